This design comes from an exercise in tuning for small area on the open sky130 flow, not from production work.
The RTL was checked by simulation tests, not by an equivalence proof against the original design.
Order is by start time. A run may have started before the one above it ended, and the first run may already hold edits.
The series may have gaps, and a smaller design here may also do less where the tests do not look.
Power figures rest on the tool's default switching activity, not on a simulated workload.

==> flow/run.sh <==
#!/bin/bash
# synth_recipe.tcl (not shown) runs the flow's synth.tcl, then flattens the netlist and writes it again
# the make line also repeats each setting of config.mk as NAME=value (left out here)
make -C /OpenROAD-flow-scripts/flow DESIGN_CONFIG=/design/flow/config.mk WORK_HOME=/design/flow/orfs CLKGATE_MAP_FILE= SYNTH_SCRIPT=/design/flow/synth_recipe.tcl finish
==> flow/constraint.sdc <==
create_clock -name core_clock -period 12.0 [get_ports {clk}]
set_input_delay 2.4000 -clock core_clock [delete_from_list [all_inputs] [get_ports {clk}]]
set_output_delay 2.4000 -clock core_clock [all_outputs]
set_load 0.01 [all_outputs]
==> flow/design.v <==
package imem_loader_pkg;
    localparam int IMEM_DEPTH = 256;
    localparam int IMEM_AW    = 8;
    localparam int MAX_WORDS  = 256;
endpackage
module imem_ram (
    input  logic        clk,
    input  logic        we,
    input  logic [7:0]  waddr,
    input  logic [15:0] wdata,
    input  logic [7:0]  raddr,
    output logic [15:0] rdata
);
    logic         phase_q;
    logic [15:0]  mem_q [256];
    logic [15:0]  mem_d [256];
    logic [255:0] wsel;      
    logic [255:0] wsel_n;
    logic [255:0] rsel_n;    
    logic [15:0]  wbits;
    logic [15:0]  whi, whi_n, wlo, wlo_n, rhi, rlo;
    always_comb begin
        for (int i = 0; i < 16; i++) begin
            whi[i]   = we && (waddr[7:4] == 4'(i));
            whi_n[i] = ~(we && (waddr[7:4] == 4'(i)));
            wlo[i]   = (waddr[3:0] == 4'(i));
            wlo_n[i] = ~(waddr[3:0] == 4'(i));
            rhi[i]   = (raddr[7:4] == 4'(i));
            rlo[i]   = (raddr[3:0] == 4'(i));
        end
    end
    for (genvar r = 0; r < 256; r++) begin : g_dec
        imem_nor2  u_ws  (.a (whi_n[r / 16]), .b (wlo_n[r % 16]), .y (wsel[r]));
        imem_nand2 u_wsn (.a (whi[r / 16]),   .b (wlo[r % 16]),   .y (wsel_n[r]));
        imem_nand2 u_rsn (.a (rhi[r / 16]),   .b (rlo[r % 16]),   .y (rsel_n[r]));
    end
    assign wbits = wdata ^ {16{phase_q}};
    always_ff @(posedge clk) begin
        phase_q <= ~phase_q;
        for (int r = 0; r < 256; r++) mem_q[r] <= mem_d[r];
    end
    for (genvar r = 0; r < 256; r++) begin : g_row
        for (genvar b = 0; b < 16; b++) begin : g_bit
            imem_hold u_hold (
                .q  (mem_q[r][b]),
                .s  (wsel[r]),
                .sn (wsel_n[r]),
                .d  (wbits[b]),
                .y  (mem_d[r][b])
            );
        end
    end
    for (genvar b = 0; b < 16; b++) begin : g_rd
        logic [127:0] l0;   
        logic [7:0]   l2;   
        for (genvar k = 0; k < 128; k++) begin : g_l0
            imem_or2and2_n u_l0 (
                .a0 (mem_q[2*k][b]),   .a1 (rsel_n[2*k]),
                .b0 (mem_q[2*k+1][b]), .b1 (rsel_n[2*k+1]),
                .y  (l0[k])
            );
        end
        for (genvar k = 0; k < 8; k++) begin : g_l2
            imem_nor4_nand4 u_l2 (.a (l0[16*k+15:16*k]), .y (l2[k]));
        end
        imem_rd_last u_l3 (.a (l2), .p (phase_q), .y (rdata[b]));
    end
endmodule
module imem_hold (
    input  logic q,
    input  logic s,
    input  logic sn,
    input  logic d,
    output logic y
);
    assign y = ~((q | s) & (sn | d));
endmodule
module imem_or2and2_n (
    input  logic a0,
    input  logic a1,
    input  logic b0,
    input  logic b1,
    output logic y
);
    assign y = ~((a0 | a1) & (b0 | b1));
endmodule
module imem_nor4_nand4 (
    input  logic [15:0] a,
    output logic        y
);
    logic [3:0] n;
    for (genvar i = 0; i < 4; i++) begin : g_n
        assign n[i] = ~|a[4*i+3:4*i];
    end
    assign y = ~&n;
endmodule
module imem_rd_last (
    input  logic [7:0] a,
    input  logic       p,
    output logic       y
);
    assign y = ((~|a[3:0]) & (~|a[7:4])) ^ p;
endmodule
module imem_nand2 (
    input  logic a,
    input  logic b,
    output logic y
);
    assign y = ~(a & b);
endmodule
module imem_nor2 (
    input  logic a,
    input  logic b,
    output logic y
);
    assign y = ~(a | b);
endmodule
module imem_loader (
    input  logic        clk,
    input  logic        rst_n,
    input  logic [7:0]  rx_data,
    input  logic        rx_valid,
    output logic        rx_ready,
    input  logic [15:0] pc,
    output logic [15:0] instruction,
    output logic        cpu_rst_n,
    output logic        load_error,
    output logic [8:0]  words_loaded
);
    localparam logic [2:0] CNT_HI  = 3'd0;
    localparam logic [2:0] CNT_LO  = 3'd1;
    localparam logic [2:0] DATA_HI = 3'd2;
    localparam logic [2:0] DATA_LO = 3'd3;
    localparam logic [2:0] DONE    = 3'd5;
    localparam logic [2:0] ERROR   = 3'd6;
    logic [2:0] state_q;
    logic [7:0] hi_q;       
    logic [8:0] cnt_q;      
    logic [8:0] words_q;    
    logic [8:0] words_inc;
    logic       accept;
    logic       we;
    assign rx_ready     = ~state_q[2];
    assign cpu_rst_n    = (state_q == DONE);
    assign load_error   = (state_q == ERROR);
    assign words_loaded = words_q;
    assign accept       = rx_valid & ~state_q[2];
    assign words_inc    = words_q + 9'd1;
    assign we           = accept & rst_n & (state_q == DATA_LO);
    always_ff @(posedge clk) begin
        if (!rst_n) begin
            state_q <= CNT_HI;
            hi_q    <= 8'h00;
            cnt_q   <= 9'd0;
            words_q <= 9'd0;
        end else if (accept) begin
            case (state_q)
                CNT_HI: begin
                    hi_q    <= rx_data;
                    state_q <= CNT_LO;
                end
                CNT_LO: begin
                    cnt_q <= {hi_q[0], rx_data};
                    if ((hi_q[7:1] != 7'd0) || (hi_q[0] && rx_data != 8'd0))
                        state_q <= ERROR;
                    else if (!hi_q[0] && rx_data == 8'd0)
                        state_q <= DONE;
                    else
                        state_q <= DATA_HI;
                end
                DATA_HI: begin
                    hi_q    <= rx_data;
                    state_q <= DATA_LO;
                end
                default: begin   
                    words_q <= words_inc;
                    state_q <= (words_inc == cnt_q) ? DONE : DATA_HI;
                end
            endcase
        end
    end
    imem_ram u_ram (
        .clk   (clk),
        .we    (we),
        .waddr (words_q[7:0]),
        .wdata ({hi_q, rx_data}),
        .raddr (pc[7:0]),
        .rdata (instruction)
    );
endmodule
==> flow/config.mk <==
export PLATFORM = sky130hd
export DESIGN_NAME = imem_loader
export DESIGN_NICKNAME = imem_loader
export VERILOG_FILES = /design/flow/design.v
export SDC_FILE = /design/flow/constraint.sdc
export NUM_CORES = 4
export LEC_CHECK = 0
export CAP_MARGIN = 20
export CORE_MARGIN = 2
export CORE_UTILIZATION = 50
export PLACE_DENSITY = 0.6
export SLEW_MARGIN = 20
export SYNTH_HIERARCHICAL = 1
==> results of run 1 <==
==> per-module statistics from Yosys (local to each module, per instance) <==
module	flops+latches	copies in the design	cells	cell area, um^2
imem_ram	4097	1	4256	82870
imem_loader	29	1	185	1476
imem_hold	0	4096	1	6.256
imem_or2and2_n	0	2048	1	6.256
imem_nor2	0	256	1	3.754
imem_rd_last	0	16	4	25.02
imem_nand2	0	512	1	3.754
imem_nor4_nand4	0	128	5	31.28
==> cell usage in the layout, fill, tap and decap left out, drive strengths merged, types with 3 or more instances in the layout <==
| cell type | synthesis | layout |
|---|---|---|
| o22ai | 6144 | 6144 |
| dfxtp | 4126 | 4126 |
| clkbuf | 5 | 598 |
| nand2 | 583 | 583 |
| nor4 | 551 | 551 |
| nor2 | 316 | 316 |
| buf | 13 | 220 |
| nand4 | 131 | 131 |
| clkinv | 1 | 75 |
| bufinv | 0 | 48 |
| clkdlybuf4s50 | 0 | 46 |
| diode | 0 | 33 |
| nor3 | 28 | 28 |
| xnor2 | 26 | 26 |
| xor2 | 20 | 20 |
| inv | 7 | 19 |
| nand3 | 18 | 18 |
| clkinvlp | 0 | 17 |
| a21oi | 15 | 15 |
| nand2b | 15 | 15 |
| nor2b | 9 | 9 |
| mux2i | 8 | 8 |
| o21ai | 7 | 7 |
| nor3b | 5 | 5 |
| and3 | 4 | 4 |
| nand3b | 3 | 3 |
| or3 | 3 | 3 |
==> cell usage after synthesis, drive strengths merged (7+ instances only) <==
cell type	count	area [um^2]
o22ai	6144	38440
dfxtp	4126	82600
nand2	583	2188
nor4	551	3453
nor2	316	1186
nand4	131	819.5
nor3	28	150.1
xnor2	26	227.7
xor2	20	175.2
nand3	18	90.09
a21oi	15	75.07
nand2b	15	93.84
buf	13	75.07
nor2b	9	56.30
mux2i	8	80.08
inv	7	26.27
o21ai	7	35.03
==> cell families after synthesis <==
family / synth area share, %
simple gates: 6.334
buf+inv: 0.09523
fa+ha+maj: 0.009618
compound gates: 29.68
flops: 63.51
mux: 0.06157
xor+xnor: 0.3098
==> metrics by stage <==
step	setup WS, ns	hold slack [ns]	cells	utilization, %	area, um^2
4_1_cts	1.216	0.4456	16450	58.54	151800
3_5_place_dp	1.217	0.4377	15700	52.99	137400
2_1_floorplan	0.9228	0.4225	12060	-	130100
6_report	0.5327	0.4416	16490	58.77	152400
5_1_grt	0.7537	0.4508	16460	58.74	152300
3_3_place_gp	1.251	0.4295	15700	52.94	137200
==> power by group <==
group	leakage [nW]	total, mW	internal, mW	switching [mW]
Combinational	12.7	1.04	0.247	0.797
Sequential	37.8	13.7	13.7	0.0150
Clock	7.09	13.6	8.12	5.49
==> sequential cells by signal (all words and copies together) (netlist names) <==
signal         count
u_ram.phase_q      1
words_q            9
hi_q               8
cnt_q              9
u_ram.mem_q     4096
state_q            3
==> metal layers <==
| metal | up-vias | part of all wire (%) | track usage (%) |
|---|---|---|---|
| li1 | 52480 | - | - |
| met1 | 61690 | 39 | 52.57 |
| met2 | 8795 | 42 | 55.80 |
| met3 | 1708 | 13 | 12.45 |
| met4 | 12 | 6.7 | 24.44 |
| met5 | - | 0.014 | 0.2009 |
==> layout make-up <==
class | count | area [um^2]
fill | 21750 | 106900
sequential | 4126 | 82600
multi-input combinational | 7905 | 48690
clock buffer | 598 | 12300
tap | 3402 | 4257
timing repair buffer | 266 | 2295
clock inverter | 151 | 2101
antenna | 33 | 82.58
inverter | 8 | 30.03
==> worst max path at each step <==
stage | from | to | cells after the start
global placement | pc[2] | instruction[2] | 12
global route | pc[1] | instruction[9] | 12
detailed placement | pc[1] | instruction[9] | 12
CTS | pc[1] | instruction[9] | 12
finish | pc[1] | instruction[9] | 12
floorplan | u_ram.phase_q | u_ram.mem_q[0][9] | 4
==> run summary, run 1 <==
- STA puts the critical path data required time at 9.60 ns.
* Tightest Pin Transition: roughly 1.4 ns
- The detailed router finished its first iteration with just under 20000 violations.
- Async set or reset register ratio after synthesis: 0%
- Dominant register cell in the synthesized netlist: sky130_fd_sc_hd__dfxtp_1
- Power per Cell Area: 186.3 nW/um^2
- The number of clock buffers added by TritonCTS is slightly above 400.
- Maximum number of buffers from clock root to sink: 4
* Worst slew slack as a fraction of its limit: 8.691%
* Endpoint of the worst-slack reg-to-reg timing path: u_ram.mem_q[201][11]
- Of the cells placed in the final design, the portion with a size suffix greater than 1 is under 10%.
- The die is roughly 510 um tall.
- Total Die Area: between 200000 and 300000 um^2
- RSZ-0062 raised after global routing: false
- Synthesis instantiated 42 different standard cells from the library.
- Top cell family by delay on the critical path: simple AND/OR/NAND/NOR gates
- Post-CTS Hold Fix Bufs: 0
* Share of the yosys chip area belonging to registers: between 60 and 70%
- Entering global routing, the biggest net connects 146 pins.
- The core region is between 200000 and 300000 um^2.
* Root buffer selected by CTS: sky130_fd_sc_hd__clkbuf_16
* Final Hold Vio Count: 0
- Synthesized flop and latch total: between 4000 and 5000
- Among all stages on the critical path, the largest delay is contributed by sky130_fd_sc_hd__nor4_1.
- Clock-pin slew was measured on the worst setup and hold paths at approximately 0.050 ns.
- Critical path cell sequence: clkdlybuf4s50_1 -> nand2b_1 -> nor2_4 -> buf_4 -> nand2_1 -> o22ai_1 -> nor4_1 -> nand4_1 -> nor4_1 -> nand2_1 -> xnor2_1 -> clkdlybuf4s50_1
- After synthesis the cells add up to 130100 um^2.
- The first global-routing pass estimated slightly below 800 mm of wire.
* Hold path startpoint: u_ram.mem_q[111][9]
* Total via count after detailed routing: around 120k
- Clock Sinks: about 4100
* Worst flop-to-flop path startpoint: u_ram.phase_q
- DP Wirelength: around 340 mm
- The worst hold path terminates at u_ram.mem_q[111][9].
- Total I/O pin count: 55
- The cell count after synthesis came out at between 10000 and 15000.
- In the final design database the tool counted 12750 nets.
* Drt wl/cell: about 34 um
- For this run, design rule violations remaining after detail routing come to 0.
- Startpoint class of the critical path: input pin
* Detailed-routing iteration count for the pre-antenna-repair pass: 9
* Max-cap violations: 0
- The detail route stage leaves a number of antenna-violating nets equal to 0.
- In the global route stage, overall resource usage came out at 39.57%.
- TritonCTS built the clock tree.
- The critical path contains buffers and inverters numbering 3 combined.
- The worst hold path belongs to the class reg2reg.
- Number of gates resized after cts: 0
- Overall power consumption after layout is estimated at about 28 mW.
- The analysis attributes to cell leakage a power of 57.59 nW.
- The run finished with no timing, DRC or antenna violations.
* Setup slack, reg-to-reg: 7.22 ns
* Endpoint type of the worst setup path: output pin
* Synth Warn #: 11
* Worst clock skew: slightly below 0.03 ns
- Once the floorplan was initialized, standard cells occupied 50.17% of the core.
* Pins over their slew limit: 0
- Final Wtd Congestion: 1.005
- Port-buffer cells: 46
- For the worst-skew pair, the clock arrives at the later sink with an insertion delay of ~0.96 ns.
* Data arrival at the endpoint of the critical path: a little over 9 ns
* Maximum operating frequency: between 80 and 90 MHz
- Summed negative setup slack over all endpoints: 0 ns
* Minimum clock period after layout: around 11 ns
- On the worst path, the slowest cell contributes a delay of between 1 and 1.5 ns.
- In this run the horizontal extent of the chip is 514.0 um.
- In this run the post-CTS setup repair buffer count came out at 0.
- Biggest fanout along the worst timing path: 16
- In this run the mean area of a mapped cell was between 10 and 15 um^2.
- The number of antenna violations at the first check in global routing is 35.
* Number of flops mapped to enable cells by yosys: 0
- Setup CP Type: in2out
* Count of endpoints failing setup in the final report: 0
- Peak supply drop: 0.0001630 V
- The number of nets in the synthesized netlist is approximately 12000.
* Per-cell via count in the routed design: approximately 7.6
* Number of global-route vias before repair: between 100k and 150k
* Worst Hold Path Cells: 1
- Total congestion overflow: 0
- Measured in cells, the most critical reg-to-reg path has a length of 6.
- Row Count: approximately 190
- The routed design has about 550 mm of wire.
- P&R area growth vs syn: 17.13%
- Depth of the CTS H-tree: 5
- In the finished design, the share of the clock period the worst path needs comes to between 90 and 100%.
==> run 2, diff against run 1 <==
--- a/flow/config.mk
+++ b/flow/config.mk
@@ -10,2 +10,5 @@
 export CORE_UTILIZATION = 50
+export CTS_BUF_LIST = sky130_fd_sc_hd__clkbuf_16
+export CTS_CLUSTER_DIAMETER = 60
+export CTS_CLUSTER_SIZE = 30
 export PLACE_DENSITY = 0.6
==> run summary, run 2 <==
- The worst-case clock buffer depth came to 4 (unchanged).
* Leading cell types by count after synthesis: sky130_fd_sc_hd__o22ai_1 (6144), sky130_fd_sc_hd__dfxtp_1 (4126), sky130_fd_sc_hd__nand2_1 (583), sky130_fd_sc_hd__nor4_1 (550), sky130_fd_sc_hd__nor2_1 (316)
* RSZ-0062 raised after global routing: false
* Hold slack final: 0.4450 ns (+0.003410 ns)
* Endpoint type of the worst setup path: output pin
* Clock transition at the registers of the reported paths: 0.08 ns (+0.03 ns)
* Share of the yosys chip area belonging to registers: 63.51% (unchanged)
* Port-buffer cells: 46 (unchanged)
* Number of cells traversed by the worst register-to-register path: 6 (unchanged)
* Largest registers: u_ram.mem_q: 4096 flops, cnt_q: 9 flops, words_q: 9 flops
* Total detailed-routing wirelength: 547.4 mm (-0.94%)
- Fin crit share: 93.16% (-2.4 points)
- In the post-synthesis netlist, the biggest area contributors are sky130_fd_sc_hd__dfxtp_1 (64%), sky130_fd_sc_hd__o22ai_1 (30%), sky130_fd_sc_hd__nor4_1 (2.6%).
- Among all cell types in the netlist, the one instantiated most often is sky130_fd_sc_hd__o22ai_1.
- Worst clock skew: 0.06418 ns (+0.03454 ns)
- Initial antenna violation count: 35 (unchanged)
* Depth of the CTS H-tree: 4 (-1)
* Power per Cell Area: 166.5 nW/um^2 (-11%)
- The total negative setup slack came to 0 ns (unchanged).
- Async set or reset register ratio after synthesis: 0% (unchanged)
* Setup slack, reg-to-reg: 7.24 ns (+0.02 ns)
- The post-synthesis net count is 12090 (unchanged).
- Maximum operating frequency: 89.45 MHz (+2.6%)
* Total I/O pin count: 55 (unchanged)
- Status: finished clean
* Post-route core utilization: 56.53% (-2.2 points)
* Adder-Cell Fraction of Synth Area: 0.009620% (unchanged)
- The xor-xnor portion of the synthesized cell area was 0.3098% (unchanged).
- The cell area after technology mapping was 130100 um^2 (unchanged).
- The share of layout cells above drive strength 1 came to 7.613% (-1.7 points).
- The post-placement setup slack came to 1.217 ns (unchanged).
- The static leakage power came to 54.67 nW (-5.1%).
- The number of hold-slack violations in the final timing report was 0 (unchanged).
- Worst Hold Path Cells: 1 (unchanged)
* P&R area growth vs syn: 12.68%
- Largest Register: u_ram.mem_q
- The number of sinks on the clock net is 4126 (unchanged).
- The compound-cell area share of the yosys netlist was 29.68% (unchanged).
- The HPWL after detailed placement is 342.8 mm (unchanged).
* Final Wtd Congestion: 1.005 (unchanged)
- The largest net degree at the start of global routing came to 146 (unchanged).
- Dominant combinational cell family by area after synthesis: compound AO/OA/AOI/OAI gates
* Synthesized flop and latch total: 4126 (unchanged)
- Count of filler cells inserted in the layout: 22250 (+2.3%)
- Highest-count cells in the layout ignoring fill and taps: sky130_fd_sc_hd__o22ai_1 (6144), sky130_fd_sc_hd__dfxtp_1 (4125), sky130_fd_sc_hd__nand2_1 (565), sky130_fd_sc_hd__nor4_1 (521), sky130_fd_sc_hd__clkbuf_16 (238)
- Hold path startpoint: u_ram.mem_q[111][9]
- The startpoint identified for the worst register-to-register timing path is u_ram.phase_q.
- For this run, the leading register cell type out of synthesis is sky130_fd_sc_hd__dfxtp_1.
- Number of global-route vias before repair: 112800 (-1.7%)
* Buffers inserted by post-CTS timing repair: 0 (unchanged)
- The number of setup violations in the final report was 0 (unchanged).
- The finished layout cell area was 146600 um^2 (-3.8%).
* Peak supply drop: 0.0001605 V (-1.5%)
- For hold timing, the worst endpoint is u_ram.mem_q[111][9].
* Synth Warn #: 11 (unchanged)
- The net total in the final layout was 12570 (-1.4%).
- The core box area came to 259200 um^2 (unchanged).
* Total congestion overflow: 0 (unchanged)
- The library cell used most frequently in the layout, excluding fill and tap cells, is sky130_fd_sc_hd__o22ai_1.
- The area after detailed placement is 137400 um^2 (unchanged).
- The clock insertion delay at the later pin of the skew report is 1.00 ns (+0.04 ns).
- The number of buffers created by CTS is 234 (-43%).
* Flip-flop count of the largest register, all copies and words added: 4096 (unchanged)
* Tightest Pin Transition: 1.349 ns (-0.007892 ns)
- The final worst slack is 0.8204 ns (+0.2878 ns).
* Global-route wire length before repair: 778.4 mm (-1.1%)
* Post-synthesis share of cell area spent on and, or, nand and nor gates: 6.334% (unchanged)
* First-iteration detailed-routing DRC count: 19520 (+0.13%)
- The post-detailed-route via-to-cell ratio was 7.606 (+0.58%).
- Max-cap violations: 0 (unchanged)
* Residual DRC: 0 (unchanged)
- The share of synthesized area spent on multiplexers is 0.06157% (unchanged).
* Number of library cell types mapped by synthesis: 42 (unchanged)
- The biggest area contributor in the post-synthesis netlist is sky130_fd_sc_hd__dfxtp_1.
* Post-Syn Area per Cell: 10.79 um^2 (unchanged)
- The routed wirelength normalized by instance count is 33.86 um (+1.0%).
- Number of gates resized after cts: 0 (unchanged)
* Power, Total: 24.40 mW (-14%)
* Detailed-routing iteration count for the pre-antenna-repair pass: 9 (unchanged)
- Total via count after detailed routing: 123000 (-1.4%)
* Biggest fanout along the worst timing path: 16 (unchanged)
- The post-placement cell count came to 15700 (unchanged).
* Startpoint class of the critical path: input pin
* Minimum clock period after layout: 11.18 ns (-0.2878 ns)
- The final cell count without fillers is 16170 (-1.9%).
- Setup CP Type: in2out
* Number of flops mapped to enable cells by yosys: 0 (unchanged)
- Data arrival at the endpoint of the critical path: 8.78 ns (-0.29 ns)
* Total Die Area: 264200 um^2 (unchanged)
* Worst slew slack as a fraction of its limit: 9.222% (+0.53 points)
- Pins over their slew limit: 0 (unchanged)
- Antenna Nets Post-Route: 0 (unchanged)
- The initial cell density of the core came to 50.17% (unchanged).
- The global-route usage over all layers was 39.14% (-0.43 points).
- In this run the critical register-to-register path is captured at u_ram.mem_q[220][9].
* Post-CTS Hold Fix Bufs: 0 (unchanged)
- The number of standard-cell rows in the floorplan came to 187 (unchanged).
* Worst EP required: 9.60 ns (about the same)
- The vertical die dimension was 514.0 um (unchanged).
- Proportion of netlist area held by the largest area contributor: 63.51% (unchanged)
- The number of instances in the synthesized netlist was 12060 (unchanged).
- TritonCTS built the clock tree.
- The min-delay analysis places its worst path in the category reg2reg.
* Die X-Extent: 514.0 um (unchanged)
- The tree is rooted in a sky130_fd_sc_hd__clkbuf_16.
run 2: worst max-delay path, stage by stage:
cell	delay, ns
sky130_fd_sc_hd__clkdlybuf4s50_1	0.82
sky130_fd_sc_hd__nand2b_1	0.40
sky130_fd_sc_hd__nor2_4	0.19
sky130_fd_sc_hd__buf_4	0.37
sky130_fd_sc_hd__nand2_1	0.62
sky130_fd_sc_hd__o22ai_1	0.19
sky130_fd_sc_hd__nor4_1	1.11
sky130_fd_sc_hd__nand4_1	0.71
sky130_fd_sc_hd__nor4_1	0.74
sky130_fd_sc_hd__nand2_1	0.14
sky130_fd_sc_hd__xnor2_1	0.40
sky130_fd_sc_hd__clkdlybuf4s50_1	0.63
run 2: Yosys stat by module (local to each module, per instance):
module	copies in the design	cells inside	flip-flops and latches	cell area [um^2]
imem_ram	1	4256	4097	82870
imem_loader	1	185	29	1476
imem_nor4_nand4	128	5	0	31.28
imem_rd_last	16	4	0	25.02
imem_hold	4096	1	0	6.256
imem_or2and2_n	2048	1	0	6.256
imem_nand2	512	1	0	3.754
imem_nor2	256	1	0	3.754
run 2: cell type report:
cell class / instances / area, um^2 / area share (%)
flip-flops and latches: 4126 / 82600 / 56.36
multi-input cells: 7905 / 48680 / 33.22
clock buffers: 238 / 5956 / 4.064
well taps: 3402 / 4257 / 2.904
clock inverters: 199 / 2671 / 1.823
repair buffers: 265 / 2287 / 1.561
diodes: 26 / 65.06 / 0.04440
inverters: 8 / 30.03 / 0.02049
run 2: logic make-up (layout without fill, tap and decap cells):
group	Yosys count	count (layout)
xor gates and xnor gates	46	46
AOI/OAI and AO/OA	6173	6173
DFF	4126	4126
and+or+nand+nor	1677	1677
other	0	26
muxes	8	8
adders and majority gates	1	1
buffers and inverters	26	710
run 2: where the power goes:
part           switching, mW  internal, mW  total (mW)
Combinational          0.796         0.247        1.04
Sequential            0.0152          13.7        13.7
Clock                   5.40          4.24        9.64
Total                   6.21          18.2        24.4
run 2: layer usage:
| layer | global-route usage, % | up-vias | part of all wire (%) |
|---|---|---|---|
| li1 | - | 51970 | - |
| met1 | 52.07 | 61100 | 39 |
| met2 | 54.85 | 8300 | 41 |
| met3 | 12.68 | 1591 | 12 |
| met4 | 24.13 | 14 | 6.7 |
| met5 | 0 | - | 0.020 |
run 2: how the worst max path moves through the flow:
stage                     slack, ns           from                end
after floorplan                0.92  u_ram.phase_q  u_ram.mem_q[0][9]
after global placement         1.25          pc[2]     instruction[2]
after detailed placement       1.22          pc[1]     instruction[9]
after CTS                      1.22          pc[1]     instruction[9]
after global routing            1.0          pc[1]     instruction[9]
final                          0.82          pc[1]     instruction[9]
==> run 3, diff against run 2 <==
==> flow/flow/run.sh (new file) <==
#!/bin/bash
set -euo pipefail
CTS="-sink_clustering_enable -repair_clock_nets -sink_clustering_size 20 -sink_clustering_max_diameter 50 -buf_list sky130_fd_sc_hd__clkbuf_8 -dont_use_dummy_load"
bash standard.sh "CTS_ARGS=$CTS" finish > standard_flow.log 2>&1
==> flow/standard.sh (new file) <==
#!/bin/bash
# synth_recipe.tcl (not shown) runs the flow's synth.tcl, then flattens the netlist and writes it again
# the make line also repeats each setting of config.mk as NAME=value (left out here)
make -C /OpenROAD-flow-scripts/flow DESIGN_CONFIG=/design/flow/config.mk WORK_HOME=/design/flow/orfs CLKGATE_MAP_FILE= SYNTH_SCRIPT=/design/flow/synth_recipe.tcl "${@:-finish}"
--- a/flow/config.mk
+++ b/flow/config.mk
@@ -10,5 +10,2 @@
 export CORE_UTILIZATION = 50
-export CTS_BUF_LIST = sky130_fd_sc_hd__clkbuf_16
-export CTS_CLUSTER_DIAMETER = 60
-export CTS_CLUSTER_SIZE = 30
 export PLACE_DENSITY = 0.6
removed: flow/run.sh
==> run summary, run 3 <==
- Worst clock skew: 0.1115 ns (+0.04732 ns)
- Endpoint type of the worst setup path: output pin
- The total of buffers placed on input and output ports came to 46 (unchanged).
- Sorting the synthesized cells by area gives the leading types as sky130_fd_sc_hd__dfxtp_1 (64%), sky130_fd_sc_hd__o22ai_1 (30%), sky130_fd_sc_hd__nor4_1 (2.6%).
- STA classifies the critical path startpoint as an input pin.
- Total I/O pin count: 55 (unchanged)
- The buffers plus inverters on the worst setup path came to 3 (unchanged).
* Drt wl/cell: 34.02 um (+0.49%)
- Highest-count cells in the layout ignoring fill and taps: sky130_fd_sc_hd__o22ai_1 (6144), sky130_fd_sc_hd__dfxtp_1 (4125), sky130_fd_sc_hd__nand2_1 (567), sky130_fd_sc_hd__nor4_1 (521), sky130_fd_sc_hd__clkbuf_8 (372)
- Tightest Pin Transition: 1.294 ns (-0.05548 ns)
- Post-CTS Hold Fix Bufs: 0 (unchanged)
- The final total power came to 21.96 mW (-10%).
- The worst slew margin relative to its limit was 12.95% (+3.7 points).
* Largest net degree at the start of global routing: 146 (unchanged)
- The startpoint identified for the worst hold timing path is u_ram.mem_q[111][9].
- Buffers inserted by post-CTS timing repair: 0 (unchanged)
* Area of the multi-input gates: 48680 um^2 (about the same)
- The total power density per cell area is 153.5 nW/um^2 (-7.8%).
- First-iteration detailed-routing DRC count: 18670 (-4.4%)
- P&R area growth vs syn: 9.993%
- Traced cell by cell, the critical path runs through clkdlybuf4s50_1 -> nand2b_1 -> nor2_4 -> buf_4 -> nand2_1 -> o22ai_1 -> nor4_1 -> nand4_1 -> nor4_1 -> nand2_1 -> xnor2_1 -> clkdlybuf4s50_1.
- The post-detailed-route via-to-cell ratio was 7.647 (+0.54%).
- Critical-path cell with the highest stage delay: sky130_fd_sc_hd__nor4_1
- The core box area came to 259200 um^2 (unchanged).
- The number of sinks on the clock net was 4126 (unchanged).
* Summed negative setup slack over all endpoints: 0 ns (unchanged)
* Leading cell types by count after synthesis: sky130_fd_sc_hd__o22ai_1 (6144), sky130_fd_sc_hd__dfxtp_1 (4126), sky130_fd_sc_hd__nand2_1 (583), sky130_fd_sc_hd__nor4_1 (550), sky130_fd_sc_hd__nor2_1 (316)
* Count of endpoints failing setup in the final report: 0 (unchanged)
- Top cell type by total area after synthesis: sky130_fd_sc_hd__dfxtp_1
- Number of nets produced by synthesis: 12090 (unchanged)
- Net count, final: 12710 (+1.1%)
- The run finished with no timing, DRC or antenna violations.
* Global-route wire length before repair: 778.6 mm (about the same)
- The library cell used most frequently in the layout, excluding fill and tap cells, is sky130_fd_sc_hd__o22ai_1.
- The HPWL after detailed placement was 342.8 mm (unchanged).
- The post-placement setup slack is 1.217 ns (unchanged).
- The worst IR drop on VDD is 0.0001241 V (-23%).
* Worst flop-to-flop path startpoint: u_ram.phase_q
- Proportion of netlist area held by the largest area contributor: 63.51% (unchanged)
- The total number of yosys warnings is 11 (unchanged).
- Setup repair after global routing left no endpoint under its margin.
* Largest Register: u_ram.mem_q
* Path category of the worst min-delay check: reg2reg
* CP max stage delay: 1.02 ns (-0.09 ns)
- Instance count of the mapped netlist: 12060 (unchanged)
- Row Count: 187 (unchanged)
- Post-Synthesis Cell Area: 130100 um^2 (unchanged)
- Total detailed-routing wirelength: 548.1 mm (+0.13%)
- The arrival time at the worst endpoint is 8.85 ns (+0.07 ns).
* Most frequently used cell type in the post-synthesis netlist: sky130_fd_sc_hd__o22ai_1
- The worst setup path is of the in2out kind.
- The synthesized area per cell came to 10.79 um^2 (unchanged).
* Clock transition at the registers of the reported paths: 0.05 ns (-0.03 ns)
* Total via count after detailed routing: 123200 (+0.19%)
* Combined flip-flop and latch cell area: 82600 um^2 (unchanged)
- Chip Height: 514.0 um (unchanged)
- In this run the clock root is driven by a sky130_fd_sc_hd__clkbuf_8.
- Post-route core utilization: 55.18% (-1.3 points)
- The number of hold-slack violations in the final timing report came to 0 (unchanged).
* Count of filler cells inserted in the layout: 22710 (+2.1%)
* Total cell area at the placement stage: 137400 um^2 (unchanged)
- Flip-flop count of the largest register, all copies and words added: 4096 (unchanged)
- Max-cap violations: 0 (unchanged)
* Skew-Pair Late Insertion Delay: 1.14 ns (+0.14 ns)
- The final estimated routing congestion in global placement was 1.005 (unchanged).
- The register-to-register setup slack is 7.15 ns (-0.09 ns).
- The static leakage power is 53.18 nW (-2.7%).
- Layout Cell Area excl Fill: 143100 um^2 (-2.4%)
- Biggest fanout along the worst timing path: 16 (unchanged)
- Overall fraction of global-route tracks in use: 39.18% (+0.046 points)
* Maximum operating frequency: 88.90 MHz (-0.61%)
- Depth of the CTS H-tree: 5 (+1)
- Among cell families on the critical path, the largest total delay comes from simple AND/OR/NAND/NOR gates.
- Dominant register cell in the synthesized netlist: sky130_fd_sc_hd__dfxtp_1
* Async set or reset register ratio after synthesis: 0% (unchanged)
- Worst EP required: 9.60 ns (about the same)
- Number of flops mapped to enable cells by yosys: 0 (unchanged)
* Maximum number of buffers from clock root to sink: 4 (unchanged)
- Pins over their slew limit: 0 (unchanged)
* Startpoint of the most critical setup path: pc[1]
* Worst path setup slack after routing: 0.7515 ns (-0.06892 ns)
- The area of the die came to 264200 um^2 (unchanged).
* Starting density of the core: 50.17% (unchanged)
- Die X-Extent: 514.0 um (unchanged)
* Num CTS Buffers: 372 (+59%)
- The number of library cell types mapped by synthesis came to 42 (unchanged).
* Proportion of layout cells with a drive suffix above 1: 7.186% (-0.43 points)
- Initial antenna violation count: 43 (+23%)
* Total congestion overflow: 0 (unchanged)
* Largest registers: u_ram.mem_q: 4096 flops, cnt_q: 9 flops, words_q: 9 flops
* Minimum clock period after layout: 11.25 ns (+0.06892 ns)
- The total iterations of the first detailed-routing run was 10 (+1).
- Synthesized flop and latch total: 4126 (unchanged)
* Number of gates resized after cts: 0 (unchanged)
* Antenna Nets Post-Route: 0 (unchanged)
* Number of global-route vias before repair: 113600 (+0.70%)
- Clock tree from TritonCTS: done
- Residual DRC: 0 (unchanged)
- The fraction of the cycle the final worst path needs was 93.74% (+0.57 points).
* Share of the yosys chip area belonging to registers: 63.51% (unchanged)
==> run 3: cell counts after synthesis <==
Identical to the previous run, type by type.
==> run 3: layout make-up <==
type	count	area share, %
timing repair buffer	266	1.604
antenna	33	0.05772
multi-input combinational	7905	34.02
clock buffer	372	3.579
sequential	4126	57.74
tap	3402	2.975
inverter	8	0.02099
==> run 3: Yosys stat by module (local to each module, per instance) <==
module	times used	flip-flops and latches	cells	cell area (um^2)
imem_ram	1	4097	4256	82870
imem_loader	1	29	185	1476
imem_nor4_nand4	128	0	5	31.28
imem_rd_last	16	0	4	25.02
imem_hold	4096	0	1	6.256
imem_or2and2_n	2048	0	1	6.256
imem_nand2	512	0	1	3.754
imem_nor2	256	0	1	3.754
==> run 3: cell families (layout without fill, tap and decap cells) <==
family	Yosys count	count (layout)	synth area share, %
other cells	0	33	0
fa+ha+maj	1	1	0.009618
mux	8	8	0.06157
simple gates	1677	1677	6.334
compound gates	6173	6173	29.68
buf+inv	26	646	0.09523
xor+xnor	46	46	0.3098
flops	4126	4126	63.51
==> run 3: power breakdown <==
part	switching, mW	internal [mW]	leakage [nW]	total, mW
registers	0.0152	13.7	37.8	13.7
logic	0.796	0.247	12.7	1.04
clock network	4.44	2.76	2.67	7.20
==> run 3: metal layers <==
layer / vias to the layer above / GRT usage (%) / part of all wire [%]
met1: 61130 / 51.97 / 39
met3: 1653 / 12.89 / 12
li1: 51890 / - / -
met2: 8515 / 55.10 / 42
met4: 26 / 23.84 / 6.6
met5: - / 0 / 0.046
==> run 3: final timing paths <==
| kind | endpoint | cells past startpoint |
|---|---|---|
| setup / recovery | instruction[9] | 12 |
| hold / removal | u_ram.mem_q[111][9] | 1 |
| setup reg to reg | u_ram.mem_q[75][11] | 6 |
| hold reg to reg | u_ram.mem_q[111][9] | 1 |
==> run 3: through the flow <==
stage	instances	hold WS, ns
5_1_grt	16080	0.4531
3_3_place_gp	15700	0.4295
4_1_cts	16080	0.4453
6_report	16110	0.4418
3_5_place_dp	15700	0.4377
2_1_floorplan	12060	0.4225
==> run 4, diff against run 3 <==
--- a/flow/design.v
+++ b/flow/design.v
@@ -9,3 +9,4 @@
     input  logic [7:0]  waddr,
-    input  logic [15:0] wdata,
+    input  logic [7:0]  wbyte_hi,
+    input  logic [7:0]  wbyte_lo,
     input  logic [7:0]  raddr,
@@ -14,27 +15,44 @@
     logic         phase_q;
+    logic         set_q;     
+    logic [7:0]   lo_q;
+    logic [15:0]  word;
+    logic [7:0]   paddr_q;
+    logic [7:0]   uaddr;     
+    logic         busy;
+    logic         hit;
     logic [15:0]  mem_q [256];
     logic [15:0]  mem_d [256];
-    logic [255:0] wsel;      
-    logic [255:0] wsel_n;
+    logic [255:0] wsel_n;    
     logic [255:0] rsel_n;    
-    logic [15:0]  wbits;
-    logic [15:0]  whi, whi_n, wlo, wlo_n, rhi, rlo;
-    always_comb begin
-        for (int i = 0; i < 16; i++) begin
-            whi[i]   = we && (waddr[7:4] == 4'(i));
-            whi_n[i] = ~(we && (waddr[7:4] == 4'(i)));
-            wlo[i]   = (waddr[3:0] == 4'(i));
-            wlo_n[i] = ~(waddr[3:0] == 4'(i));
-            rhi[i]   = (raddr[7:4] == 4'(i));
-            rlo[i]   = (raddr[3:0] == 4'(i));
-        end
+    logic [15:0]  col;       
+    logic [15:0]  rbits;
+    logic [15:0]  whi, wlo, rhi, rlo;
+    assign busy  = we | set_q;
+    assign uaddr = set_q ? paddr_q : waddr;
+    assign word  = {wbyte_hi, lo_q};
+    logic [3:0] whi_a_n, whi_b_n, wlo_a_n, wlo_b_n, rhi_a_n, rhi_b_n, rlo_a_n, rlo_b_n;
+    imem_dec2e_n u_whi_a (.a (uaddr[5:4]), .e (busy), .y_n (whi_a_n));
+    imem_dec2_n  u_whi_b (.a (uaddr[7:6]), .y_n (whi_b_n));
+    imem_dec2_n  u_wlo_a (.a (uaddr[1:0]), .y_n (wlo_a_n));
+    imem_dec2_n  u_wlo_b (.a (uaddr[3:2]), .y_n (wlo_b_n));
+    imem_dec2_n  u_rhi_a (.a (raddr[5:4]),   .y_n (rhi_a_n));
+    imem_dec2_n  u_rhi_b (.a (raddr[7:6]),   .y_n (rhi_b_n));
+    imem_dec2_n  u_rlo_a (.a (raddr[1:0]),   .y_n (rlo_a_n));
+    imem_dec2_n  u_rlo_b (.a (raddr[3:2]),   .y_n (rlo_b_n));
+    for (genvar i = 0; i < 16; i++) begin : g_pre
+        imem_nor2 u_whi (.a (whi_a_n[i % 4]), .b (whi_b_n[i / 4]), .y (whi[i]));
+        imem_nor2 u_wlo (.a (wlo_a_n[i % 4]), .b (wlo_b_n[i / 4]), .y (wlo[i]));
+        imem_nor2 u_rhi (.a (rhi_a_n[i % 4]), .b (rhi_b_n[i / 4]), .y (rhi[i]));
+        imem_nor2 u_rlo (.a (rlo_a_n[i % 4]), .b (rlo_b_n[i / 4]), .y (rlo[i]));
     end
     for (genvar r = 0; r < 256; r++) begin : g_dec
-        imem_nor2  u_ws  (.a (whi_n[r / 16]), .b (wlo_n[r % 16]), .y (wsel[r]));
-        imem_nand2 u_wsn (.a (whi[r / 16]),   .b (wlo[r % 16]),   .y (wsel_n[r]));
-        imem_nand2 u_rsn (.a (rhi[r / 16]),   .b (rlo[r % 16]),   .y (rsel_n[r]));
-    end
-    assign wbits = wdata ^ {16{phase_q}};
+        imem_nand2 u_wsn (.a (whi[r / 16]), .b (wlo[r % 16]), .y (wsel_n[r]));
+        imem_nand2 u_rsn (.a (rhi[r / 16]), .b (rlo[r % 16]), .y (rsel_n[r]));
+    end
+    assign col = {16{set_q}} & (word ^ {16{phase_q}});
     always_ff @(posedge clk) begin
         phase_q <= ~phase_q;
+        set_q   <= we;
+        paddr_q <= waddr;
+        if (we) lo_q <= wbyte_lo;
         for (int r = 0; r < 256; r++) mem_q[r] <= mem_d[r];
@@ -45,5 +63,4 @@
                 .q  (mem_q[r][b]),
-                .s  (wsel[r]),
                 .sn (wsel_n[r]),
-                .d  (wbits[b]),
+                .d  (col[b]),
                 .y  (mem_d[r][b])
@@ -65,4 +82,6 @@
         end
-        imem_rd_last u_l3 (.a (l2), .p (phase_q), .y (rdata[b]));
-    end
+        imem_rd_last u_l3 (.a (l2), .p (phase_q), .y (rbits[b]));
+    end
+    assign hit   = set_q && (raddr == paddr_q);
+    assign rdata = hit ? word : rbits;
 endmodule
@@ -70,3 +89,2 @@
     input  logic q,
-    input  logic s,
     input  logic sn,
@@ -75,3 +93,3 @@
 );
-    assign y = ~((q | s) & (sn | d));
+    assign y = ~(q & (sn | d));
 endmodule
@@ -116,2 +134,19 @@
     assign y = ~(a | b);
+endmodule
+module imem_dec2_n (
+    input  logic [1:0] a,
+    output logic [3:0] y_n
+);
+    for (genvar k = 0; k < 4; k++) begin : g_y
+        assign y_n[k] = ~(a == 2'(k));
+    end
+endmodule
+module imem_dec2e_n (
+    input  logic [1:0] a,
+    input  logic       e,
+    output logic [3:0] y_n
+);
+    for (genvar k = 0; k < 4; k++) begin : g_y
+        assign y_n[k] = ~(e && (a == 2'(k)));
+    end
 endmodule
@@ -150,5 +185,7 @@
     always_ff @(posedge clk) begin
+        if (rst_n && accept && !state_q[0]) hi_q <= rx_data;   
+    end
+    always_ff @(posedge clk) begin
         if (!rst_n) begin
             state_q <= CNT_HI;
-            hi_q    <= 8'h00;
             cnt_q   <= 9'd0;
@@ -158,3 +195,2 @@
                 CNT_HI: begin
-                    hi_q    <= rx_data;
                     state_q <= CNT_LO;
@@ -171,3 +207,2 @@
                 DATA_HI: begin
-                    hi_q    <= rx_data;
                     state_q <= DATA_LO;
@@ -185,3 +220,4 @@
         .waddr (words_q[7:0]),
-        .wdata ({hi_q, rx_data}),
+        .wbyte_hi (hi_q),
+        .wbyte_lo (rx_data),
         .raddr (pc[7:0]),
==> flow/flow/run.sh (replaced) <==
#!/bin/bash
set -euo pipefail
CTS="-sink_clustering_enable -repair_clock_nets -sink_clustering_size 18 -sink_clustering_max_diameter 45 -buf_list sky130_fd_sc_hd__clkbuf_8 -dont_use_dummy_load"
bash standard.sh "CTS_ARGS=$CTS" "BUFFER_PORTS_ARGS=-buffer_cell sky130_fd_sc_hd__buf_1" finish > standard_flow.log 2>&1
==> run summary, run 4 <==
* Leading cell types by count after synthesis: sky130_fd_sc_hd__dfxtp_1 (4127), sky130_fd_sc_hd__o21ai_1 (4096), sky130_fd_sc_hd__o22ai_1 (2048), sky130_fd_sc_hd__nand2_1 (560), sky130_fd_sc_hd__nor4_1 (550)
- Tightest Pin Transition: 1.331 ns (+0.03736 ns)
* Biggest fanout along the worst timing path: 16 (unchanged)
- Instance count of the mapped netlist: 11800 (-2.2%)
- The via total after detailed routing came to 105300 (-15%).
* Clock transition at the registers of the reported paths: 0.04 ns (about the same)
- Path category of the worst min-delay check: reg2reg
- Number of nets produced by synthesis: 11820 (-2.2%)
* Skew-Pair Late Insertion Delay: 1.13 ns (about the same)
* Top cell type by total area after synthesis: sky130_fd_sc_hd__dfxtp_1
* Multiplexer area fraction after synthesis: 0.2250% (+0.16 points)
* Dominant combinational cell family by area after synthesis: compound AO/OA/AOI/OAI gates
- Synthesized flop and latch total: 4143 (+0.41%)
* Per-cell via count in the routed design: 6.670 (-13%)
- Most common cell after layout, fill and taps aside: sky130_fd_sc_hd__dfxtp_1
- The global-route usage over all layers came to 34.21% (-5.0 points).
- The synthesized-area fraction occupied by and/or/nand/nor cells was 5.698% (-0.64 points).
* Number of gates resized after cts: 0 (unchanged)
* Maximum number of buffers from clock root to sink: 4 (unchanged)
- Power per Cell Area: 160.9 nW/um^2 (+4.8%)
- The final total power was 21.98 mW (about the same).
* Buffers inserted by post-CTS timing repair: 0 (unchanged)
- The setup skew after layout is 0.09203 ns (-0.01947 ns).
- Inst Count DP: 15320 (-2.5%)
- The number of standard-cell rows in the floorplan came to 183 (-2.1%).
- Initial antenna violation count: 20 (-53%)
* RSZ-0062 raised after global routing: false
* Synth top area cells: sky130_fd_sc_hd__dfxtp_1 (66%), sky130_fd_sc_hd__o21ai_1 (16%), sky130_fd_sc_hd__o22ai_1 (10%)
- Clock tree synthesis selected as its root buffer the cell sky130_fd_sc_hd__clkbuf_8.
- Pins over their slew limit: 0 (unchanged)
* Summed negative setup slack over all endpoints: 0 ns (unchanged)
- The die outline width is 503.1 um (-2.1%).
- The flip-flop count of the largest register, all copies and words added is 4096 (unchanged).
- By startpoint and endpoint, the worst setup path is classified as in2out.
- Minimum clock period after layout: 10.56 ns (-0.6894 ns)
- The final antenna-violating net count came to 0 (unchanged).
- Status: finished clean
* Proportion of netlist area held by the largest area contributor: 66.33% (+2.8 points)
- Starting density of the core: 50.18% (about the same)
- Async set or reset register ratio after synthesis: 0% (unchanged)
- Number of library cell types mapped by synthesis: 48 (+14%)
- Final standard cell count with taps included and fillers excluded: 15780 (-2.1%)
- Number of flops mapped to enable cells by yosys: 16 (+16)
* Post-route core utilization: 55.04% (-0.15 points)
- The largest net degree at the start of global routing came to 177 (+21%).
- Endpoint type of the worst setup path: output pin
- The routed wire length came to 452.3 mm (-17%).
- TritonCTS built the clock tree.
* Highest-count cells in the layout ignoring fill and taps: sky130_fd_sc_hd__dfxtp_1 (4125), sky130_fd_sc_hd__o21ai_1 (4096), sky130_fd_sc_hd__o22ai_1 (2048), sky130_fd_sc_hd__nand2_1 (560), sky130_fd_sc_hd__nor4_1 (539)
- Maximum operating frequency: 94.71 MHz (+6.5%)
- First-iteration detailed-routing DRC count: 13190 (-29%)
- The area after detailed placement came to 130500 um^2 (-5.0%).
- Total Die Area: 253100 um^2 (-4.2%)
- The max capacitance violation total was 0 (unchanged).
- The number of sinks on the clock net is 4143 (+0.41%).
- The slowest stage of the critical path belongs to the cell sky130_fd_sc_hd__nor4_1.
- Peak supply drop: 0.0001112 V (-10%)
- P&R area growth vs syn: 9.683%
- Data arrival at the endpoint of the critical path: 8.16 ns (-0.69 ns)
- The cell area after technology mapping came to 124500 um^2 (-4.2%).
* CP max stage delay: 1.18 ns (+0.16 ns)
- Layout Cell Area excl Fill: 136600 um^2 (-4.5%)
- The vertical die dimension is 503.1 um (-2.1%).
* Dominant register cell in the synthesized netlist: sky130_fd_sc_hd__dfxtp_1
* Area share of xor/xnor cells in the synthesized design: 0.3797% (+0.070 points)
- Num CTS Buffers: 440 (+18%)
- The count of hold-fix buffers inserted at cts is 0 (unchanged).
* Complex-gate fraction of the synthesized area: 26.91% (-2.8 points)
- The fraction of the cycle the final worst path needs was 87.99% (-5.7 points).
- The residual overflow from global routing was 0 (unchanged).
* Port-buffer cells: 46 (unchanged)
- The arithmetic-cell share of the synthesized area counting full adders, half adders and majority gates came to 0.01005% (+0.00043 points).
- The required time at the endpoint of the critical path came to 9.60 ns (about the same).
- Share of the yosys chip area belonging to registers: 66.72% (+3.2 points)
- The core box area was 248200 um^2 (-4.3%).
- The wire length of the first global-routing pass is 650.8 mm (-16%).
* Drt wl/cell: 28.67 um (-16%)
- The share of layout cells above drive strength 1 is 5.584% (-1.6 points).
- Largest Register: u_ram.mem_q
- The critical path goes through buf_1 -> nand2b_1 -> nor2_4 -> buf_4 -> nand2_1 -> o22ai_1 -> nor4_1 -> nand4_1 -> nor4_1 -> nand2_1 -> xnor2_1 -> mux2_2 -> buf_1.
* Depth of the CTS H-tree: 5 (unchanged)
- Final Hold Vio Count: 0 (unchanged)
- Largest registers: u_ram.mem_q: 4096 flops, cnt_q: 9 flops, words_q: 9 flops
- Detailed-routing iteration count for the pre-antenna-repair pass: 6 (-4)
- The HPWL after detailed placement came to 285.7 mm (-17%).
- Number of global-route vias before repair: 98440 (-13%)
- Net count, final: 12460 (-2.0%)
- The worst slew margin relative to its limit is 10.44% (-2.5 points).
* Leakage: 52.01 nW (-2.2%)
- Total I/O pin count: 55 (unchanged)
* Synth Warn #: 11 (unchanged)
* Most frequently used cell type in the post-synthesis netlist: sky130_fd_sc_hd__dfxtp_1
- Post-Syn Area per Cell: 10.56 um^2 (-2.1%)
- Startpoint class of the critical path: input pin
- The DRC violation count after routing was 0 (unchanged).
- The final estimated routing congestion in global placement was 0.9493 (-5.5%).
* Count of endpoints failing setup in the final report: 0 (unchanged)
[run 4: changes by cell type after synthesis, sizes merged, moves of 13 or more]
cell,previous run,this run
nor2,316,75
o21ai,7,4099
mux2,0,24
nor3,28,7
o22ai,6144,2048
and2,1,17
nand3,18,5
nand2,583,560
edfxtp,0,16
[run 4: per-stage QoR]
stage | hold slack, ns | setup WS, ns
after floorplan | 0.3740 | 5.121
after global placement | 0.3798 | 1.886
after detailed placement | 0.3867 | 1.836
after CTS | 0.3979 | 1.835
after global routing | 0.4071 | 1.699
final | 0.3965 | 1.441
[run 4: worst max-delay path: cells and delay by family]
family | cells | cell delay, ns
buffers and inverters | 3 | 0.73
muxes | 1 | 0.32
and+or+nand+nor | 7 | 4.17
xor gates and xnor gates | 1 | 0.30
AOI/OAI and AO/OA | 1 | 0.18
[run 4: path summary, 6_finish.rpt]
| check | start | end | slack [ns] | cells past startpoint |
|---|---|---|---|---|
| worst max-delay path | pc[3] | instruction[9] | 1.44 | 13 |
| worst min-delay path | u_ram.mem_q[241][1] | u_ram.mem_q[241][1] | 0.40 | 1 |
| worst max register to register | u_ram.phase_q | u_ram.mem_q[251][15] | 7.77 | 5 |
| worst min register to register | u_ram.mem_q[241][1] | u_ram.mem_q[241][1] | 0.40 | 1 |
[run 4: metal layers]
metal  track usage (%)  share of wire, %
met1             46.43                41
met3             6.182               8.8
met4             19.89               6.4
met2             51.21                43
met5                 0             0.011
[run 4: cell families after synthesis]
kind of cell / after synthesis
buf+inv: 15
flops: 4143
mux: 25
compound gates: 6173
xor+xnor: 54
simple gates: 1384
fa+ha+maj: 1
[run 4: final cells by class]
class	count	area, um^2
Timing Repair Buffer	204	1475
Multi-Input combinational cell	7637	41740
Clock buffer	440	6056
Sequential cell	4143	83100
Tap cell	3330	4167
Fill cell	21820	111600
Antenna cell	22	55.05
Inverter	4	15.01
[run 4: modules after synthesis (local to each module, per instance)]
| module | flip-flops and latches | cell area [um^2] | cells | times used |
|---|---|---|---|---|
| imem_dec2_n | 0 | 22.52 | 4 | 7 |
| imem_dec2e_n | 0 | 28.78 | 4 | 1 |
| imem_hold | 0 | 5.005 | 1 | 4096 |
| imem_loader | 29 | 1390 | 149 | 1 |
| imem_nand2 | 0 | 3.754 | 1 | 512 |
| imem_nor2 | 0 | 3.754 | 1 | 64 |
| imem_nor4_nand4 | 0 | 31.28 | 5 | 128 |
| imem_or2and2_n | 0 | 6.256 | 1 | 2048 |
| imem_ram | 4114 | 83090 | 4190 | 1 |
| imem_rd_last | 0 | 25.02 | 4 | 16 |
[run 4: power breakdown]
part	switching (mW)	leakage [nW]	internal [mW]
combinational	0.397	10.9	0.122
clock	4.43	3.16	3.24
sequential	0.0134	38.0	13.8
total	4.84	52.0	17.1
==> run 5, diff against run 4 <==
--- a/flow/config.mk
+++ b/flow/config.mk
@@ -10,3 +10,3 @@
 export CORE_UTILIZATION = 50
-export PLACE_DENSITY = 0.6
+export PLACE_DENSITY = 0.7
 export SLEW_MARGIN = 20
==> run summary, run 5 <==
* Largest registers: u_ram.mem_q: 4096 flops, cnt_q: 9 flops, words_q: 9 flops
- The number of hold-slack violations in the final timing report came to 0 (unchanged).
- The area after detailed placement is 130000 um^2 (-0.31%).
* Initial antenna violation count: 32 (+60%)
- The share of synthesized registers carrying an async set or reset is 0% (unchanged).
* Maximum number of buffers from clock root to sink: 4 (unchanged)
- Die X-Extent: 503.1 um (unchanged)
- The area share of the leading cell type in the synthesized netlist was 66.33% (unchanged).
- The cell area after technology mapping came to 124500 um^2 (unchanged).
* Relative contribution of combinational cells to total power: 2.3% (about the same)
- Synth top area cells: sky130_fd_sc_hd__dfxtp_1 (66%), sky130_fd_sc_hd__o21ai_1 (16%), sky130_fd_sc_hd__o22ai_1 (10%)
* Post-route core utilization: 54.61% (-0.43 points)
- The number of setup violations in the final report is 0 (unchanged).
- The via count of the first global-routing pass is 99180 (+0.75%).
* Leakage: 51.43 nW (-1.1%)
- The worst IR drop on VDD was 0.0001221 V (+9.8%).
- The clock slew at the register clock pins of the worst setup and hold paths is 0.05 ns (about the same).
- Leading cell types by count after synthesis: sky130_fd_sc_hd__dfxtp_1 (4127), sky130_fd_sc_hd__o21ai_1 (4096), sky130_fd_sc_hd__o22ai_1 (2048), sky130_fd_sc_hd__nand2_1 (560), sky130_fd_sc_hd__nor4_1 (550)
- The flip-flop count of the largest register, all copies and words added was 4096 (unchanged).
* Clock Sinks: 4143 (unchanged)
- DP Wirelength: 275.3 mm (-3.6%)
- Dominant combinational cell family by area after synthesis: compound AO/OA/AOI/OAI gates
- The portion of total power attributed to the clock network came to 33.6% (-1.3 points).
* Pre-CTS setup slack: 2.057 ns (+0.2207 ns)
- Total Die Area: 253100 um^2 (unchanged)
* Starting density of the core: 50.18% (unchanged)
* Total detailed-routing wirelength: 435.1 mm (-3.8%)
* Dominant register cell in the synthesized netlist: sky130_fd_sc_hd__dfxtp_1
* Final standard cell count with taps included and fillers excluded: 15680 (-0.63%)
- Grouping stages by cell kind, the critical path spends the most delay in simple AND/OR/NAND/NOR gates.
* Post-synthesis share of cell area spent on and, or, nand and nor gates: 5.698% (unchanged)
- First-iteration detailed-routing DRC count: 15090 (+14%)
- In this run the worst hold path is classified as reg2reg.
* Antenna Nets Post-Route: 0 (unchanged)
* Summed negative setup slack over all endpoints: 0 ns (unchanged)
* Overall fraction of global-route tracks in use: 32.71% (-1.5 points)
- The number of buffers created by CTS was 391 (-11%).
* Critical path cell sequence: buf_1 -> nand2b_1 -> nor2_4 -> buf_4 -> nand2_1 -> o22ai_1 -> nor4_1 -> nand4_1 -> nor4_1 -> nand2_1 -> xnor2_1 -> mux2_2 -> buf_1
- Total congestion overflow: 0 (unchanged)
* Clock tree from TritonCTS: done
- The number of library cell types mapped by synthesis is 48 (unchanged).
- The xor-xnor portion of the synthesized cell area was 0.3797% (unchanged).
- Largest Register: u_ram.mem_q
- The switching part of the total power is 21.91% (-0.11 points).
- The post-placement cell count was 15270 (-0.31%).
- Top cell type by total area after synthesis: sky130_fd_sc_hd__dfxtp_1
- The number of top-level pins came to 55 (unchanged).
- Startpoint class of the critical path: input pin
* Layout Cell Area excl Fill: 135600 um^2 (-0.77%)
* Synthesized flop and latch total: 4143 (unchanged)
- The largest individual stage delay along the critical path comes from the cell sky130_fd_sc_hd__nor4_1.
- Sequential fraction of design power: 64.1% (+1.4 points)
* Share of the yosys chip area belonging to registers: 66.72% (unchanged)
- Row Count: 183 (unchanged)
- The total number of yosys warnings is 11 (unchanged).
* Internal power contribution: 16.79 mW (-2.0%)
- The total iterations of the first detailed-routing run came to 8 (+2).
- The tree is rooted in a sky130_fd_sc_hd__clkbuf_8.
- Complex-gate fraction of the synthesized area: 26.91% (unchanged)
- Adder-Cell Fraction of Synth Area: 0.01005% (unchanged)
- The setup skew after layout was 0.1092 ns (+0.01718 ns).
- The share of synthesized area spent on multiplexers was 0.2250% (unchanged).
- Biggest fanout along the worst timing path: 16 (unchanged)
* Pins over their slew limit: 0 (unchanged)
- The flow ran to the end and the layout has no timing, DRC or antenna violations.
* Endpoint type of the worst setup path: output pin
- Among all cell types in the netlist, the one instantiated most often is sky130_fd_sc_hd__dfxtp_1.
- The total power density per cell area is 158.6 nW/um^2 (-1.4%).
* Net count, final: 12360 (-0.78%)
- The share of layout cells above drive strength 1 is 4.866% (-0.72 points).
- The number of instances in the synthesized netlist is 11800 (unchanged).
- Net switching power: 4.709 mW (-2.7%)
* Residual DRC: 0 (unchanged)
* Skew-Pair Late Insertion Delay: 1.16 ns (+0.03 ns)
- The routed wirelength normalized by instance count was 27.75 um (-3.2%).
- Setup CP Type: in2out
* Worst EP required: 9.60 ns (about the same)
* Worst path buffer plus inverter count: 3 (unchanged)
* Total via count after detailed routing: 106000 (+0.67%)
- The core box area was 248200 um^2 (unchanged).
- Number of nets produced by synthesis: 11820 (unchanged)
- Number of gates resized after cts: 0 (unchanged)
- The shortest clock period the worst path allows after layout is 10.31 ns (-0.2486 ns).
- The largest net degree at the start of global routing was 195 (+10%).
* Highest-count cells in the layout ignoring fill and taps: sky130_fd_sc_hd__dfxtp_1 (4126), sky130_fd_sc_hd__o21ai_1 (4096), sky130_fd_sc_hd__o22ai_1 (2048), sky130_fd_sc_hd__nand2_1 (560), sky130_fd_sc_hd__nor4_1 (535)
- Port-buffer cells: 46 (unchanged)
* Tightest Pin Transition: 1.338 ns (+0.006638 ns)
- The wire length of the first global-routing pass came to 632.0 mm (-2.9%).
- Chip Height: 503.1 um (unchanged)
- Fin crit share: 85.92% (-2.1 points)
- The worst slew margin relative to its limit came to 9.994% (-0.45 points).
- The maximum frequency from static timing analysis is 96.99 MHz (+2.4%).
- CP max stage delay: 0.97 ns (-0.21 ns)
* Post-Syn Area per Cell: 10.56 um^2 (unchanged)
* Final Wtd Congestion: 0.9997 (+5.3%)
- Max-cap violations: 0 (unchanged)
* Buffers inserted by post-CTS timing repair: 0 (unchanged)
* Post-CTS Hold Fix Bufs: 0 (unchanged)
- Most common cell after layout, fill and taps aside: sky130_fd_sc_hd__dfxtp_1
- P&R area growth vs syn: 8.833%
- Per-cell via count in the routed design: 6.757 (+1.3%)
- The number of synthesized flops with an enable pin is 16 (unchanged).
- The final worst slack is 1.690 ns (+0.2486 ns).
- Data arrival at the endpoint of the critical path: 7.91 ns (-0.25 ns)
* RSZ-0062 raised after global routing: false
- The deepest level of the CTS H-tree is 5 (unchanged).
==> run 5: cell counts after synthesis <==
Identical to the previous run, type by type.
==> run 5: logic make-up (layout without fill, tap and decap cells) <==
group                    after synthesis  count (layout)
adder cells (fa/ha/maj)                1               1
XOR/XNOR                              54              54
other                                  0              20
AO/OA/AOI/OAI                       6173            6173
flip-flops                          4143            4143
buffers and inverters                 15             551
multiplexers                          25              25
AND/OR/NAND/NOR                     1384            1384
==> run 5: path summary, 6_finish.rpt <==
path | slack [ns] | endpoint | start | depth (start not counted)
setup reg to reg | 7.58 | u_ram.mem_q[54][13] | state_q[1] | 7
setup / recovery | 1.69 | instruction[3] | pc[0] | 13
hold reg to reg | 0.40 | u_ram.mem_q[22][1] | u_ram.mem_q[22][1] | 1
hold / removal | 0.40 | u_ram.mem_q[22][1] | u_ram.mem_q[22][1] | 1
==> run 5: power by group through the flow <==
stage	sequential, mW	clock [mW]	combinational, mW
2_1_floorplan	14.1	0	0.186
3_3_place_gp	14.1	0	0.452
3_5_place_dp	14.1	0	0.457
4_1_cts	13.8	7.26	0.458
5_1_grt	13.8	7.79	0.485
6_report	13.8	7.22	0.495
==> run 5: worst register-to-register path, delay by kind of cell, from the launching register on <==
| family | cells | cell delay [ns] |
|---|---|---|
| simple gates | 6 | 3.49 |
| compound gates | 1 | 0.34 |
| flops | 1 | 0.48 |
==> run 5: per-module statistics from Yosys (local to each module, per instance), a selection <==
module          area [um^2]  flops+latches
imem_nor2             3.754              0
imem_ram              83090           4114
imem_rd_last          25.02              0
imem_nand2            3.754              0
imem_or2and2_n        6.256              0
imem_loader            1390             29
==> run 5: final cells by class <==
cell class | count | area (um^2)
antenna | 20 | 50.05
clock buffer | 391 | 5381
fill | 21340 | 112700
inverter | 4 | 15.01
multi-input combinational | 7637 | 41770
sequential | 4143 | 83100
tap | 3330 | 4167
timing repair buffer | 156 | 1069
==> run 5: metal layers <==
| metal | vias to the layer above | share of wire (%) | global-route usage [%] |
|---|---|---|---|
| met5 | - | 0.034 | 0 |
| met3 | 1213 | 11 | 7.823 |
| met2 | 6209 | 43 | 48.10 |
| li1 | 46740 | - | - |
| met1 | 51770 | 40 | 43.18 |
| met4 | 20 | 6.8 | 20.86 |
==> run 5: through the flow <==
step                      hold WS (ns)  power, mW
final                           0.3977      21.50
after CTS                       0.3984      21.50
after global routing            0.4072      22.06
after detailed placement        0.3867      14.56
after global placement          0.3799      14.55
after floorplan                 0.3740      14.28
==> run 6, diff against run 5 <==
--- a/flow/config.mk
+++ b/flow/config.mk
@@ -10,3 +10,3 @@
 export CORE_UTILIZATION = 50
-export PLACE_DENSITY = 0.7
+export PLACE_DENSITY = 0.8
 export SLEW_MARGIN = 20
==> run summary, run 6 <==
* Total cell area at the placement stage: 130000 um^2 (about the same)
- The largest registers in the layout are u_ram.mem_q: 4096 flops, cnt_q: 9 flops, words_q: 9 flops.
* Hold slack final: 0.3977 ns (-0.00004800 ns)
- The die outline width came to 503.1 um (unchanged).
- Pre-CTS setup slack: 1.927 ns (-0.1299 ns)
* Pins over their slew limit: 0 (unchanged)
- Highest-count cells in the layout ignoring fill and taps: sky130_fd_sc_hd__dfxtp_1 (4126), sky130_fd_sc_hd__o21ai_1 (4096), sky130_fd_sc_hd__o22ai_1 (2048), sky130_fd_sc_hd__nand2_1 (560), sky130_fd_sc_hd__nor4_1 (539)
* Tightest Pin Transition: 1.269 ns (-0.06896 ns)
- The run finished with no timing, DRC or antenna violations.
- Number of global-route vias before repair: 95690 (-3.5%)
* Peak supply drop: 0.0001382 V (+13%)
* Clock Sinks: 4143 (unchanged)
- Setup CP Type: in2out
- The combinational power share was 2.4% (about the same).
- Walking the worst path, the cells encountered are buf_1 -> nand2b_1 -> nor2_4 -> buf_4 -> nand2_1 -> o22ai_1 -> nor4_1 -> nand4_1 -> nor4_1 -> nand2_1 -> xnor2_1 -> mux2_2 -> buf_1.
- Fin crit share: 87.46% (+1.5 points)
* Async set or reset register ratio after synthesis: 0% (unchanged)
- By area the synthesized netlist is led by sky130_fd_sc_hd__dfxtp_1 (66%), sky130_fd_sc_hd__o21ai_1 (16%), sky130_fd_sc_hd__o22ai_1 (10%).
- The count of fill cells added during filler insertion came to 21410 (+0.29%).
- The number of antenna violations at the first check in global routing was 17 (-47%).
* Largest net degree at the start of global routing: 216 (+11%)
- Most frequently used cell type in the post-synthesis netlist: sky130_fd_sc_hd__dfxtp_1
- The total power density per cell area came to 155.2 nW/um^2 (-2.1%).
- Synthesized flop and latch total: 4143 (unchanged)
- Proportion of total power due to net switching: 21.98% (+0.072 points)
- The total negative setup slack was 0 ns (unchanged).
- Net count, final: 12300 (-0.53%)
- The final total power is 20.90 mW (-2.8%).
* Total detailed-routing wirelength: 406.5 mm (-6.6%)
- The slowest stage of the critical path is the sky130_fd_sc_hd__nor4_1 cell.
- The number of setup violations in the final report is 0 (unchanged).
* Clock tree from TritonCTS: done
* Num CTS Buffers: 323 (-17%)
* Top cell type by total area after synthesis: sky130_fd_sc_hd__dfxtp_1
- Data arrival at the endpoint of the critical path: 8.10 ns (+0.19 ns)
* Post-Syn Area per Cell: 10.56 um^2 (unchanged)
- Row Count: 183 (unchanged)
- The static leakage power came to 50.97 nW (-0.89%).
- The max capacitance violation total was 0 (unchanged).
- The count of hold-fix buffers inserted at cts was 0 (unchanged).
- Busiest metal layer after global routing: met2
* Antenna Nets Post-Route: 0 (unchanged)
- The residual overflow from global routing came to 0 (unchanged).
- The detailed router's first-iteration violation count is 16120 (+6.8%).
- Global-route wire length before repair: 596.3 mm (-5.6%)
- The worst slew margin relative to its limit is 14.63% (+4.6 points).
- Clock transition at the registers of the reported paths: 0.05 ns (about the same)
- The worst hold path cell count was 1 (unchanged).
- Largest Register: u_ram.mem_q
* Proportion of layout cells with a drive suffix above 1: 4.337% (-0.53 points)
* Maximum number of buffers from clock root to sink: 4 (unchanged)
- Number of cells traversed by the worst register-to-register path: 8 (+1)
- The area of the multi-input gates was 41740 um^2 (about the same).
- From synthesis to final layout, the design area changed by 8.126%.
* Total via count after detailed routing: 105000 (-0.93%)
- Number of gates resized after cts: 0 (unchanged)
- Buffers inserted by post-CTS timing repair: 0 (unchanged)
- Leaving out fill and tap cells, the most frequent cell in the layout is sky130_fd_sc_hd__dfxtp_1.
* Met2 usage: 43.45% (-4.6 points)
- The post-detailed-route via-to-cell ratio is 6.723 (-0.50%).
- Path category of the worst min-delay check: reg2reg
* Sequential fraction of design power: 65.9% (+1.8 points)
* Minimum clock period after layout: 10.50 ns (+0.1850 ns)
- Starting density of the core: 50.18% (unchanged)
- Worst path buffer plus inverter count: 3 (unchanged)
- Met3 layer usage reported by global route: 8.139% (+0.32 points)
- Dominant register cell in the synthesized netlist: sky130_fd_sc_hd__dfxtp_1
* Biggest fanout along the worst timing path: 16 (unchanged)
- Clock network fraction of total power: 31.7% (-1.9 points)
- Chip Height: 503.1 um (unchanged)
- Maximum operating frequency: 95.28 MHz (-1.8%)
- The internal power consumption came to 16.31 mW (-2.9%).
* Number of flops mapped to enable cells by yosys: 16 (unchanged)
* Detailed-routing iteration count for the pre-antenna-repair pass: 12 (+4)
* RSZ-0062 raised after global routing: false
* Port-buffer cells: 46 (unchanged)
- Leading cell types by count after synthesis: sky130_fd_sc_hd__dfxtp_1 (4127), sky130_fd_sc_hd__o21ai_1 (4096), sky130_fd_sc_hd__o22ai_1 (2048), sky130_fd_sc_hd__nand2_1 (560), sky130_fd_sc_hd__nor4_1 (550)
- Worst EP required: 9.60 ns (about the same)
* Synth Warn #: 11 (unchanged)
- The clock insertion delay at the later pin of the skew report is 1.12 ns (-0.04 ns).
- The final cell count without fillers was 15610 (-0.43%).
- Core region area: 248200 um^2 (unchanged)
- The utilization after layout was 54.26% (-0.35 points).
* Worst clock skew: 0.1135 ns (+0.004266 ns)
- The area taken by flip-flops and latches is 83100 um^2 (unchanged).
- Flip-flop count of the largest register, all copies and words added: 4096 (unchanged)
* Post-Synthesis Cell Area: 124500 um^2 (unchanged)
- The DRC violation count after routing is 0 (unchanged).
* Proportion of netlist area held by the largest area contributor: 66.33% (unchanged)
- Root buffer selected by CTS: sky130_fd_sc_hd__clkbuf_8
- The post-placement cell count came to 15270 (-0.013%).
- The number of library cell types mapped by synthesis came to 48 (unchanged).
- Layout Cell Area excl Fill: 134700 um^2 (-0.65%)
* Grt met1 use: 40.71% (-2.5 points)
- Final Hold Vio Count: 0 (unchanged)
* Overall fraction of global-route tracks in use: 30.50% (-2.2 points)
* Total Die Area: 253100 um^2 (unchanged)
* Startpoint class of the critical path: input pin
* Drt wl/cell: 26.04 um (-6.2%)
* Final Wtd Congestion: 0.9855 (-1.4%)
- The net switching power was 4.594 mW (-2.4%).
* Number of nets produced by synthesis: 11820 (unchanged)
* CP max stage delay: 1.12 ns (+0.15 ns)
- The worst setup path is captured at an output pin.
- Total I/O pin count: 55 (unchanged)
* Top cell family by delay on the critical path: simple AND/OR/NAND/NOR gates
- The deepest level of the CTS H-tree was 5 (unchanged).
* Logic depth of the worst path, buffers included: 13 (unchanged)
* DP Wirelength: 249.8 mm (-9.3%)
- Worst path setup slack after routing: 1.505 ns (-0.1850 ns)
* Instance count of the mapped netlist: 11800 (unchanged)
- Share of the yosys chip area belonging to registers: 66.72% (unchanged)
==> run 6: cell counts after synthesis <==
No cell type changed its count.
==> run 6: cell type report <==
cell class,count,share of cell area (%)
Tap cell,3330,3.094
Clock buffer,323,3.301
Multi-Input combinational cell,7637,31.00
Sequential cell,4143,61.71
Antenna cell,17,0.03159
Timing Repair Buffer,159,0.8585
Inverter,4,0.01115
==> run 6: cell families (layout without fill, tap and decap cells) <==
logic type      after synthesis  after routing  synth area share (%)
fa+ha+maj                     1              1               0.01004
mux                          25             25                0.2250
xor+xnor                     54             54                0.3797
flops                      4143           4143                 66.72
compound gates             6173           6173                 26.91
buf+inv                      15            486               0.05424
other cells                   0             17                     0
simple gates               1384           1384                 5.698
==> run 6: path summary, 6_finish.rpt <==
kind	startpoint	end	slack [ns]
worst min-delay path	u_ram.mem_q[67][5]	u_ram.mem_q[67][5]	0.40
worst max-delay path	pc[1]	instruction[6]	1.50
worst min register to register	u_ram.mem_q[67][5]	u_ram.mem_q[67][5]	0.40
worst max register to register	state_q[1]	u_ram.mem_q[240][10]	7.84
==> run 6: power by group through the flow <==
stage / logic, mW / registers [mW] / clock network, mW
finish: 0.497 / 13.8 / 6.62
global route: 0.483 / 13.8 / 7.12
CTS: 0.451 / 13.8 / 6.61
detailed placement: 0.450 / 14.1 / 0
global placement: 0.448 / 14.1 / 0
floorplan: 0.186 / 14.1 / 0
==> run 6: modules after synthesis (local to each module, per instance), excerpt <==
module / copies in the design / area [um^2] / flip-flops and latches
imem_loader: 1 / 1390 / 29
imem_nor4_nand4: 128 / 31.28 / 0
imem_dec2e_n: 1 / 28.78 / 0
imem_rd_last: 16 / 25.02 / 0
imem_dec2_n: 7 / 22.52 / 0
imem_or2and2_n: 2048 / 6.256 / 0
imem_hold: 4096 / 5.005 / 0
imem_nor2: 64 / 3.754 / 0
imem_nand2: 512 / 3.754 / 0
==> run 6: worst register-to-register path: stages, from the launching register on <==
cell and delay, ns:
sky130_fd_sc_hd__dfxtp_1 0.48, sky130_fd_sc_hd__nand4b_1 0.52, sky130_fd_sc_hd__nor2_1 0.24, sky130_fd_sc_hd__buf_4 0.22
sky130_fd_sc_hd__or2_2 0.21, sky130_fd_sc_hd__nand3_1 0.20, sky130_fd_sc_hd__nor2_2 0.94, sky130_fd_sc_hd__nand2_1 0.84
sky130_fd_sc_hd__o21ai_1 0.36
==> run 6: per-layer routing <==
| metal | vias up | share of wire, % |
|---|---|---|
| met5 | - | 0.033 |
| met4 | 16 | 7.2 |
| met3 | 1283 | 12 |
| met2 | 6606 | 42 |
| met1 | 50480 | 39 |
| li1 | 46580 | - |
==> run 7, diff against run 6 <==
--- a/flow/config.mk
+++ b/flow/config.mk
@@ -9,4 +9,4 @@
 export CORE_MARGIN = 2
-export CORE_UTILIZATION = 50
-export PLACE_DENSITY = 0.8
+export CORE_UTILIZATION = 55
+export PLACE_DENSITY = 0.75
 export SLEW_MARGIN = 20
==> run summary, run 7 <==
* Worst clock skew: 0.1396 ns (+0.02611 ns)
- Number of library cell types mapped by synthesis: 48 (unchanged)
* Multiplexer area fraction after synthesis: 0.2250% (unchanged)
- Area share of xor/xnor cells in the synthesized design: 0.3797% (unchanged)
* Number of gates resized after cts: 0 (unchanged)
* Clock network fraction of total power: 33.7% (+2.0 points)
* Dominant register cell in the synthesized netlist: sky130_fd_sc_hd__dfxtp_1
* Path category of the worst min-delay check: reg2reg
- The count of fill cells added during filler insertion came to 18260 (-15%).
- The number of synthesized flops with an enable pin was 16 (unchanged).
* Clock transition at the registers of the reported paths: 0.04 ns (about the same)
- The count of pins over their slew limit came to 0 (unchanged).
- Startpoint of the most critical setup path: pc[0]
- Initial antenna violation count: 37 (+20)
- Relative contribution of combinational cells to total power: 2.3% (about the same)
- The synthesized design spends more area on one cell type than any other, namely sky130_fd_sc_hd__dfxtp_1.
- The number of top-level pins came to 55 (unchanged).
- Maximum operating frequency: 95.14 MHz (-0.15%)
- Port-buffer cells: 46 (unchanged)
- Worst flop-to-flop path startpoint: state_q[0]
- Dominant combinational cell family by area after synthesis: compound AO/OA/AOI/OAI gates
- Flip-flop count of the largest register, all copies and words added: 4096 (unchanged)
* Startpoint class of the critical path: input pin
- RSZ-0062 raised after global routing: false
- Num CTS Buffers: 396 (+23%)
- Depth of the CTS H-tree: 5 (unchanged)
- Leakage: 51.50 nW (+1.0%)
* Share of the yosys chip area belonging to registers: 66.72% (unchanged)
* Worst EP required: 9.60 ns (about the same)
- Total cell area at the placement stage: 129600 um^2 (-0.32%)
- The final total power was 21.53 mW (+3.0%).
- The clock insertion delay at the later pin of the skew report was 1.17 ns (+0.05 ns).
* Post-synthesis share of cell area spent on and, or, nand and nor gates: 5.698% (unchanged)
- The compound-cell area share of the yosys netlist came to 26.91% (unchanged).
* Clock tree from TritonCTS: done
- The final estimated routing congestion in global placement is 1.012 (+2.7%).
* Leading cell types by count after synthesis: sky130_fd_sc_hd__dfxtp_1 (4127), sky130_fd_sc_hd__o21ai_1 (4096), sky130_fd_sc_hd__o22ai_1 (2048), sky130_fd_sc_hd__nand2_1 (560), sky130_fd_sc_hd__nor4_1 (550)
- Synth top area cells: sky130_fd_sc_hd__dfxtp_1 (66%), sky130_fd_sc_hd__o21ai_1 (16%), sky130_fd_sc_hd__o22ai_1 (10%)
* Tightest Pin Transition: 1.291 ns (+0.02238 ns)
- Minimum clock period after layout: 10.51 ns (+0.01574 ns)
- The area of the die was 230300 um^2 (-9.0%).
* Chip Height: 479.9 um (-4.6%)
- The worst setup path is of the in2out kind.
- Total congestion overflow: 0 (unchanged)
* Largest Register: u_ram.mem_q
- Data arrival at the endpoint of the critical path: 8.11 ns (about the same)
* P&R area growth vs syn: 8.571%
* Net count, final: 12370 (+0.63%)
- Worst path buffer plus inverter count: 4 (+1)
- Number of cells traversed by the worst register-to-register path: 8 (unchanged)
- In the post-synthesis netlist, the cell with the most instances is sky130_fd_sc_hd__dfxtp_1.
* Row Count: 174 (-4.9%)
- The via count of the first global-routing pass came to 100300 (+4.9%).
- Internal power contribution: 16.82 mW (+3.2%)
* First-iteration detailed-routing DRC count: 15870 (-1.6%)
- STA classifies the critical path endpoint as an output pin.
* Core region area: 224900 um^2 (-9.4%)
* Synth Warn #: 11 (unchanged)
* Max-cap violations: 0 (unchanged)
* Net switching power: 4.707 mW (+2.5%)
- Final Hold Vio Count: 0 (unchanged)
- Proportion of total power due to net switching: 21.86% (-0.12 points)
- Largest registers: u_ram.mem_q: 4096 flops, cnt_q: 9 flops, words_q: 9 flops
- The number of instances in the synthesized netlist was 11800 (unchanged).
* Adder-Cell Fraction of Synth Area: 0.01005% (unchanged)
- Count of endpoints failing setup in the final report: 0 (unchanged)
- The total iterations of the first detailed-routing run came to 9 (-3).
- Synthesized flop and latch total: 4143 (unchanged)
* Die X-Extent: 479.9 um (-4.6%)
- The run finished with no timing, DRC or antenna violations.
- DP Wirelength: 269.9 mm (+8.1%)
* Post-Syn Area per Cell: 10.56 um^2 (unchanged)
- Peak supply drop: 0.0001391 V (+0.62%)
- Total via count after detailed routing: 107100 (+2.0%)
* Top cell family by delay on the critical path: simple AND/OR/NAND/NOR gates
- The number of buffers added for setup after CTS came to 0 (unchanged).
* Residual DRC: 0 (unchanged)
* Pre-CTS setup slack: 2.075 ns (+0.1475 ns)
* Proportion of layout cells with a drive suffix above 1: 4.950% (+0.61 points)
- The finished layout cell area came to 135200 um^2 (+0.41%).
* Async set or reset register ratio after synthesis: 0% (unchanged)
* Maximum number of buffers from clock root to sink: 4 (unchanged)
- The post-detailed-route via-to-cell ratio is 6.972 (+3.7%).
- Global-route wire length before repair: 623.5 mm (+4.6%)
* Worst path setup slack after routing: 1.489 ns (-0.01574 ns)
- Overall fraction of global-route tracks in use: 35.32% (+4.8 points)
- Traced cell by cell, the critical path runs through buf_1 -> nand2b_1 -> nor2_4 -> buf_4 -> nand2_1 -> o22ai_1 -> nor4_1 -> nand4_1 -> nor4_1 -> buf_4 -> nand2_1 -> xnor2_1 -> mux2_2 -> buf_1.
- The sequential fraction of design power is 64.0% (-1.9 points).
- Worst slew slack as a fraction of its limit: 13.13% (-1.5 points)
- The routed wirelength normalized by instance count was 27.88 um (+7.1%).
- Root buffer selected by CTS: sky130_fd_sc_hd__clkbuf_8
- Most common cell after layout, fill and taps aside: sky130_fd_sc_hd__dfxtp_1
* CP max stage delay: 1.02 ns (-0.10 ns)
- Fin crit share: 87.59% (+0.13 points)
- Critical-path cell with the highest stage delay: sky130_fd_sc_hd__nor4_1
* Antenna Nets Post-Route: 0 (unchanged)
- Setup crit end: instruction[8]
- In this run the critical register-to-register path is captured at u_ram.mem_q[77][6].
- Number of nets produced by synthesis: 11820 (unchanged)
* Setup slack, reg-to-reg: 7.71 ns (-0.13 ns)
- The total power density per cell area is 159.2 nW/um^2 (+2.6%).
- Biggest fanout along the worst timing path: 16 (unchanged)
* Proportion of netlist area held by the largest area contributor: 66.33% (unchanged)
* Post-Synthesis Cell Area: 124500 um^2 (unchanged)
- The count of hold-fix buffers inserted at cts is 0 (unchanged).
* Largest net degree at the start of global routing: 193 (-11%)
* Starting density of the core: 55.38% (+5.2 points)
- The number of sinks on the clock net was 4143 (unchanged).
- Summed negative setup slack over all endpoints: 0 ns (unchanged)
- The routed wire length is 428.3 mm (+5.4%).
- Leaving out fill and tap cells, the most frequent cells in the layout are sky130_fd_sc_hd__dfxtp_1 (4125), sky130_fd_sc_hd__o21ai_1 (4096), sky130_fd_sc_hd__o22ai_1 (2048), sky130_fd_sc_hd__nand2_1 (560), sky130_fd_sc_hd__nor4_1 (537).
* Logic depth of the worst path, buffers included: 14 (+1)
[run 7: final cells by class]
cell class,instances,area [um^2],share of cell area [%]
Sequential cell,4143,83100,61.45
Antenna cell,26,65.06,0.04811
Clock buffer,396,5450,4.030
Inverter,4,15.01,0.01110
Timing Repair Buffer,163,1095,0.8096
Tap cell,2992,3744,2.768
Multi-Input combinational cell,7637,41750,30.88
[run 7: how the worst min path moves through the flow]
stage	start	endpoint	depth (start not counted)
global route	u_ram.mem_q[234][9]	u_ram.mem_q[234][9]	1
floorplan	u_ram.mem_q[0][0]	u_ram.mem_q[0][0]	1
CTS	u_ram.mem_q[241][1]	u_ram.mem_q[241][1]	1
finish	u_ram.mem_q[138][2]	u_ram.mem_q[138][2]	1
detailed placement	u_ram.mem_q[234][9]	u_ram.mem_q[234][9]	1
global placement	u_ram.mem_q[194][3]	u_ram.mem_q[194][3]	1
[run 7: Yosys stat by module, one instance, submodules excluded]
module | times used | flip-flops and latches | area, um^2 | cells
imem_loader | 1 | 29 | 1390 | 149
imem_dec2e_n | 1 | 0 | 28.78 | 4
imem_rd_last | 16 | 0 | 25.02 | 4
imem_dec2_n | 7 | 0 | 22.52 | 4
imem_ram | 1 | 4114 | 83090 | 4190
imem_nor2 | 64 | 0 | 3.754 | 1
imem_hold | 4096 | 0 | 5.005 | 1
imem_nand2 | 512 | 0 | 3.754 | 1
imem_nor4_nand4 | 128 | 0 | 31.28 | 5
imem_or2and2_n | 2048 | 0 | 6.256 | 1
[run 7: kinds of logic after synthesis]
| family | after synthesis |
|---|---|
| compound gates | 6173 |
| fa+ha+maj | 1 |
| mux | 25 |
| simple gates | 1384 |
| flops | 4143 |
| buf+inv | 15 |
| xor+xnor | 54 |
[run 7: routing by layer]
metal / global-route usage (%) / wire [um] / vias to the layer above / share of wire (%)
met5: 0 / 243 / - / 0.057
met3: 10.46 / 53120 / 1377 / 12
li1: - / - / 46780 / -
met4: 23.39 / 30660 / 18 / 7.2
met2: 51.46 / 181100 / 7093 / 42
met1: 45.46 / 163200 / 51830 / 38
[run 7: through the flow]
stage	instances	util, %	hold WS, ns
2_1_floorplan	11800	-	0.3740
3_3_place_gp	14940	57.63	0.3798
3_5_place_dp	14940	57.64	0.3867
4_1_cts	15330	60.06	0.3964
5_1_grt	15350	60.12	0.4058
6_report	15360	60.13	0.3931
[run 7: power by group through the flow]
stage / registers, mW / clock network (mW) / logic, mW
finish: 13.8 / 7.25 / 0.498
global route: 13.8 / 7.78 / 0.486
CTS: 13.8 / 7.25 / 0.452
detailed placement: 14.1 / 0 / 0.451
global placement: 14.1 / 0 / 0.449
floorplan: 14.1 / 0 / 0.186
==> run 8, diff against run 7 <==
--- a/flow/config.mk
+++ b/flow/config.mk
@@ -9,4 +9,4 @@
 export CORE_MARGIN = 2
-export CORE_UTILIZATION = 55
-export PLACE_DENSITY = 0.75
+export CORE_UTILIZATION = 50
+export PLACE_DENSITY = 0.9
 export SLEW_MARGIN = 20
==> run summary, run 8 <==
* Clock Sinks: 4143 (unchanged)
- The required time at the endpoint of the critical path is 9.60 ns (about the same).
* Per-cell via count in the routed design: 6.973 (about the same)
* Share of the yosys chip area belonging to registers: 66.72% (unchanged)
- The cell area after technology mapping is 124500 um^2 (unchanged).
* Total via count after detailed routing: 108700 (+1.5%)
- The count of hold-fix buffers inserted at cts came to 0 (unchanged).
- Counting flops per register, the top entry is u_ram.mem_q.
- Combined flip-flop and latch cell area: 83100 um^2 (about the same)
- In the post-synthesis netlist, the biggest area contributors are sky130_fd_sc_hd__dfxtp_1 (66%), sky130_fd_sc_hd__o21ai_1 (16%), sky130_fd_sc_hd__o22ai_1 (10%).
* Biggest fanout along the worst timing path: 16 (unchanged)
* Buffers inserted by post-CTS timing repair: 0 (unchanged)
- The HPWL after detailed placement came to 251.3 mm (-6.9%).
- Area of the multi-input gates: 41760 um^2 (about the same)
- The detailed router's first-iteration violation count is 19350 (+22%).
- Count of filler cells inserted in the layout: 20390 (+12%)
- Data arrival at the endpoint of the critical path: 7.87 ns (-0.24 ns)
* Max-cap violations: 0 (unchanged)
* Number of global-route vias before repair: 98920 (-1.4%)
- The total negative setup slack was 0 ns (unchanged).
- Initial antenna violation count: 30 (-19%)
- Leading cell types by count after synthesis: sky130_fd_sc_hd__dfxtp_1 (4127), sky130_fd_sc_hd__o21ai_1 (4096), sky130_fd_sc_hd__o22ai_1 (2048), sky130_fd_sc_hd__nand2_1 (560), sky130_fd_sc_hd__nor4_1 (550)
* Root buffer selected by CTS: sky130_fd_sc_hd__clkbuf_8
- Proportion of layout cells with a drive suffix above 1: 4.080% (-0.87 points)
* Hold slack final: 0.3985 ns (+0.005426 ns)
* Highest-count cells in the layout ignoring fill and taps: sky130_fd_sc_hd__dfxtp_1 (4126), sky130_fd_sc_hd__o21ai_1 (4096), sky130_fd_sc_hd__o22ai_1 (2048), sky130_fd_sc_hd__nand2_1 (560), sky130_fd_sc_hd__nor4_1 (538)
* Total Die Area: 253100 um^2 (+9.9%)
- The worst IR drop on VDD was 0.0001363 V (-2.0%).
- The maximum frequency from static timing analysis was 97.40 MHz (+2.4%).
- Final Wtd Congestion: 0.9839 (-2.8%)
* Post-Syn Area per Cell: 10.56 um^2 (unchanged)
- The number of library cell types mapped by synthesis came to 48 (unchanged).
- The total power density per cell area was 153.8 nW/um^2 (-3.4%).
- The worst hold path belongs to the class reg2reg.
- Number of nets produced by synthesis: 11820 (unchanged)
- Detailed-routing iteration count for the pre-antenna-repair pass: 19 (+10)
* Overall fraction of global-route tracks in use: 30.88% (-4.4 points)
* Fin crit share: 85.55% (-2.0 points)
* Worst clock skew: 0.1294 ns (-0.01016 ns)
- The worst setup path is launched from an input pin.
* Setup CP Type: in2out
* Pins over their slew limit: 0 (unchanged)
* Proportion of netlist area held by the largest area contributor: 66.33% (unchanged)
- TritonCTS built the clock tree.
- Core region area: 248200 um^2 (+10%)
* Synth Warn #: 11 (unchanged)
- The actual transition at the worst max-transition pin came to 1.409 ns (+0.1181 ns).
- The number of top-level pins came to 55 (unchanged).
* Worst Hold Path Cells: 1 (unchanged)
- Minimum clock period after layout: 10.27 ns (-0.2446 ns)
* Num CTS Buffers: 296 (-25%)
- Most frequently used cell type in the post-synthesis netlist: sky130_fd_sc_hd__dfxtp_1
- The DRC violation count after routing was 0 (unchanged).
- Most common cell after layout, fill and taps aside: sky130_fd_sc_hd__dfxtp_1
- RSZ-0062 raised after global routing: false
- Total detailed-routing wirelength: 415.3 mm (-3.0%)
- Global-route wire length before repair: 605.5 mm (-2.9%)
* Largest net degree at the start of global routing: 189 (-2.1%)
- The residual overflow from global routing came to 0 (unchanged).
- STA classifies the critical path endpoint as an output pin.
* Depth of the CTS H-tree: 5 (unchanged)
* Number of cells traversed by the worst register-to-register path: 7 (-1)
- Async set or reset register ratio after synthesis: 0% (unchanged)
- Net count, final: 12260 (-0.92%)
* Instance count of the mapped netlist: 11800 (unchanged)
- Dominant register cell in the synthesized netlist: sky130_fd_sc_hd__dfxtp_1
- The total of buffers placed on input and output ports came to 46 (unchanged).
- The number of register bits inferred by synthesis is 4143 (unchanged).
- Number of gates resized after cts: 0 (unchanged)
- The flip-flop count of the largest register, all copies and words added came to 4096 (unchanged).
- Final Hold Vio Count: 0 (unchanged)
- The static leakage power was 50.72 nW (-1.5%).
- Starting density of the core: 50.18% (-5.2 points)
- Top cell type by total area after synthesis: sky130_fd_sc_hd__dfxtp_1
* Maximum number of buffers from clock root to sink: 4 (unchanged)
* Count of endpoints failing setup in the final report: 0 (unchanged)
- Post-route core utilization: 54.07% (-6.1 points)
- The worst slew margin relative to its limit came to 5.184% (-7.9 points).
- P&R area growth vs syn: 7.754%
- The final antenna-violating net count is 0 (unchanged).
- The largest registers in the layout are u_ram.mem_q: 4096 flops, cnt_q: 9 flops, words_q: 9 flops.
* Status: finished clean
- The clock slew at the register clock pins of the worst setup and hold paths was 0.05 ns (about the same).
* Drt wl/cell: 26.64 um (-4.5%)
* Die X-Extent: 503.1 um (+4.8%)
- Number of flops mapped to enable cells by yosys: 16 (unchanged)
- The number of standard-cell rows in the floorplan came to 183 (+5.2%).
* Skew-Pair Late Insertion Delay: 1.11 ns (-0.06 ns)
- Chip Height: 503.1 um (+4.8%)
run 8: cells by family after synthesis:
family / after synthesis / synth area share (%)
compound gates: 6173 / 26.91
xor+xnor: 54 / 0.3797
fa+ha+maj: 1 / 0.01004
buf+inv: 15 / 0.05424
flops: 4143 / 66.72
mux: 25 / 0.2250
simple gates: 1384 / 5.698
run 8: final cells by class:
cell class | count | share of cell area [%]
diodes | 32 | 0.05967
flip-flops and latches | 4143 | 61.92
multi-input cells | 7637 | 31.11
repair buffers | 149 | 0.7552
inverters | 4 | 0.01119
clock buffers | 296 | 3.036
well taps | 3330 | 3.105
run 8: Yosys stat by module (local to each module, per instance):
| module | area [um^2] | times used | cells | flops+latches |
|---|---|---|---|---|
| imem_dec2_n | 22.52 | 7 | 4 | 0 |
| imem_dec2e_n | 28.78 | 1 | 4 | 0 |
| imem_hold | 5.005 | 4096 | 1 | 0 |
| imem_loader | 1390 | 1 | 149 | 29 |
| imem_nand2 | 3.754 | 512 | 1 | 0 |
| imem_nor2 | 3.754 | 64 | 1 | 0 |
| imem_nor4_nand4 | 31.28 | 128 | 5 | 0 |
| imem_or2and2_n | 6.256 | 2048 | 1 | 0 |
| imem_ram | 83090 | 1 | 4190 | 4114 |
| imem_rd_last | 25.02 | 16 | 4 | 0 |
run 8: routing by layer:
layer	part of all wire (%)	GRT usage, %
met3	14	10.42
met5	0.044	0
met4	9.1	23.35
met2	41	43.19
met1	36	39.28
run 8: critical path, cell delays in order:
cell and delay, ns:
sky130_fd_sc_hd__buf_1 0.20, sky130_fd_sc_hd__nand2b_1 0.41, sky130_fd_sc_hd__nor2_4 0.03, sky130_fd_sc_hd__buf_4 0.37, sky130_fd_sc_hd__nand2_1 0.62, sky130_fd_sc_hd__o22ai_1 0.20
sky130_fd_sc_hd__nor4_1 0.94, sky130_fd_sc_hd__nand4_1 0.47, sky130_fd_sc_hd__nor4_1 1.20, sky130_fd_sc_hd__nand2_1 0.17, sky130_fd_sc_hd__xnor2_1 0.19, sky130_fd_sc_hd__mux2_2 0.43
sky130_fd_sc_hd__buf_1 0.17
run 8: worst paths after layout:
| path | slack [ns] | startpoint | to |
|---|---|---|---|
| setup / recovery | 1.73 | pc[0] | instruction[7] |
| hold reg to reg | 0.40 | u_ram.mem_q[181][8] | u_ram.mem_q[181][8] |
| setup reg to reg | 7.30 | state_q[1] | u_ram.mem_q[241][14] |
| hold / removal | 0.40 | u_ram.mem_q[181][8] | u_ram.mem_q[181][8] |
run 8: per-stage QoR:
step	setup slack, ns	std cells	instance area [um^2]	power [mW]
CTS	2.259	15560	134000	20.51
finish	1.733	15590	134200	20.64
global route	1.742	15570	134100	21.04
global placement	2.341	15260	129900	14.54
detailed placement	2.309	15260	129900	14.54
floorplan	5.121	11800	124500	14.28
run 8: power breakdown:
group / internal (mW) / switching, mW / leakage [nW]
combinational: 0.111 / 0.382 / 10.6
sequential: 13.8 / 0.0144 / 38.0
clock: 2.23 / 4.14 / 2.13

[static timing again, ports no longer ideal]
The flow's constraints put no driver on any port. The routed layouts listed below were extracted and timed again, unchanged, in two steps.
Step 1, drivers: a clkbuf_16 drives clk and a buf_2 each remaining input, both assumed.
Step 2 moves the port delays by t, midway between the first and last clock arrival at a register: inputs arrive t later, outputs are due t later. That takes back most of the time a late clock gives input paths.
Three values: no drivers, after step 1, after step 2; two values: the first two.
run	shift t [ns]	setup slack, ns	clock arrival spread, ns	worst register clock-pin slew, ns	pins driven straight from the clock port
run 1	1.056	0.533 / 0.501 / 0.501	0.043 / 0.043	0.07 / 0.07	1
run 2	1.061	0.820 / 0.789 / 0.789	0.070 / 0.070	0.11 / 0.11	1
run 3	1.191	0.752 / 0.720 / 0.720	0.139 / 0.138	0.12 / 0.12	1
run 4	1.181	1.441 / 1.210 / 1.210	0.101 / 0.102	0.11 / 0.11	1
run 5	1.165	1.690 / 1.548 / 1.548	0.171 / 0.172	0.11 / 0.11	1
run 6	1.175	1.505 / 1.477 / 1.477	0.154 / 0.154	0.11 / 0.11	1
run 7	1.198	1.489 / 1.283 / 1.283	0.156 / 0.155	0.11 / 0.11	1
run 8	1.136	1.733 / 1.674 / 1.674	0.138 / 0.138	0.12 / 0.12	1
After both steps every run listed still meets setup and hold. The setup slack of run 4, which loses most, moves by -0.231 ns with the drivers and by -0.231 ns with both steps.
